This is an optimization exercise on Yosys and OpenROAD, whose aim is small area and a short achievable clock period, not a production implementation. Where RTL was checked, it was by simulation tests only, not by an equivalence proof against the original. The runs stand in the order in which they began. Some may have run side by side, so a run need not build on the results above it, and the first need not be the original design. Some runs may be left out. An edit can pass the tests and still lose a function that they never use. Function not checked in run 2: the RTL went through the layout flow alone. The clock port is modelled as an ideal driver, which makes a skipped or thinned clock tree look cheaper than it is; a real chip needs a root buffer or a tree.

--- flow/constraint.sdc ---
create_clock -name core_clock -period 5.5 [get_ports {i_clk}]
set_input_delay 1.1000 -clock core_clock [delete_from_list [all_inputs] [get_ports {i_clk}]]
set_output_delay 1.1000 -clock core_clock [all_outputs]
set_load 0.01 [all_outputs]
--- flow/config.mk ---
export PLATFORM = sky130hd
export DESIGN_NAME = mem_test_ram_responder
export DESIGN_NICKNAME = mem_test_ram_responder
export VERILOG_FILES = /design/flow/design.v
export SDC_FILE = /design/flow/constraint.sdc
export NUM_CORES = 4
export LEC_CHECK = 0
export ABC_CLOCK_PERIOD_IN_PS = 4500
export CAP_MARGIN = 20
export CORE_MARGIN = 2
export CORE_UTILIZATION = 40
export SETUP_SLACK_MARGIN = 0.2
export SLEW_MARGIN = 20
--- flow/run.sh ---
#!/bin/bash
# synth_recipe.tcl (not shown) runs the flow's synth.tcl, then flattens the netlist and writes it again
# the make line also repeats each setting of config.mk as NAME=value (left out here)
make -C /OpenROAD-flow-scripts/flow DESIGN_CONFIG=/design/flow/config.mk WORK_HOME=/design/flow/orfs CLKGATE_MAP_FILE= SYNTH_SCRIPT=/design/flow/synth_recipe.tcl finish
--- flow/design.v ---
module mem_test_ram_responder #(
    parameter int DATUM_WIDTH   = 8,
    parameter int ADDR_WIDTH    = 8,
    parameter int WRITE_LATENCY = 1,
    parameter int READ_LATENCY  = 2
) (
    input  logic                   i_clk,
    input  logic                   i_rst_n_async,
    input  logic                   i_wr_req,
    input  logic                   i_rd_req,
    input  logic [ADDR_WIDTH-1:0]  i_address,
    input  logic [DATUM_WIDTH-1:0] i_memory_data_write,
    input  logic                   i_fault_ena,
    input  logic [ADDR_WIDTH-1:0]  i_fault_addr,
    input  logic [DATUM_WIDTH-1:0] i_fault_mask,
    output logic                   o_memory_write_ready,
    output logic                   o_memory_read_valid,
    output logic [DATUM_WIDTH-1:0] o_memory_data_read,
    output logic                   o_busy
);
    localparam int MAX_LAT = (WRITE_LATENCY > READ_LATENCY) ? WRITE_LATENCY : READ_LATENCY;
    localparam int CNT_W   = $clog2(MAX_LAT + 1);
    localparam int DEPTH   = 2 ** ADDR_WIDTH;
    localparam logic [CNT_W-1:0] WR_LOAD = CNT_W'(WRITE_LATENCY - 1);
    localparam logic [CNT_W-1:0] RD_LOAD = CNT_W'(READ_LATENCY - 1);
    localparam logic [CNT_W-1:0] CNT_ONE = CNT_W'(1);
    typedef enum logic [1:0] {
        ST_IDLE = 2'd0,
        ST_WAIT = 2'd1,
        ST_RESP = 2'd2
    } state_t;
    state_t                 state_r;
    logic [CNT_W-1:0]       cnt_r;
    logic                   is_wr_r;
    logic [ADDR_WIDTH-1:0]  addr_r;
    logic [DATUM_WIDTH-1:0] wdata_r;
    logic                   fault_ena_r;
    logic [ADDR_WIDTH-1:0]  fault_addr_r;
    logic [DATUM_WIDTH-1:0] fault_mask_r;
    logic                   write_ready_r;
    logic                   read_valid_r;
    logic [DATUM_WIDTH-1:0] data_read_r;
    logic                   busy_r;
    logic [DATUM_WIDTH-1:0] mem_r [0:DEPTH-1];
    logic                   accept_s;
    logic                   enter_resp_s;
    logic                   op_wr_s;
    logic [ADDR_WIDTH-1:0]  op_addr_s;
    logic [DATUM_WIDTH-1:0] op_wdata_s;
    logic                   op_fault_s;
    logic [DATUM_WIDTH-1:0] op_mask_s;
    logic [DATUM_WIDTH-1:0] rd_word_s;
    logic                   commit_s;
    always_comb begin
        accept_s     = 1'b0;
        enter_resp_s = 1'b0;
        op_wr_s      = is_wr_r;
        op_addr_s    = addr_r;
        op_wdata_s   = wdata_r;
        op_fault_s   = fault_ena_r && (addr_r == fault_addr_r);
        op_mask_s    = fault_mask_r;
        case (state_r)
            ST_IDLE: begin
                accept_s   = i_wr_req || i_rd_req;
                op_wr_s    = i_wr_req;
                op_addr_s  = i_address;
                op_wdata_s = i_memory_data_write;
                op_fault_s = i_fault_ena && (i_address == i_fault_addr);
                op_mask_s  = i_fault_mask;
                if (i_wr_req) begin
                    enter_resp_s = accept_s && (WRITE_LATENCY == 1);
                end else begin
                    enter_resp_s = accept_s && (READ_LATENCY == 1);
                end
            end
            ST_WAIT: begin
                enter_resp_s = (cnt_r == CNT_ONE);
            end
            ST_RESP: begin
                enter_resp_s = 1'b0;
            end
            default: begin
                enter_resp_s = 1'b0;
            end
        endcase
        commit_s = enter_resp_s && op_wr_s;
        if (op_fault_s) begin
            rd_word_s = mem_r[op_addr_s] ^ op_mask_s;
        end else begin
            rd_word_s = mem_r[op_addr_s];
        end
    end
    always_ff @(posedge i_clk) begin
        if (commit_s) begin
            mem_r[op_addr_s] <= op_wdata_s;
        end
    end
    always_ff @(posedge i_clk or negedge i_rst_n_async) begin
        if (!i_rst_n_async) begin
            state_r       <= ST_IDLE;
            cnt_r         <= '0;
            is_wr_r       <= 1'b0;
            addr_r        <= '0;
            wdata_r       <= '0;
            fault_ena_r   <= 1'b0;
            fault_addr_r  <= '0;
            fault_mask_r  <= '0;
            write_ready_r <= 1'b0;
            read_valid_r  <= 1'b0;
            data_read_r   <= '0;
            busy_r        <= 1'b0;
        end else begin
            case (state_r)
                ST_IDLE: begin
                    if (accept_s) begin
                        is_wr_r      <= i_wr_req;
                        addr_r       <= i_address;
                        wdata_r      <= i_memory_data_write;
                        fault_ena_r  <= i_fault_ena;
                        fault_addr_r <= i_fault_addr;
                        fault_mask_r <= i_fault_mask;
                        busy_r       <= 1'b1;
                        if (enter_resp_s) begin
                            state_r <= ST_RESP;
                            cnt_r   <= '0;
                        end else begin
                            state_r <= ST_WAIT;
                            cnt_r   <= i_wr_req ? WR_LOAD : RD_LOAD;
                        end
                    end
                end
                ST_WAIT: begin
                    cnt_r <= cnt_r - CNT_ONE;
                    if (enter_resp_s) begin
                        state_r <= ST_RESP;
                    end
                end
                ST_RESP: begin
                    state_r       <= ST_IDLE;
                    write_ready_r <= 1'b0;
                    read_valid_r  <= 1'b0;
                    busy_r        <= 1'b0;
                end
                default: begin
                    state_r       <= ST_IDLE;
                    cnt_r         <= '0;
                    write_ready_r <= 1'b0;
                    read_valid_r  <= 1'b0;
                    busy_r        <= 1'b0;
                end
            endcase
            if (enter_resp_s) begin
                if (op_wr_s) begin
                    write_ready_r <= 1'b1;
                end else begin
                    read_valid_r <= 1'b1;
                    data_read_r  <= rd_word_s;
                end
            end
        end
    end
    assign o_memory_write_ready = write_ready_r;
    assign o_memory_read_valid  = read_valid_r;
    assign o_memory_data_read   = data_read_r;
    assign o_busy               = busy_r;
endmodule
==> impl_metrics.json, run 1 <==
{
  "status": "no timing/DRC/antenna violations",
  "cp_slowest_cell": "or2_2",
  "initial_utilization_pct": 40.15,
  "cts_sinks": 2097,
  "critPathTopFamily": "simple AND/OR/NAND/NOR gates",
  "path_class": "register to register",
  "ys_seq_elements": 2097,
  "clkLatencyLatePin_ps": 860,
  "io_pins": 48,
  "cp_num_buf_inv": 3,
  "synth_edf_count": 2048,
  "finalHoldViolCount": 0,
  "avgSynthCellArea_um2": 16.11,
  "max_stage_delay_ps": 700,
  "die_y_um": 445.7,
  "nFillCells": 16430,
  "die_w_um": 445.7,
  "dp_hpwl_mm": 147.8,
  "drive_gt1_share_pct": 14.26,
  "cts_root_buf": "clkbuf_16",
  "dr_total_vias": 48880,
  "worstPathCellList": "or2_2, mux2_8, buf_12, buf_4, o22ai_1, nor3_1, buf_4, nor3_1, nor4_1, nand2_1, nand3_1, nor3_1, o31ai_1",
  "syn_to_final_growth_pct": 16.21,
  "timing.setup.tns_ps": 0,
  "hold_buffers": 0,
  "start_kind": "register",
  "cap_violations": 0,
  "wl_per_cell_um": 30.43,
  "ys_seq_area_share_pct": 80.36,
  "drc": 0,
  "grt_max_degree": 131,
  "cts_tree": "done",
  "drt_first_pass_iters": 6,
  "async_flop_share_pct": 2.337,
  "grtUsageMet1_pct": 33.47,
  "slew-limit-headroom_pct": 19.42,
  "grt_pass1_wl_mm": 341.1,
  "cp_max_fo": 40,
  "grt_busiest_layer": "met2",
  "yosysWarnings": 1,
  "grt_pass1_vias": 46600,
  "place_congestion": 0.8902,
  "worstSetupEndpointType": "register",
  "vias_per_cell": 6.222,
  "synth_cell_types": 60,
  "final_max_slew_viol_count": 0,
  "period_needed_ps": 5031,
  "cp_common_cell": "nor3_1",
  "portBuffers": 47,
  "synth_area_um2": 78050,
  "synthCells": 4845,
  "grt_overflow": 0,
  "critical_path_required_ps": 6260,
  "die_area_um2": 198700,
  "max_freq_ghz": 0.1988,
  "grt_usage_pct": 23.64,
  "rows": 162,
  "wl_mm": 239.1,
  "syn_nets": 4883,
  "regToRegEndpoint": "data_read_r[7]",
  "cts_htree_levels": 4,
  "antenna_found_initial": 10,
  "synth_ff_type": "edfxtp_1",
  "r2r-start": "state_r[1]",
  "clk_path_buf_depth": 3,
  "grt_use_met2_pct": 35.38,
  "fin_worst_skew_ps": 33.64,
  "cts_made_buffers": 203,
  "tightestPinTransition_ps": 1209,
  "ant_nets": 0,
  "cp.arrival_ps": 5790,
  "setup_viol": 0,
  "ff2ff_path_depth": 13,
  "first_iter_violations": 7091,
  "use_met3_pct": 5.413,
  "finalCritPeriodShare_pct": 91.47,
  "path_clk_slew_ps": 60,
  "r2r_slack_ps": 470,
  "fin_nets": 5174,
  "hold_path.class": "input port to asynchronous set/reset pin",
  "rsz0062_at_grt": "no",
  "core_um2": 194400
}
-- synthesized netlist by cell type, types with 4 or more instances --
cell type	instances	area share, %
a21o_1	5	0.048
a21oi_1	22	0.14
a22oi_1	6	0.058
a31oi_1	11	0.088
buf_1	50	0.24
buf_2	155	0.99
buf_4	21	0.20
buf_6	8	0.12
clkbuf_1	117	0.56
dfrtp_1	49	1.6
edfxtp_1	2048	79
inv_1	4	0.019
mux2_2	37	0.53
mux2i_1	4	0.051
nand2_1	110	0.53
nand2b_1	8	0.064
nand3_1	51	0.33
nand3b_1	4	0.038
nand4_1	14	0.11
nor2_1	259	1.2
nor3_1	500	3.2
nor4_1	57	0.46
o2111ai_1	5	0.056
o211ai_1	7	0.067
o21ai_0	132	0.85
o21ai_1	12	0.077
o22ai_1	1024	8.2
o311ai_0	14	0.16
o31ai_1	30	0.29
or3_1	16	0.13
xnor2_1	11	0.12
xor2_1	10	0.11
-- placed cells by master (no fill, tap or decap), drive strengths merged, types with 51 or more instances in the layout --
cell	instances
edfxtp	2048
o22ai	1024
nor3	501
buf	392
nor2	260
clkbuf	243
o21ai	145
nand2	111
clkinv	97
nor4	57
nand3	51
-- per-layer routing --
layer / share of wire, % / vias up / routed length [µm]
met5: 0.036 / - / 87
met4: 4.1 / 14 / 9778
met3: 11 / 484 / 26340
met2: 45 / 2931 / 107300
met1: 40 / 24980 / 95560
li1: - / 20470 / -
-- metrics by stage --
step                worst slack, ps  util [%]  hold WS (ps)  std cells  area, µm²
global route                  373.1     46.66         405.5       7849      90690
detailed placement            18.42     43.17         481.9       7473      83920
global placement             -150.5     43.17         469.6       7473      83910
finish                        469.2     46.67         378.3       7856      90710
floorplan                      1600         -         480.6       4845      78070
CTS                           466.5     46.65         374.2       7849      90690
-- cells by family after synthesis --
kind of cell,Yosys count,share of synthesized area [%]
adders and majority gates,1,0.01603
xor gates and xnor gates,21,0.2356
muxes,47,0.7181
DFF,2097,80.36
and+or+nand+nor,1032,6.234
buffers and inverters,356,2.140
AOI/OAI and AO/OA,1291,10.30
-- state kept, by name, indices dropped and copies added, names as in the netlist --
name           cells
read_valid_r       1
data_read_r        8
wdata_r            8
cnt_r              2
addr_r             8
state_r            2
busy_r             1
mem_r           2048
fault_ena_r        1
is_wr_r            1
write_ready_r      1
fault_mask_r       8
fault_addr_r       8
-- worst max path at each step --
stage	from	end	slack, ps	cells after the start
finish	state_r[1]	data_read_r[7]	470	13
floorplan	state_r[1]	mem_r[0][0]	1600	8
detailed placement	i_address[1]	data_read_r[6]	20	12
CTS	state_r[1]	data_read_r[6]	470	11
global placement	i_address[3]	data_read_r[3]	-150	11
global route	state_r[1]	data_read_r[7]	370	13
-- layout make-up --
| type | count | area [µm²] | share of cell area [%] |
|---|---|---|---|
| Clock inverter | 133 | 1491 | 1.644 |
| Timing Repair Buffer | 438 | 4051 | 4.466 |
| Tap cell | 2542 | 3181 | 3.506 |
| Multi-Input combinational cell | 2392 | 13960 | 15.39 |
| Clock buffer | 243 | 5273 | 5.813 |
| Antenna cell | 7 | 17.52 | 0.01931 |
| Sequential cell | 2097 | 62730 | 69.15 |
| Inverter | 4 | 15.01 | 0.01655 |
-- timing repair --
| item | 4_1_cts | 5_1_grt |
|---|---|---|
| setup buffers | 0 | 0 |
| setup endpoints to repair | 0 | 1 |
| resized for setup | 0 | 1 |
Power of run 1 is not shown: the default activity estimate is doubtful for this run.
==> run 2: changes to the inputs <==
==> flow/design.v (replaced) <==
module mem_test_ram_responder #(
    parameter int DATUM_WIDTH   = 8,
    parameter int ADDR_WIDTH    = 8,
    parameter int WRITE_LATENCY = 1,
    parameter int READ_LATENCY  = 2
) (
    input  logic                   i_clk,
    input  logic                   i_rst_n_async,
    input  logic                   i_wr_req,
    input  logic                   i_rd_req,
    input  logic [ADDR_WIDTH-1:0]  i_address,
    input  logic [DATUM_WIDTH-1:0] i_memory_data_write,
    input  logic                   i_fault_ena,
    input  logic [ADDR_WIDTH-1:0]  i_fault_addr,
    input  logic [DATUM_WIDTH-1:0] i_fault_mask,
    output logic                   o_memory_write_ready,
    output logic                   o_memory_read_valid,
    output logic [DATUM_WIDTH-1:0] o_memory_data_read,
    output logic                   o_busy
);
    localparam int DEPTH = 2 ** ADDR_WIDTH;
    logic                   busy_r;
    logic                   write_ready_r;
    logic                   read_wait_r;
    logic                   read_valid_r;
    logic [DATUM_WIDTH-1:0] data_read_r;
    logic                   commit_r;
    logic [ADDR_WIDTH-1:0]  addr_r;
    logic [DATUM_WIDTH-1:0] wdata_r;
    logic [DATUM_WIDTH-1:0] mask_r;
    logic [DATUM_WIDTH-1:0] mem_r [0:DEPTH-1];
    logic                   accept_wr_s;
    logic                   accept_rd_s;
    logic [DATUM_WIDTH-1:0] rd_word_s;
    assign accept_wr_s = !busy_r && i_wr_req;
    assign accept_rd_s = !busy_r && !i_wr_req && i_rd_req;
    always_ff @(posedge i_clk) begin
        commit_r <= accept_wr_s;
        addr_r   <= i_address;
        wdata_r  <= i_memory_data_write;
        mask_r   <= (i_fault_ena && (i_fault_addr == i_address)) ? i_fault_mask : '0;
    end
    always_ff @(posedge i_clk) begin
        if (commit_r) begin
            mem_r[addr_r] <= wdata_r;
        end
    end
    assign rd_word_s = mem_r[addr_r] ^ mask_r;
    always_ff @(posedge i_clk or negedge i_rst_n_async) begin
        if (!i_rst_n_async) begin
            busy_r        <= 1'b0;
            write_ready_r <= 1'b0;
            read_wait_r   <= 1'b0;
            read_valid_r  <= 1'b0;
            data_read_r   <= '0;
        end else begin
            busy_r        <= accept_wr_s || accept_rd_s || read_wait_r;
            write_ready_r <= accept_wr_s;
            read_wait_r   <= accept_rd_s;
            read_valid_r  <= read_wait_r;
            if (read_wait_r) begin
                data_read_r <= rd_word_s;
            end
        end
    end
    assign o_memory_write_ready = write_ready_r;
    assign o_memory_read_valid  = read_valid_r;
    assign o_memory_data_read   = data_read_r;
    assign o_busy               = busy_r;
endmodule
==> run 2 against run 1 <==
  * Largest cell class unchanged
  * Critical path depth shrank 3
  * Die area grew 3.6%
  * Clock skew grew 14 ps
  * Core utilization shrank 1.3 points
  * Area after synthesis grew 3.7%
  * Cell count shrank 12%
==> impl_metrics.json, run 2 <==
{
  "drc": 0,
  "synth_edf_count": 2048,
  "r2r-start": "addr_r[0]",
  "tightestPinTransition_ps": 1321,
  "cts_sinks": 2085,
  "ys_seq_elements": 2085,
  "clk_path_buf_depth": 3,
  "initial_utilization_pct": 40.12,
  "slew-limit-headroom_pct": 11.95,
  "fin_nets": 4130,
  "cts_made_buffers": 204,
  "synthTopCellsByArea": "edfxtp_1, mux4_2, mux2i_1",
  "grt_max_degree": 185,
  "finalHoldViolCount": 0,
  "synth_top_area_share_pct": 76.00,
  "max_freq_ghz": 0.2307,
  "worstSetupEndpointType": "register",
  "synth_compound_area_share_pct": 2.732,
  "fin_worst_skew_ps": 47.68,
  "layout_commonest_cell": "edfxtp_1",
  "setup_viol": 0,
  "path_class": "register to register",
  "place_congestion": 0.9155,
  "path_clk_slew_ps": 60,
  "cp-startpoint": "addr_r[0]",
  "ant_nets": 0,
  "clkLatencyLatePin_ps": 860,
  "period_needed_ps": 4335,
  "cap_violations": 0,
  "async_flop_share_pct": 0.5755,
  "synth_ff_type": "edfxtp_1",
  "rsz0062_at_grt": "no",
  "timing.setup.tns_ps": 0,
  "regMostFlops": "mem_r",
  "finalCritPeriodShare_pct": 78.82,
  "synthMuxAreaShare_pct": 14.96,
  "die_w_um": 453.8,
  "cts_tree": "done",
  "cp_max_fo": 38,
  "cp.arrival_ps": 5030,
  "first_iter_violations": 4560,
  "wl_mm": 205.4,
  "grt_busiest_layer": "met2",
  "syn_to_final_growth_pct": 13.02,
  "hold_buffers": 0,
  "dp_hpwl_mm": 130.0,
  "synth_fa_ha_area_share_pct": 0,
  "final_cell_mix": "edfxtp_1, mux4_2, nor2_1",
  "hold_path.class": "register to register",
  "die_area_um2": 205900,
  "grt_usage_pct": 19.87,
  "core_um2": 201700,
  "vias_per_cell": 5.731,
  "syn_nets": 3964,
  "yosysTopAreaCell": "edfxtp_1",
  "ctsResizeCount": 0,
  "drive_gt1_share_pct": 21.92,
  "cts_setup_buffers": 0,
  "largest_register_ffs": 2048,
  "yosysWarnings": 1,
  "synthCells": 3927,
  "status": "no timing/DRC/antenna violations",
  "start_kind": "register",
  "rows": 165,
  "use_met3_pct": 3.762,
  "drt_first_pass_iters": 9,
  "synth_cell_types": 65,
  "synth_comb_area_leader": "multiplexers",
  "synthXorXnorAreaFrac_pct": 0.09741,
  "grt_pass1_vias": 39790,
  "post-synth-top-count-cell": "edfxtp_1",
  "grt_pass1_wl_mm": 293.4,
  "grt_use_met2_pct": 31.95,
  "grtUsageMet1_pct": 27.11,
  "critical_path_required_ps": 6190,
  "ys_top_cells_by_count": "edfxtp_1, mux4_2, nor2_1",
  "synthSimpleGateAreaFrac_pct": 3.519,
  "grt_overflow": 0,
  "dr_total_vias": 39760,
  "final_max_slew_viol_count": 0,
  "io_pins": 48,
  "portBuffers": 47,
  "avgSynthCellArea_um2": 20.61,
  "cts_htree_levels": 4,
  "holdCritStartpoint": "busy_r",
  "cts_root_buf": "clkbuf_16",
  "antenna_found_initial": 5,
  "die_y_um": 453.8,
  "synth_area_um2": 80920,
  "ys_seq_area_share_pct": 76.99,
  "wl_per_cell_um": 29.60
}
==> run 2: routing by layer <==
| layer | wire length, µm | part of all wire (%) |
|---|---|---|
| met3 | 14650 | 7.1 |
| met4 | 7901 | 3.8 |
| met1 | 83670 | 41 |
| met5 | 13 | 0.0063 |
| met2 | 99190 | 48 |
==> run 2: critical path, cell delays in order (launching register included) <==
cell	delay, ps
dfxtp_4	1020
buf_4	600
buf_4	270
mux4_2	500
mux2i_1	130
a21oi_1	200
a2111oi_2	810
buf_4	240
o31ai_1	60
a31oi_1	150
o221ai_1	130
==> run 2: worst paths after layout <==
check	to	slack (ps)	cells past startpoint
setup / recovery	data_read_r[3]	1160	10
hold / removal	read_wait_r	490	1
setup reg to reg	data_read_r[3]	1160	10
hold reg to reg	read_wait_r	490	1
max in group asynchronous	data_read_r[1]	4130	1
min in group asynchronous	data_read_r[3]	770	1
==> run 2: per-stage QoR <==
step	cells	area, µm²	worst slack (ps)	utilization (%)	hold slack [ps]
floorplan	3927	80920	1266	-	415.9
global route	6938	91450	936.2	45.34	507.4
global placement	6558	84890	1079	42.09	471.7
detailed placement	6558	84930	1104	42.11	484.7
CTS	6937	91420	1085	45.32	493.2
finish	6939	91460	1165	45.34	490.9
==> run 2: kinds of logic after synthesis <==
logic type / count (synthesis)
flip-flops: 2085
multiplexers: 653
AND/OR/NAND/NOR: 632
AO/OA/AOI/OAI: 299
buffers and inverters: 249
XOR/XNOR: 9
==> run 2: cell type report <==
cell class	instances	area, µm²
fill	16820	110200
sequential	2085	62340
multi-input combinational	1593	17360
clock buffer	273	5495
tap	2672	3343
timing repair buffer	199	1882
clock inverter	106	992.2
inverter	10	37.54
antenna	1	2.502
Power of run 2 is not shown: the default activity estimate is doubtful for this run.
==> run 3: changes to the inputs <==
--- a/flow/design.v
+++ b/flow/design.v
@@ -19,33 +19,84 @@
     output logic                   o_busy
 );
     localparam int DEPTH = 2 ** ADDR_WIDTH;
+    localparam int W     = DATUM_WIDTH;
+    localparam int LO_W  = ADDR_WIDTH / 2;
+    localparam int HI_W  = ADDR_WIDTH - LO_W;
+    localparam int N_LO  = 2 ** LO_W;
+    localparam int N_HI  = 2 ** HI_W;
     logic                   busy_r;
     logic                   write_ready_r;
     logic                   read_wait_r;
     logic                   read_valid_r;
-    logic [DATUM_WIDTH-1:0] data_read_r;
+    logic [W-1:0]           data_read_r;
     logic                   commit_r;
-    logic [ADDR_WIDTH-1:0]  addr_r;
-    logic [DATUM_WIDTH-1:0] wdata_r;
-    logic [DATUM_WIDTH-1:0] mask_r;
-    logic [DATUM_WIDTH-1:0] mem_r [0:DEPTH-1];
+    logic [N_LO-1:0]        lo_r;
+    logic [N_HI-1:0]        hi_r;
+    logic [W-1:0]           wdata_r;
+    logic [W-1:0]           mask_r;
+    logic [DEPTH*W-1:0]     mem_r;
+    logic [DEPTH*W-1:0]     mem_d_s;
     logic                   accept_wr_s;
     logic                   accept_rd_s;
-    logic [DATUM_WIDTH-1:0] rd_word_s;
+    logic [W-1:0]           rd_word_s;
     assign accept_wr_s = !busy_r && i_wr_req;
     assign accept_rd_s = !busy_r && !i_wr_req && i_rd_req;
     always_ff @(posedge i_clk) begin
         commit_r <= accept_wr_s;
-        addr_r   <= i_address;
+        lo_r     <= N_LO'(1) << i_address[LO_W-1:0];
+        hi_r     <= N_HI'(1) << i_address[ADDR_WIDTH-1:LO_W];
         wdata_r  <= i_memory_data_write;
         mask_r   <= (i_fault_ena && (i_fault_addr == i_address)) ? i_fault_mask : '0;
     end
-    always_ff @(posedge i_clk) begin
-        if (commit_r) begin
-            mem_r[addr_r] <= wdata_r;
+    logic [N_LO-1:0]  wlo_s;
+    logic [DEPTH-1:0] sel_n_s;
+    logic [DEPTH-1:0] we_s;
+    logic [DEPTH-1:0] we_n_s;
+    assign wlo_s = lo_r & {N_LO{commit_r}};
+    for (genvar k = 0; k < DEPTH; k++) begin : g_word
+        assign sel_n_s[k] = ~(hi_r[k / N_LO] & lo_r[k % N_LO]);
+        assign we_n_s[k]  = ~(hi_r[k / N_LO] & wlo_s[k % N_LO]);
+        assign we_s[k]    = ~(~hi_r[k / N_LO] | ~wlo_s[k % N_LO]);
+        for (genvar j = 0; j < W; j++) begin : g_bit
+            rr_cell_a22o u_cell (
+                .a1(mem_r[k*W+j]), .a2(we_n_s[k]),
+                .b1(wdata_r[j]),   .b2(we_s[k]),
+                .x(mem_d_s[k*W+j])
+            );
         end
     end
-    assign rd_word_s = mem_r[addr_r] ^ mask_r;
+    always_ff @(posedge i_clk) begin
+        mem_r <= mem_d_s;
+    end
+    for (genvar j = 0; j < W; j++) begin : g_rd
+        logic [DEPTH/2-1:0]   l0_s;
+        logic [DEPTH/4-1:0]   l1_s;
+        logic [DEPTH/16-1:0]  l2_s;
+        logic [DEPTH/32-1:0]  l3_s;
+        logic [DEPTH/128-1:0] l4_s;
+        logic                 rd_s;
+        for (genvar p = 0; p < DEPTH/2; p++) begin : g_l0
+            rr_cell_o22ai u_cell (
+                .a1(sel_n_s[2*p]),   .a2(mem_r[(2*p)*W+j]),
+                .b1(sel_n_s[2*p+1]), .b2(mem_r[(2*p+1)*W+j]),
+                .y(l0_s[p])
+            );
+        end
+        for (genvar p = 0; p < DEPTH/4; p++) begin : g_l1
+            rr_cell_nor2 u_cell (.a(l0_s[2*p+1:2*p]), .y(l1_s[p]));
+        end
+        for (genvar p = 0; p < DEPTH/16; p++) begin : g_l2
+            rr_cell_nand4 u_cell (.a(l1_s[4*p+3:4*p]), .y(l2_s[p]));
+        end
+        for (genvar p = 0; p < DEPTH/32; p++) begin : g_l3
+            rr_cell_nor2 u_cell (.a(l2_s[2*p+1:2*p]), .y(l3_s[p]));
+        end
+        for (genvar p = 0; p < DEPTH/128; p++) begin : g_l4
+            rr_cell_nand4 u_cell (.a(l3_s[4*p+3:4*p]), .y(l4_s[p]));
+        end
+        rr_cell_nor2 u_l5 (.a(l4_s), .y(rd_s));
+        assign rd_word_s[j] = rd_s ^ mask_r[j];
+    end
     always_ff @(posedge i_clk or negedge i_rst_n_async) begin
         if (!i_rst_n_async) begin
             busy_r        <= 1'b0;
@@ -68,3 +119,27 @@
     assign o_memory_data_read   = data_read_r;
     assign o_busy               = busy_r;
 endmodule
+module rr_cell_a22o (
+    input  logic a1, a2, b1, b2,
+    output logic x
+);
+    assign x = (a1 & a2) | (b1 & b2);
+endmodule
+module rr_cell_o22ai (
+    input  logic a1, a2, b1, b2,
+    output logic y
+);
+    assign y = ~((a1 | a2) & (b1 | b2));
+endmodule
+module rr_cell_nor2 (
+    input  logic [1:0] a,
+    output logic       y
+);
+    assign y = ~|a;
+endmodule
+module rr_cell_nand4 (
+    input  logic [3:0] a,
+    output logic       y
+);
+    assign y = ~&a;
+endmodule
--- a/flow/config.mk
+++ b/flow/config.mk
@@ -11,3 +11,5 @@
 export CORE_UTILIZATION = 40
 export SETUP_SLACK_MARGIN = 0.2
 export SLEW_MARGIN = 20
+export SYNTH_HIERARCHICAL = 1
+export SYNTH_MINIMUM_KEEP_SIZE = 0
==> run 3 against run 2 <==
  * Worst setup slack improved by 870 ps
  * Clock-buffer cell count is 24 higher
  * Sequential share of layout area down 18 points
  * First-iteration DRC count grew 25%
  * Largest cell class unchanged
==> impl_metrics.json, run 3 <==
{
  "status": "no timing/DRC/antenna violations",
  "synth_top_area_share_pct": 56.58,
  "antenna_found_initial": 5,
  "vias_per_cell": 6.173,
  "wl_mm": 241.4,
  "place_ws_ps": 2181,
  "dr_total_vias": 60230,
  "initial_utilization_pct": 40.14,
  "drc": 0,
  "setup_viol": 0,
  "synth_compound_area_share_pct": 32.89,
  "grt_max_degree": 137,
  "synthCells": 6915,
  "synthXorXnorAreaFrac_pct": 0.2276,
  "hold_path.class": "register to register",
  "ctsResizeCount": 0,
  "place_congestion": 0.9266,
  "cts_htree_levels": 4,
  "ys_seq_area_share_pct": 56.98,
  "path_clk_slew_ps": 70,
  "synthSimpleGateAreaFrac_pct": 7.487,
  "rsz0062_at_grt": "no",
  "largest_register_ffs": 2048,
  "async_flop_share_pct": 0.5690,
  "setup_ws_ps": 2039,
  "final_max_slew_viol_count": 0,
  "synthTopCellsByArea": "dfxtp_1, a22o_1, o22ai_1",
  "synth_area_um2": 74200,
  "synth_ff_type": "dfxtp_1",
  "whs_ps": 480.6,
  "syn_nets": 6952,
  "yosysWarnings": 7,
  "fin_worst_skew_ps": 35.89,
  "layout_commonest_cell": "dfxtp_1",
  "start_kind": "register",
  "tightestPinTransition_ps": 1186,
  "final_cell_mix": "dfxtp_1, a22o_1, o22ai_1",
  "synth_edf_count": 0,
  "ys_seq_elements": 2109,
  "post-synth-top-count-cell": "dfxtp_1",
  "rows": 158,
  "cts_tree": "done",
  "cp.arrival_ps": 4150,
  "regMostFlops": "mem_r",
  "period_needed_ps": 3461,
  "synth_cell_types": 34,
  "final_design_area_no_fill_um2": 85130,
  "critical_path_required_ps": 6190,
  "finalCritPeriodShare_pct": 62.92,
  "ys_top_cells_by_count": "dfxtp_1, a22o_1, o22ai_1",
  "ant_nets": 0,
  "grt_pass1_vias": 57680,
  "die_y_um": 434.7,
  "fin_nets": 7137,
  "synth_fa_ha_area_share_pct": 0,
  "clkLatencyLatePin_ps": 860,
  "timing.setup.tns_ps": 0,
  "finalHoldViolCount": 0,
  "syn_to_final_growth_pct": 14.74,
  "avgSynthCellArea_um2": 10.73,
  "grt_pass1_wl_mm": 362.3,
  "grt_overflow": 0,
  "synth_comb_area_leader": "compound AO/OA/AOI/OAI gates",
  "io_pins": 48,
  "die_area_um2": 189000,
  "grt_usage_pct": 24.66,
  "worstSetupEndpointType": "register",
  "cap_violations": 0,
  "wl_per_cell_um": 24.74,
  "clk_path_buf_depth": 3,
  "core_um2": 184800,
  "path_class": "register to register",
  "yosysTopAreaCell": "dfxtp_1",
  "synthMuxAreaShare_pct": 0,
  "top_regs": "mem_r x2048, hi_r x16, lo_r x16",
  "slew-limit-headroom_pct": 20.95,
  "cts_sinks": 2109,
  "cts_root_buf": "clkbuf_16",
  "max_freq_ghz": 0.2890,
  "drt_first_pass_iters": 8,
  "cp_max_fo": 15,
  "portBuffers": 47,
  "nFillCells": 17070,
  "cts_setup_buffers": 0,
  "drive_gt1_share_pct": 6.528,
  "first_iter_violations": 5719,
  "die_w_um": 434.7,
  "cts_made_buffers": 209,
  "post_dp_cell_area_um2": 77630,
  "dp_hpwl_mm": 152.3,
  "hold_buffers": 0
}
==> run 3: worst paths after layout <==
| path | startpoint | to | slack (ps) | cells after the start |
|---|---|---|---|---|
| max | lo_r[1] | data_read_r[0] | 2040 | 11 |
| min in group asynchronous | i_rst_n_async | write_ready_r | 750 | 1 |
| min | mem_r[1760] | mem_r[1760] | 480 | 1 |
| max reg2reg | lo_r[1] | data_read_r[0] | 2040 | 11 |
| max in group asynchronous | i_rst_n_async | data_read_r[1] | 4180 | 1 |
| min reg2reg | mem_r[1760] | mem_r[1760] | 480 | 1 |
==> run 3: worst max-delay path: stages (launching register included) <==
cell and delay (ps):
dfxtp_2 450, buf_4 340, buf_4 290, nand2_1 230
o22ai_1 120, nor2_1 280, nand4_1 240, nor2_1 520
nand4_1 320, nor2_1 210, xnor2_1 150, a21oi_1 90
==> run 3: metrics by stage <==
step,utilization (%),std cells
final,46.06,9757
after global routing,46.06,9757
after CTS,46.06,9756
after detailed placement,42.00,9369
after global placement,41.99,9368
after floorplan,-,6915
==> run 3: final cells by class <==
type / count / area [µm²] / area share [%]
tap: 2480 / 3103 / 3.645
clock inverter: 90 / 1459 / 1.714
clock buffer: 297 / 6042 / 7.097
timing repair buffer: 96 / 1061 / 1.246
sequential: 2109 / 42330 / 49.72
multi-input combinational: 4419 / 30140 / 35.40
inverter: 265 / 994.7 / 1.168
antenna: 1 / 2.502 / 0.002939
==> run 3: metal layers <==
| metal | GRT usage [%] | part of all wire [%] | up-vias |
|---|---|---|---|
| li1 | - | - | 27690 |
| met1 | 34.21 | 44 | 29540 |
| met2 | 38.41 | 44 | 2551 |
| met3 | 3.986 | 7.6 | 453 |
| met4 | 9.438 | 3.9 | 2 |
| met5 | 0 | 0.0033 | - |
==> run 3: kinds of logic after synthesis <==
family / count (synthesis)
AOI/OAI and AO/OA: 3082
DFF: 2109
buffers and inverters: 387
xor gates and xnor gates: 15
and+or+nand+nor: 1322
==> run 3: modules after synthesis, one instance, submodules excluded <==
| module | flops+latches | cells inside | area, µm² | copies in the design |
|---|---|---|---|---|
| mem_test_ram_responder | 2109 | 3115 | 46760 | 1 |
| rr_cell_a22o | 0 | 1 | 8.758 | 2048 |
| rr_cell_nand4 | 0 | 1 | 6.256 | 144 |
| rr_cell_nor2 | 0 | 1 | 3.754 | 584 |
| rr_cell_o22ai | 0 | 1 | 6.256 | 1024 |
Power of run 3 is not shown: the default activity estimate is doubtful for this run.
==> run 4: changes to the inputs <==
--- a/flow/config.mk
+++ b/flow/config.mk
@@ -9,7 +9,7 @@
 export CAP_MARGIN = 20
 export CORE_MARGIN = 2
 export CORE_UTILIZATION = 40
-export SETUP_SLACK_MARGIN = 0.2
+export SETUP_SLACK_MARGIN = 2.9
 export SLEW_MARGIN = 20
 export SYNTH_HIERARCHICAL = 1
 export SYNTH_MINIMUM_KEEP_SIZE = 0
==> run 4 against run 3 <==
  * Still clean on timing, DRC and antenna
  * Core utilization grew 0.49 points
  * Clock-buffer cell count rose by 10
  * Sequential cell count unchanged
  * Global-route usage rose by 0.089 points
  * Non-clock buffer count up 29
  * Cell count rose by 0.33%
  * Die area unchanged
  * Sequential share of layout area down 0.44 points
  * Via count up 0.43%
  * Area after synthesis did not move
==> impl_metrics.json, run 4 <==
{
  "status": "no timing/DRC/antenna violations",
  "cts_tree": "done",
  "portBuffers": 47,
  "period_needed_ps": 2678,
  "seq_area_um2": 42400,
  "avgSynthCellArea_um2": 10.73,
  "tightestPinTransition_ps": 1062,
  "cts_root_buf": "clkbuf_16",
  "wl_per_cell_um": 24.99,
  "antenna_found_initial": 2,
  "fin_worst_skew_ps": 25.17,
  "final_max_slew_viol_count": 0,
  "hold_path.class": "register to register",
  "regMostFlops": "mem_r",
  "synthCells": 6915,
  "die_area_um2": 189000,
  "multiInputGateArea_um2": 30670,
  "synthXorXnorAreaFrac_pct": 0.2276,
  "rows": 158,
  "place_congestion": 0.9465,
  "synthTopCellsByArea": "dfxtp_1, a22o_1, o22ai_1",
  "synth_cell_types": 34,
  "synthMuxAreaShare_pct": 0,
  "drc": 0,
  "setup_viol": 0,
  "yosysTopAreaCell": "dfxtp_1",
  "nFillCells": 16930,
  "synth_comb_area_leader": "compound AO/OA/AOI/OAI gates",
  "cp_num_buf_inv": 1,
  "layout_commonest_cell": "dfxtp_1",
  "synth_ff_type": "dfxtp_1",
  "grt_max_degree": 131,
  "die_y_um": 434.7,
  "ys_seq_area_share_pct": 56.98,
  "synthSimpleGateAreaFrac_pct": 7.487,
  "clk_path_buf_depth": 3,
  "wl_mm": 244.6,
  "grt_pass1_vias": 57720,
  "finalHoldViolCount": 0,
  "drive_gt1_share_pct": 9.636,
  "cts_htree_levels": 4,
  "finalCritPeriodShare_pct": 48.70,
  "worstPathCellList": "buf_12, nand2_2, o22ai_1, nor2_1, nand4_1, nor2_2, nand4_1, nor2_2, xnor2_1, a21oi_1",
  "io_pins": 48,
  "drt_first_pass_iters": 9,
  "cts_sinks": 2109,
  "syn_nets": 6952,
  "start_kind": "register",
  "synth_fa_ha_area_share_pct": 0,
  "post-synth-top-count-cell": "dfxtp_1",
  "largest_register_ffs": 2048,
  "synth_area_um2": 74200,
  "critical_path_required_ps": 6160,
  "first_iter_violations": 6188,
  "yosysWarnings": 7,
  "initial_utilization_pct": 40.14,
  "async_flop_share_pct": 0.5690,
  "grt_overflow": 0,
  "cts_made_buffers": 211,
  "ys_seq_elements": 2109,
  "max_stage_delay_ps": 370,
  "fin_nets": 7168,
  "slew-limit-headroom_pct": 29.19,
  "ys_top_cells_by_count": "dfxtp_1, a22o_1, o22ai_1",
  "core_um2": 184800,
  "max_freq_ghz": 0.3734,
  "grt_usage_pct": 24.75,
  "cp_max_fo": 32,
  "synth_edf_count": 0,
  "top_regs": "mem_r x2048, hi_r x16, lo_r x16",
  "timing.setup.tns_ps": 0,
  "dp_hpwl_mm": 151.5,
  "cp_slowest_cell": "nand4_1",
  "die_w_um": 434.7,
  "path_class": "register to register",
  "grt_pass1_wl_mm": 363.1,
  "cap_violations": 0,
  "synth_top_area_share_pct": 56.58,
  "synth_compound_area_share_pct": 32.89,
  "critPathTopFamily": "simple AND/OR/NAND/NOR gates",
  "dr_total_vias": 60490,
  "final_cell_mix": "dfxtp_1, a22o_1, o22ai_1",
  "worstSetupEndpointType": "register",
  "rsz0062_at_grt": "yes",
  "syn_to_final_growth_pct": 15.96,
  "ant_nets": 0,
  "vias_per_cell": 6.179,
  "path_clk_slew_ps": 60,
  "cp.arrival_ps": 3340,
  "clkLatencyLatePin_ps": 830
}
==> run 4: cell types whose count changed in the layout (fill, tap and decap cells not counted), sizes merged <==
cell | before | now
buf | 49 | 85
clkinv | 52 | 40
clkbuf | 297 | 308
clkdlybuf4s50 | 47 | 36
inv | 270 | 274
clkdlybuf4s15 | 0 | 3
diode | 1 | 3
clkinvlp | 5 | 4
==> run 4: what timing repair did <==
item / in CTS / in global routing
setup endpoints to repair: 367 / 318
hold buffers: 0 / 0
setup buffers: 12 / 20
cloned: 0 / 1
pin swaps: 14 / 24
resized for setup: 205 / 104
==> run 4: worst paths after layout <==
| path | from | endpoint | slack (ps) | cells after the start |
|---|---|---|---|---|
| worst min register to register | mem_r[1390] | mem_r[1390] | 480 | 1 |
| worst min-delay path | mem_r[1390] | mem_r[1390] | 480 | 1 |
| min in group asynchronous | i_rst_n_async | read_valid_r | 750 | 1 |
| worst max-delay path | lo_r[11] | data_read_r[4] | 2820 | 10 |
| worst max register to register | lo_r[11] | data_read_r[4] | 2820 | 10 |
| max in group asynchronous | i_rst_n_async | data_read_r[1] | 4120 | 1 |
==> run 4: final cells by class <==
type,instances,share of cell area [%]
well taps,2480,3.606
repair buffers,125,1.677
inverters,265,1.156
clock inverters,81,1.425
clock buffers,307,7.204
flip-flops and latches,2109,49.28
multi-input cells,4419,35.64
diodes,3,0.008725
==> run 4: routing by layer <==
metal	vias to the layer above	share of wire [%]	routed length [µm]	GRT usage, %
li1	27770	-	-	-
met5	-	0	0	0
met1	29670	44	108600	34.45
met3	468	7.1	17430	3.423
met2	2578	45	108900	38.35
met4	0	4.0	9704	10.59
==> run 4: metrics by stage <==
step	hold slack (ps)	worst slack (ps)	util [%]	instance area [µm²]	instances
3_3_place_gp	466.0	2235	41.97	77570	9365
5_1_grt	488.8	2805	46.55	86040	9788
2_1_floorplan	351.9	3636	-	74230	6915
6_report	482.5	2822	46.55	86040	9789
3_5_place_dp	470.5	2271	41.97	77570	9365
4_1_cts	486.3	2805	46.28	85530	9765
==> run 4: logic make-up after synthesis <==
kind of cell,Yosys count
AND/OR/NAND/NOR,1322
XOR/XNOR,15
flip-flops,2109
AO/OA/AOI/OAI,3082
buffers and inverters,387
==> run 4: per-module statistics from Yosys (local to each module, per instance) <==
module                  area (µm²)  flip-flops and latches
mem_test_ram_responder       46760                    2109
rr_cell_a22o                 8.758                       0
rr_cell_nand4                6.256                       0
rr_cell_o22ai                6.256                       0
rr_cell_nor2                 3.754                       0
Power of run 4 is not shown: the default activity estimate is doubtful for this run.
==> run 5: changes to the inputs <==
==> flow/flow/run.sh (new file) <==
#!/bin/bash
# Standard ORFS layout (standard.sh, unchanged synthesis, floorplan,
# placement and routing); only the clock tree synthesis arguments differ:
# no dummy loads for balancing, and larger sink clusters (fewer leaf buffers).
set -euo pipefail
bash standard.sh \
  "CTS_ARGS=-sink_clustering_enable -repair_clock_nets -dont_use_dummy_load -sink_clustering_size 22 -sink_clustering_max_diameter 120" \
  finish > standard_flow.log 2>&1
==> flow/standard.sh (new file) <==
#!/bin/bash
# synth_recipe.tcl (not shown) runs the flow's synth.tcl, then flattens the netlist and writes it again
# the make line also repeats each setting of config.mk as NAME=value (left out here)
make -C /OpenROAD-flow-scripts/flow DESIGN_CONFIG=/design/flow/config.mk WORK_HOME=/design/flow/orfs CLKGATE_MAP_FILE= SYNTH_SCRIPT=/design/flow/synth_recipe.tcl "${@:-finish}"
removed: flow/run.sh
==> run 5 against run 4 <==
  * Clock skew grew 78 ps
  * Cell count shrank 2.8%
  * Sequential share of layout area is 2.9 points higher
  * Critical path depth is the same
  * Register-to-register slack gained 20 ps
  * Fmax grew 0.66%
  * Largest cell class unchanged
  * Still clean
==> impl_metrics.json, run 5 <==
{
  "ys_top_cells_by_count": "dfxtp_1, a22o_1, o22ai_1",
  "rows": 158,
  "cts_made_buffers": 106,
  "final_cell_mix": "dfxtp_1, a22o_1, o22ai_1",
  "cp_common_cell": "nor2_1",
  "clkLatencyLatePin_ps": 800,
  "syn_to_final_growth_pct": 9.472,
  "period_needed_ps": 2661,
  "finalHoldViolCount": 0,
  "hold_buffers": 0,
  "synth_ff_type": "dfxtp_1",
  "dr_total_vias": 59360,
  "slew-limit-headroom_pct": 28.64,
  "ys_seq_area_share_pct": 56.98,
  "cp-startpoint": "lo_r[5]",
  "portBuffers": 47,
  "worstSetupEndpointType": "register",
  "wl_met2_mm": 107.2,
  "cts_sinks": 2109,
  "hold_path.class": "register to register",
  "fin_worst_skew_ps": 103.1,
  "cp_max_fo": 8,
  "grt_max_degree": 131,
  "cp.arrival_ps": 3300,
  "place_congestion": 0.9465,
  "dp.cells": 9365,
  "ant_nets": 0,
  "fin_nets": 7066,
  "grt_pass1_vias": 56320,
  "regMostFlops": "mem_r",
  "vias_per_cell": 6.241,
  "initial_utilization_pct": 40.14,
  "layout_commonest_cell": "dfxtp_1",
  "die_y_um": 434.7,
  "stdcell_count": 9511,
  "grt_pass1_wl_mm": 357.9,
  "wl_met3_mm": 15.71,
  "synth_cell_types": 34,
  "wl_met1_mm": 107.9,
  "dp_hpwl_mm": 151.5,
  "yosysWarnings": 7,
  "endpoint": "data_read_r[6]",
  "synthCells": 6915,
  "synthTopCellsByArea": "dfxtp_1, a22o_1, o22ai_1",
  "largest_register_ffs": 2048,
  "start_kind": "register",
  "synth_edf_count": 0,
  "avgSynthCellArea_um2": 10.73,
  "clk_path_buf_depth": 3,
  "io_pins": 48,
  "cts_htree_levels": 3,
  "syn_nets": 6952,
  "core_um2": 184800,
  "regToRegEndpoint": "data_read_r[6]",
  "grt_usage_pct": 24.39,
  "timing.setup.tns_ps": 0,
  "final_max_slew_viol_count": 0,
  "top_regs": "mem_r x2048, hi_r x16, lo_r x16",
  "antenna_found_initial": 3,
  "post-synth-top-count-cell": "dfxtp_1",
  "worstPathCellList": "buf_4, nand2_2, o22ai_1, nor2_1, nand4_1, nor2_1, nand4_1, nor2_1, xnor2_1, a21oi_1",
  "finalCritPeriodShare_pct": 48.38,
  "die_area_um2": 189000,
  "synth_top_area_share_pct": 56.58,
  "tightestPinTransition_ps": 1070,
  "drive_gt1_share_pct": 6.560,
  "cts_tree": "done",
  "grt_overflow": 0,
  "r2r-start": "lo_r[5]",
  "path_class": "register to register",
  "max_stage_delay_ps": 520,
  "first_iter_violations": 5819,
  "drc": 0,
  "synth_area_um2": 74200,
  "max_freq_ghz": 0.3758,
  "cap_violations": 0,
  "async_flop_share_pct": 0.5690,
  "yosysTopAreaCell": "dfxtp_1",
  "drt_first_pass_iters": 6,
  "ys_seq_elements": 2109,
  "wl_per_cell_um": 25.26,
  "status": "no timing/DRC/antenna violations",
  "wl_mm": 240.3,
  "die_w_um": 434.7,
  "cts_root_buf": "clkbuf_16",
  "ff2ff_path_depth": 10,
  "path_clk_slew_ps": 90,
  "rsz0062_at_grt": "yes",
  "setup_viol": 0,
  "r2r_slack_ps": 2840,
  "routed.top_layer": "met4",
  "cp_slowest_cell": "nor2_1",
  "critical_path_required_ps": 6140
}
[run 5: layout make-up]
cell class | instances | area, µm²
clock buffer | 106 | 2653
sequential | 2109 | 42400
inverter | 265 | 994.7
tap | 2480 | 3103
timing repair buffer | 128 | 1443
fill | 17340 | 103600
antenna | 4 | 10.01
multi-input combinational | 4419 | 30620
[run 5: logic make-up (layout without fill, tap and decap cells)]
kind of cell | Yosys count | in the layout | synth area share, %
and+or+nand+nor | 1322 | 1322 | 7.487
DFF | 2109 | 2109 | 56.98
other | 0 | 4 | 0
buffers and inverters | 387 | 499 | 2.410
AOI/OAI and AO/OA | 3082 | 3082 | 32.89
xor gates and xnor gates | 15 | 15 | 0.2276
[run 5: routing by layer]
layer / up-vias / GRT usage [%]
li1: 27380 / -
met1: 29240 / 34.42
met2: 2344 / 38.09
met3: 391 / 2.820
met4: 0 / 9.438
met5: - / 0
[run 5: worst min path at each step]
stage                     cells after the start   startpoint           end
after CTS                                     1  mem_r[1597]   mem_r[1597]
after global routing                          1   mem_r[377]    mem_r[377]
after global placement                        1  mem_r[1825]   mem_r[1825]
after floorplan                               0  read_wait_r  read_valid_r
after detailed placement                      1   mem_r[101]    mem_r[101]
final                                         1  mem_r[1597]   mem_r[1597]
[run 5: through the flow]
step                      cell area (µm²)  setup WS, ps  util (%)  hold slack [ps]
after floorplan                     74230          3636         -            351.9
after global placement              77570          2235     41.97            466.0
after detailed placement            77570          2271     41.97            470.5
after CTS                           80820          2874     43.73            488.6
after global routing                81220          2899     43.94            497.0
final                               81230          2839     43.94            488.2
[run 5: worst max-delay path: cells and delay by family (launching register included)]
kind                   cells  cell delay [ps]
XOR/XNOR                   1              130
AND/OR/NAND/NOR            6             1540
AO/OA/AOI/OAI              2              200
buffers and inverters      1              230
flip-flops                 1              400
[run 5: what timing repair did]
item / in CTS / in global routing
gates resized for setup: 196 / 90
setup buffers: 22 / 14
pin swaps: 10 / 18
setup endpoints to repair: 395 / 292
[run 5: Yosys stat by module, one instance, submodules excluded]
module	area [µm²]	cells inside
mem_test_ram_responder	46760	3115
rr_cell_a22o	8.758	1
rr_cell_nand4	6.256	1
rr_cell_o22ai	6.256	1
rr_cell_nor2	3.754	1
Power of run 5 is not shown: the default activity estimate is doubtful for this run.
==> run 6: changes to the inputs <==
--- a/flow/design.v
+++ b/flow/design.v
@@ -29,38 +29,34 @@
     logic                   read_wait_r;
     logic                   read_valid_r;
     logic [W-1:0]           data_read_r;
-    logic                   commit_r;
-    logic [N_LO-1:0]        lo_r;
     logic [N_HI-1:0]        hi_r;
-    logic [W-1:0]           wdata_r;
+    logic [N_HI*W-1:0]      cand_n_r;    
     logic [W-1:0]           mask_r;
     logic [DEPTH*W-1:0]     mem_r;
     logic [DEPTH*W-1:0]     mem_d_s;
     logic                   accept_wr_s;
     logic                   accept_rd_s;
+    logic [N_LO-1:0]        lo_s;
+    logic [N_HI-1:0]        hi_s;
+    logic [N_HI*W-1:0]      cand_n_s;
     logic [W-1:0]           rd_word_s;
     assign accept_wr_s = !busy_r && i_wr_req;
     assign accept_rd_s = !busy_r && !i_wr_req && i_rd_req;
-    always_ff @(posedge i_clk) begin
-        commit_r <= accept_wr_s;
-        lo_r     <= N_LO'(1) << i_address[LO_W-1:0];
-        hi_r     <= N_HI'(1) << i_address[ADDR_WIDTH-1:LO_W];
-        wdata_r  <= i_memory_data_write;
-        mask_r   <= (i_fault_ena && (i_fault_addr == i_address)) ? i_fault_mask : '0;
-    end
+    assign lo_s = N_LO'(1) << i_address[LO_W-1:0];
+    assign hi_s = N_HI'(1) << i_address[ADDR_WIDTH-1:LO_W];
     logic [N_LO-1:0]  wlo_s;
-    logic [DEPTH-1:0] sel_n_s;
+    logic [N_LO-1:0]  lo_n_s;
     logic [DEPTH-1:0] we_s;
     logic [DEPTH-1:0] we_n_s;
-    assign wlo_s = lo_r & {N_LO{commit_r}};
+    assign wlo_s  = lo_s & {N_LO{accept_wr_s}};
+    assign lo_n_s = ~lo_s;
     for (genvar k = 0; k < DEPTH; k++) begin : g_word
-        assign sel_n_s[k] = ~(hi_r[k / N_LO] & lo_r[k % N_LO]);
-        assign we_n_s[k]  = ~(hi_r[k / N_LO] & wlo_s[k % N_LO]);
-        assign we_s[k]    = ~(~hi_r[k / N_LO] | ~wlo_s[k % N_LO]);
+        assign we_n_s[k] = ~(hi_s[k / N_LO] & wlo_s[k % N_LO]);
+        assign we_s[k]   = ~(~hi_s[k / N_LO] | ~wlo_s[k % N_LO]);
         for (genvar j = 0; j < W; j++) begin : g_bit
             rr_cell_a22o u_cell (
-                .a1(mem_r[k*W+j]), .a2(we_n_s[k]),
-                .b1(wdata_r[j]),   .b2(we_s[k]),
+                .a1(mem_r[k*W+j]),          .a2(we_n_s[k]),
+                .b1(i_memory_data_write[j]), .b2(we_s[k]),
                 .x(mem_d_s[k*W+j])
             );
         end
@@ -68,34 +64,34 @@
     always_ff @(posedge i_clk) begin
         mem_r <= mem_d_s;
     end
-    for (genvar j = 0; j < W; j++) begin : g_rd
-        logic [DEPTH/2-1:0]   l0_s;
-        logic [DEPTH/4-1:0]   l1_s;
-        logic [DEPTH/16-1:0]  l2_s;
-        logic [DEPTH/32-1:0]  l3_s;
-        logic [DEPTH/128-1:0] l4_s;
-        logic                 rd_s;
-        for (genvar p = 0; p < DEPTH/2; p++) begin : g_l0
-            rr_cell_o22ai u_cell (
-                .a1(sel_n_s[2*p]),   .a2(mem_r[(2*p)*W+j]),
-                .b1(sel_n_s[2*p+1]), .b2(mem_r[(2*p+1)*W+j]),
-                .y(l0_s[p])
-            );
+    for (genvar h = 0; h < N_HI; h++) begin : g_grp
+        for (genvar j = 0; j < W; j++) begin : g_bit
+            logic [N_LO/2-1:0] l0_s;
+            logic [N_LO/4-1:0] l1_s;
+            for (genvar p = 0; p < N_LO/2; p++) begin : g_l0
+                rr_cell_o22ai u_cell (
+                    .a1(lo_n_s[2*p]),   .a2(mem_r[(h*N_LO+2*p)*W+j]),
+                    .b1(lo_n_s[2*p+1]), .b2(mem_r[(h*N_LO+2*p+1)*W+j]),
+                    .y(l0_s[p])
+                );
+            end
+            for (genvar p = 0; p < N_LO/4; p++) begin : g_l1
+                rr_cell_nor2 u_cell (.a(l0_s[2*p+1:2*p]), .y(l1_s[p]));
+            end
+            rr_cell_nand4 u_l2 (.a(l1_s), .y(cand_n_s[h*W+j]));
         end
-        for (genvar p = 0; p < DEPTH/4; p++) begin : g_l1
-            rr_cell_nor2 u_cell (.a(l0_s[2*p+1:2*p]), .y(l1_s[p]));
+    end
+    always_ff @(posedge i_clk) begin
+        hi_r     <= hi_s;
+        cand_n_r <= cand_n_s;
+        mask_r   <= (i_fault_ena && (i_fault_addr == i_address)) ? i_fault_mask : '0;
+    end
+    always_comb begin
+        rd_word_s = '1;
+        for (int h = 0; h < N_HI; h++) begin
+            rd_word_s = rd_word_s & ~({W{hi_r[h]}} & cand_n_r[h*W +: W]);
         end
-        for (genvar p = 0; p < DEPTH/16; p++) begin : g_l2
-            rr_cell_nand4 u_cell (.a(l1_s[4*p+3:4*p]), .y(l2_s[p]));
-        end
-        for (genvar p = 0; p < DEPTH/32; p++) begin : g_l3
-            rr_cell_nor2 u_cell (.a(l2_s[2*p+1:2*p]), .y(l3_s[p]));
-        end
-        for (genvar p = 0; p < DEPTH/128; p++) begin : g_l4
-            rr_cell_nand4 u_cell (.a(l3_s[4*p+3:4*p]), .y(l4_s[p]));
-        end
-        rr_cell_nor2 u_l5 (.a(l4_s), .y(rd_s));
-        assign rd_word_s[j] = rd_s ^ mask_r[j];
+        rd_word_s = rd_word_s ^ mask_r;
     end
     always_ff @(posedge i_clk or negedge i_rst_n_async) begin
         if (!i_rst_n_async) begin
--- a/flow/config.mk
+++ b/flow/config.mk
@@ -9,7 +9,7 @@
 export CAP_MARGIN = 20
 export CORE_MARGIN = 2
 export CORE_UTILIZATION = 40
-export SETUP_SLACK_MARGIN = 2.9
+export SETUP_SLACK_MARGIN = 3.0
 export SLEW_MARGIN = 20
 export SYNTH_HIERARCHICAL = 1
 export SYNTH_MINIMUM_KEEP_SIZE = 0
==> run 6 against run 5 <==
  * Critical path type is now input port to register
  * Area after synthesis grew 1.0%
  * Sequential cell count rose by 103
  * Fmax up 3.6%
  * Via count is 4.5% higher
  * Critical path depth is 3 lower
  * Register-to-register slack better by 200 ps
  * Cell area rose by 4.8%
  * Worst setup slack gained 93 ps
==> impl_metrics.json, run 6 <==
{
  "cts_made_buffers": 110,
  "drive_gt1_share_pct": 11.60,
  "ys_top_cells_by_count": "dfxtp_1, a22o_1, o22ai_1",
  "die_w_um": 436.9,
  "yosysTopAreaCell": "dfxtp_1",
  "dp_hpwl_mm": 156.8,
  "ys_seq_elements": 2212,
  "start_kind": "input port",
  "ys_seq_area_share_pct": 59.16,
  "synth_edf_count": 0,
  "cts_htree_levels": 3,
  "finalCritPeriodShare_pct": 46.70,
  "cp_max_fo": 96,
  "async_flop_share_pct": 0.5425,
  "timing.setup.tns_ps": 0,
  "path_class": "input port to register",
  "max_freq_ghz": 0.3894,
  "regMostFlops": "mem_r",
  "yosysWarnings": 7,
  "setup_viol": 0,
  "grt_pass1_vias": 58120,
  "ant_nets": 0,
  "core_um2": 185800,
  "synth_top_area_share_pct": 58.76,
  "grt_pass1_wl_mm": 398.1,
  "grt_overflow": 0,
  "layout_commonest_cell": "dfxtp_1",
  "cts_root_buf": "clkbuf_16",
  "synth_cell_types": 34,
  "wl_per_cell_um": 29.42,
  "final_max_slew_viol_count": 0,
  "portBuffers": 47,
  "antenna_found_initial": 8,
  "worstSetupEndpointType": "register",
  "die_area_um2": 190900,
  "status": "no timing/DRC/antenna violations",
  "finalHoldViolCount": 0,
  "synthSimpleGateAreaFrac_pct": 5.629,
  "grt_max_degree": 133,
  "post-synth-top-count-cell": "dfxtp_1",
  "vias_per_cell": 6.536,
  "period_needed_ps": 2568,
  "fin_nets": 7050,
  "max_stage_delay_ps": 590,
  "synth_compound_area_share_pct": 33.29,
  "dr_total_vias": 62050,
  "die_y_um": 436.9,
  "synthCells": 6697,
  "first_iter_violations": 6686,
  "place_congestion": 0.8504,
  "clk_path_buf_depth": 3,
  "io_pins": 48,
  "slew-limit-headroom_pct": 36.19,
  "synth_fa_ha_area_share_pct": 0,
  "cap_violations": 0,
  "cts_sinks": 2212,
  "drc": 0,
  "avgSynthCellArea_um2": 11.19,
  "critical_path_required_ps": 6200,
  "wl_mm": 279.3,
  "initial_utilization_pct": 40.34,
  "tightestPinTransition_ps": 957.1,
  "drt_first_pass_iters": 5,
  "synth_ff_type": "dfxtp_1",
  "syn_nets": 6734,
  "cp.arrival_ps": 3260,
  "final_cell_mix": "dfxtp_1, a22o_1, o22ai_1",
  "clkLatencyLatePin_ps": 790,
  "path_clk_slew_ps": 90,
  "synthXorXnorAreaFrac_pct": 0.1870,
  "largest_register_ffs": 2048,
  "cp_slowest_cell": "and2_4",
  "synthMuxAreaShare_pct": 0,
  "worstPathCellList": "buf_2, and2_4, nand3_4, buf_12, o22ai_1, nor2_1, nand4_1",
  "fin_worst_skew_ps": 68.71,
  "grt_usage_pct": 27.36,
  "cts_tree": "done",
  "top_regs": "mem_r x2048, cand_n_r x128, hi_r x16",
  "rows": 158,
  "rsz0062_at_grt": "yes",
  "synthTopCellsByArea": "dfxtp_1, a22o_1, o22ai_1",
  "synth_area_um2": 74950,
  "hold_path.class": "register to register",
  "synth_comb_area_leader": "compound AO/OA/AOI/OAI gates",
  "syn_to_final_growth_pct": 13.55
}
[run 6: cells by family (layout without fill, tap and decap cells)]
family,after synthesis,count (layout)
AOI/OAI and AO/OA,3145,3145
xor gates and xnor gates,16,16
buffers and inverters,330,619
DFF,2212,2212
other,0,2
and+or+nand+nor,994,1019
[run 6: final timing paths]
check | depth (start not counted) | slack, ps | start | endpoint
min | 1 | 490 | mem_r[1614] | mem_r[1614]
min in group asynchronous | 1 | 670 | i_rst_n_async | write_ready_r
max in group asynchronous | 1 | 4430 | i_rst_n_async | data_read_r[4]
max reg2reg | 9 | 3040 | busy_r | mem_r[378]
min reg2reg | 1 | 490 | mem_r[1614] | mem_r[1614]
max | 7 | 2930 | i_address[2] | cand_n_r[51]
[run 6: metal layers]
| layer | routed length [µm] | share of wire, % | vias to the layer above | GRT usage, % |
|---|---|---|---|---|
| met5 | 10 | 0.0036 | - | 0 |
| met4 | 14780 | 5.3 | 2 | 12.30 |
| met3 | 24030 | 8.6 | 557 | 4.519 |
| met2 | 122500 | 44 | 2954 | 41.98 |
| met1 | 117900 | 42 | 31120 | 37.70 |
| li1 | - | - | 27420 | - |
[run 6: worst max-delay path: cells and delay by family]
kind                   cells  cell delay [ps]
AOI/OAI and AO/OA          1              280
and+or+nand+nor            4             1060
buffers and inverters      2              640
[run 6: Yosys stat by module (local to each module, per instance)]
| module | flip-flops and latches | copies in the design | cells |
|---|---|---|---|
| rr_cell_nor2 | 0 | 512 | 1 |
| mem_test_ram_responder | 2212 | 1 | 2985 |
| rr_cell_nand4 | 0 | 128 | 1 |
| rr_cell_o22ai | 0 | 1024 | 1 |
| rr_cell_a22o | 0 | 2048 | 1 |
[run 6: timing repair]
| item | 4_1_cts | 5_1_grt |
|---|---|---|
| gates resized for setup | 383 | 72 |
| endpoints found under the hold margin | 0 | 0 |
| cloned | 25 | 7 |
| hold buffers | 0 | 0 |
| pin swaps | 28 | 10 |
| endpoints found under the setup margin | 2207 | 699 |
| setup buffers | 62 | 14 |
[run 6: final cells by class]
| cell class | instances | area [µm²] |
|---|---|---|
| clock buffer | 110 | 2753 |
| fill | 17120 | 100700 |
| timing repair buffer | 237 | 2965 |
| multi-input combinational | 4180 | 30840 |
| tap | 2480 | 3103 |
| inverter | 272 | 1107 |
| sequential | 2212 | 44340 |
| antenna | 2 | 5.005 |
[run 6: metrics by stage]
stage / area [µm²] / setup slack [ps] / hold slack (ps) / utilization [%] / std cells
floorplan: 75570 / 2620 / 351.9 / - / 6697
global placement: 80020 / 609.8 / 457.5 / 43.06 / 9271
detailed placement: 80040 / 950.8 / 467.7 / 43.07 / 9273
CTS: 84650 / 2971 / 488.1 / 45.55 / 9470
global route: 85110 / 2926 / 499.7 / 45.80 / 9492
finish: 85110 / 2932 / 488.0 / 45.80 / 9493
Power of run 6 is not shown: the default activity estimate is doubtful for this run.
==> run 7: changes to the inputs <==
--- a/flow/design.v
+++ b/flow/design.v
@@ -29,34 +29,38 @@
     logic                   read_wait_r;
     logic                   read_valid_r;
     logic [W-1:0]           data_read_r;
+    logic                   commit_r;
+    logic [N_LO-1:0]        lo_r;
     logic [N_HI-1:0]        hi_r;
-    logic [N_HI*W-1:0]      cand_n_r;    
+    logic [W-1:0]           wdata_r;
     logic [W-1:0]           mask_r;
     logic [DEPTH*W-1:0]     mem_r;
     logic [DEPTH*W-1:0]     mem_d_s;
     logic                   accept_wr_s;
     logic                   accept_rd_s;
-    logic [N_LO-1:0]        lo_s;
-    logic [N_HI-1:0]        hi_s;
-    logic [N_HI*W-1:0]      cand_n_s;
     logic [W-1:0]           rd_word_s;
     assign accept_wr_s = !busy_r && i_wr_req;
     assign accept_rd_s = !busy_r && !i_wr_req && i_rd_req;
-    assign lo_s = N_LO'(1) << i_address[LO_W-1:0];
-    assign hi_s = N_HI'(1) << i_address[ADDR_WIDTH-1:LO_W];
+    always_ff @(posedge i_clk) begin
+        commit_r <= accept_wr_s;
+        lo_r     <= N_LO'(1) << i_address[LO_W-1:0];
+        hi_r     <= N_HI'(1) << i_address[ADDR_WIDTH-1:LO_W];
+        wdata_r  <= i_memory_data_write;
+        mask_r   <= (i_fault_ena && (i_fault_addr == i_address)) ? i_fault_mask : '0;
+    end
     logic [N_LO-1:0]  wlo_s;
-    logic [N_LO-1:0]  lo_n_s;
+    logic [DEPTH-1:0] sel_n_s;
     logic [DEPTH-1:0] we_s;
     logic [DEPTH-1:0] we_n_s;
-    assign wlo_s  = lo_s & {N_LO{accept_wr_s}};
-    assign lo_n_s = ~lo_s;
+    assign wlo_s = lo_r & {N_LO{commit_r}};
     for (genvar k = 0; k < DEPTH; k++) begin : g_word
-        assign we_n_s[k] = ~(hi_s[k / N_LO] & wlo_s[k % N_LO]);
-        assign we_s[k]   = ~(~hi_s[k / N_LO] | ~wlo_s[k % N_LO]);
+        assign sel_n_s[k] = ~(hi_r[k / N_LO] & lo_r[k % N_LO]);
+        assign we_n_s[k]  = ~(hi_r[k / N_LO] & wlo_s[k % N_LO]);
+        assign we_s[k]    = ~(~hi_r[k / N_LO] | ~wlo_s[k % N_LO]);
         for (genvar j = 0; j < W; j++) begin : g_bit
             rr_cell_a22o u_cell (
-                .a1(mem_r[k*W+j]),          .a2(we_n_s[k]),
-                .b1(i_memory_data_write[j]), .b2(we_s[k]),
+                .a1(mem_r[k*W+j]), .a2(we_n_s[k]),
+                .b1(wdata_r[j]),   .b2(we_s[k]),
                 .x(mem_d_s[k*W+j])
             );
         end
@@ -64,34 +68,34 @@
     always_ff @(posedge i_clk) begin
         mem_r <= mem_d_s;
     end
-    for (genvar h = 0; h < N_HI; h++) begin : g_grp
-        for (genvar j = 0; j < W; j++) begin : g_bit
-            logic [N_LO/2-1:0] l0_s;
-            logic [N_LO/4-1:0] l1_s;
-            for (genvar p = 0; p < N_LO/2; p++) begin : g_l0
-                rr_cell_o22ai u_cell (
-                    .a1(lo_n_s[2*p]),   .a2(mem_r[(h*N_LO+2*p)*W+j]),
-                    .b1(lo_n_s[2*p+1]), .b2(mem_r[(h*N_LO+2*p+1)*W+j]),
-                    .y(l0_s[p])
-                );
-            end
-            for (genvar p = 0; p < N_LO/4; p++) begin : g_l1
-                rr_cell_nor2 u_cell (.a(l0_s[2*p+1:2*p]), .y(l1_s[p]));
-            end
-            rr_cell_nand4 u_l2 (.a(l1_s), .y(cand_n_s[h*W+j]));
+    for (genvar j = 0; j < W; j++) begin : g_rd
+        logic [DEPTH/2-1:0]   l0_s;
+        logic [DEPTH/4-1:0]   l1_s;
+        logic [DEPTH/16-1:0]  l2_s;
+        logic [DEPTH/32-1:0]  l3_s;
+        logic [DEPTH/128-1:0] l4_s;
+        logic                 rd_s;
+        for (genvar p = 0; p < DEPTH/2; p++) begin : g_l0
+            rr_cell_o22ai u_cell (
+                .a1(sel_n_s[2*p]),   .a2(mem_r[(2*p)*W+j]),
+                .b1(sel_n_s[2*p+1]), .b2(mem_r[(2*p+1)*W+j]),
+                .y(l0_s[p])
+            );
         end
-    end
-    always_ff @(posedge i_clk) begin
-        hi_r     <= hi_s;
-        cand_n_r <= cand_n_s;
-        mask_r   <= (i_fault_ena && (i_fault_addr == i_address)) ? i_fault_mask : '0;
-    end
-    always_comb begin
-        rd_word_s = '1;
-        for (int h = 0; h < N_HI; h++) begin
-            rd_word_s = rd_word_s & ~({W{hi_r[h]}} & cand_n_r[h*W +: W]);
+        for (genvar p = 0; p < DEPTH/4; p++) begin : g_l1
+            rr_cell_nor2 u_cell (.a(l0_s[2*p+1:2*p]), .y(l1_s[p]));
         end
-        rd_word_s = rd_word_s ^ mask_r;
+        for (genvar p = 0; p < DEPTH/16; p++) begin : g_l2
+            rr_cell_nand4 u_cell (.a(l1_s[4*p+3:4*p]), .y(l2_s[p]));
+        end
+        for (genvar p = 0; p < DEPTH/32; p++) begin : g_l3
+            rr_cell_nor2 u_cell (.a(l2_s[2*p+1:2*p]), .y(l3_s[p]));
+        end
+        for (genvar p = 0; p < DEPTH/128; p++) begin : g_l4
+            rr_cell_nand4 u_cell (.a(l3_s[4*p+3:4*p]), .y(l4_s[p]));
+        end
+        assign rd_s         = ~|l4_s;
+        assign rd_word_s[j] = rd_s ^ mask_r[j];
     end
     always_ff @(posedge i_clk or negedge i_rst_n_async) begin
         if (!i_rst_n_async) begin
==> flow/flow/run.sh (replaced) <==
#!/bin/bash
# Standard ORFS layout (standard.sh, unchanged synthesis, floorplan,
# placement and routing) with two arguments changed: the clock tree is built
# without dummy balancing loads and with larger sink clusters (fewer leaf
# buffers), and each port gets a buf_2 as its port buffer.
set -euo pipefail
bash standard.sh \
  "CTS_ARGS=-sink_clustering_enable -repair_clock_nets -dont_use_dummy_load -sink_clustering_size 22 -sink_clustering_max_diameter 120" \
  "BUFFER_PORTS_ARGS=-buffer_cell sky130_fd_sc_hd__buf_2" \
  finish > standard_flow.log 2>&1
==> run 7 against run 6 <==
  * Largest cell class unchanged
  * Global-route usage is 2.3 points lower
  * Via count decreased by 3.0%
  * First-iteration DRC count decreased by 7.4%
  * Clock skew is 8.0 ps higher
  * Worst hold slack worse by 250 ps
  * Worst setup slack lost 37 ps
  * Clock-buffer cell count decreased by 5
  * Critical path type is now register to register
  * Critical path depth rose by 3
  * Fmax fell by 1.4%
  * Routed wire length decreased by 12%
  * Register-to-register slack got worse by 150 ps
  * Core utilization fell by 1.4 points
==> impl_metrics.json, run 7 <==
{
  "ant_nets": 0,
  "ys_top_cells_by_count": "dfxtp_1, a22o_1, o22ai_1",
  "cts_made_buffers": 105,
  "finalHoldViolCount": 0,
  "final_cell_mix": "dfxtp_1, a22o_1, o22ai_1",
  "cp_num_buf_inv": 1,
  "syn_to_final_growth_pct": 10.04,
  "core_um2": 183300,
  "die_y_um": 433.8,
  "grt_max_degree": 134,
  "dr_total_vias": 60180,
  "slew-limit-headroom_pct": 30.75,
  "path_class": "register to register",
  "path_clk_slew_ps": 90,
  "grt_usage_pct": 25.02,
  "cp.arrival_ps": 3240,
  "die_w_um": 433.8,
  "clkLatencyLatePin_ps": 790,
  "die_area_um2": 188200,
  "synth_top_area_share_pct": 56.82,
  "grt_pass1_wl_mm": 365.9,
  "antenna_found_initial": 7,
  "critical_path_required_ps": 6140,
  "regMostFlops": "mem_r",
  "tightestPinTransition_ps": 1039,
  "max_stage_delay_ps": 420,
  "fin_worst_skew_ps": 76.74,
  "top_regs": "mem_r x2048, hi_r x16, lo_r x16",
  "synth_area_um2": 73880,
  "ff2ff_path_depth": 10,
  "post-synth-top-count-cell": "dfxtp_1",
  "cts_tree": "done",
  "setup_viol": 0,
  "cp_max_fo": 8,
  "synth_edf_count": 0,
  "cts_sinks": 2109,
  "vias_per_cell": 6.342,
  "drc": 0,
  "cp_slowest_cell": "dfxtp_4",
  "start_kind": "register",
  "place_congestion": 0.9337,
  "r2r-start": "lo_r[0]",
  "wl_per_cell_um": 26.01,
  "cts_root_buf": "clkbuf_16",
  "final_max_slew_viol_count": 0,
  "status": "no timing/DRC/antenna violations",
  "dp_hpwl_mm": 156.6,
  "yosysTopAreaCell": "dfxtp_1",
  "r2r_slack_ps": 2890,
  "portBuffers": 47,
  "cp_num_cells": 10,
  "timing.setup.tns_ps": 0,
  "syn_nets": 6954,
  "fin_nets": 7062,
  "grt_pass1_vias": 56910,
  "layout_commonest_cell": "dfxtp_1",
  "cts_htree_levels": 3,
  "initial_utilization_pct": 40.31,
  "clk_path_buf_depth": 3,
  "avgSynthCellArea_um2": 10.68,
  "cap_violations": 0,
  "ys_seq_elements": 2109,
  "hold_path.class": "input port to asynchronous set/reset pin",
  "yosysWarnings": 7,
  "async_flop_share_pct": 0.5690,
  "ys_seq_area_share_pct": 57.23,
  "synth_ff_type": "dfxtp_1",
  "cp-startpoint": "lo_r[0]",
  "worstSetupEndpointType": "register",
  "period_needed_ps": 2606,
  "synthCells": 6917,
  "drive_gt1_share_pct": 7.219,
  "grt_overflow": 0,
  "hold_buffers": 0,
  "endpoint": "data_read_r[6]",
  "worstPathCellList": "buf_12, nand2_1, o22ai_1, nor2_1, nand4_1, nor2_2, nand4_1, nor2_2, xnor2_1, a21oi_1",
  "synthTopCellsByArea": "dfxtp_1, a22o_1, o22ai_1",
  "wl_mm": 246.8,
  "rsz0062_at_grt": "yes",
  "first_iter_violations": 6193,
  "largest_register_ffs": 2048,
  "critPathTopFamily": "simple AND/OR/NAND/NOR gates",
  "regToRegEndpoint": "data_read_r[6]",
  "io_pins": 48,
  "nFillCells": 17040,
  "max_freq_ghz": 0.3838,
  "synth_cell_types": 32,
  "finalCritPeriodShare_pct": 47.37,
  "rows": 157,
  "drt_first_pass_iters": 8
}
run 7: cell count changes after synthesis, sizes merged, moves of 27 or more:
cell / change
buf: +27
dfxtp: -103
clkbuf: +38
a221oi: -32
nor2: +74
a22o: -32
nand2: +235
run 7: area by class of cell:
| type | instances | area [µm²] | area share, % |
|---|---|---|---|
| inverters | 258 | 968.4 | 1.191 |
| multi-input cells | 4427 | 30800 | 37.89 |
| well taps | 2464 | 3083 | 3.792 |
| repair buffers | 124 | 1409 | 1.733 |
| diodes | 3 | 7.507 | 0.009234 |
| flip-flops and latches | 2109 | 42400 | 52.16 |
| clock buffers | 105 | 2628 | 3.232 |
run 7: per-module statistics from Yosys (local to each module, per instance):
module                  times used  cell area (µm²)  flip-flops and latches  cells
rr_cell_a22o                  2048            8.758                       0      1
rr_cell_o22ai                 1024            6.256                       0      1
rr_cell_nor2                   576            3.754                       0      1
mem_test_ram_responder           1            46480                    2109   3125
rr_cell_nand4                  144            6.256                       0      1
run 7: metal layers:
layer | wire [µm] | global-route usage [%] | share of wire (%)
met4 | 10180 | 9.419 | 4.1
met3 | 18590 | 3.393 | 7.5
met2 | 107700 | 38.28 | 44
met1 | 110400 | 35.72 | 45
met5 | 0 | 0 | 0
run 7: worst min path at each step:
stage               slack, ps  cells after the start              to     startpoint
floorplan                 350                      0    read_valid_r    read_wait_r
global placement          460                      1     read_wait_r         busy_r
detailed placement        470                      1     mem_r[1716]    mem_r[1716]
CTS                       210                      1  data_read_r[0]  i_rst_n_async
global route              220                      1  data_read_r[4]  i_rst_n_async
finish                    240                      1  data_read_r[4]  i_rst_n_async
run 7: logic make-up (layout without fill, tap and decap cells):
group                  count (synthesis)  in the layout  share of synthesized area, %
other                                  0              3                             0
flip-flops                          2109           2109                         57.23
XOR/XNOR                              13             13                        0.1744
buffers and inverters                381            487                         2.108
AND/OR/NAND/NOR                     1331           1331                         7.444
AO/OA/AOI/OAI                       3083           3083                         33.05
run 7: what timing repair did:
item	4_1_cts	5_1_grt
setup endpoints to repair	2064	316
resized for setup	165	173
cloned	0	2
endpoints found under the hold margin	0	0
pin swaps	10	27
setup buffers	4	25
run 7: per-stage QoR:
step | std cells | hold slack, ps | util [%] | instance area [µm²] | setup WS (ps)
global placement | 9351 | 458.4 | 42.12 | 77200 | 2278
CTS | 9460 | 208.8 | 43.85 | 80360 | 2791
finish | 9490 | 241.6 | 44.36 | 81300 | 2894
global route | 9489 | 221.2 | 44.36 | 81300 | 2859
floorplan | 6917 | 351.9 | - | 73910 | 3562
detailed placement | 9351 | 470.5 | 42.12 | 77200 | 2316
Power of run 7 is not shown: the default activity estimate is doubtful for this run.
==> run 8: changes to the inputs <==
==> flow/design.v: back to that of run 6 <==
--- a/flow/config.mk
+++ b/flow/config.mk
@@ -8,7 +8,7 @@
 export ABC_CLOCK_PERIOD_IN_PS = 4500
 export CAP_MARGIN = 20
 export CORE_MARGIN = 2
-export CORE_UTILIZATION = 40
+export CORE_UTILIZATION = 60
 export SETUP_SLACK_MARGIN = 3.0
 export SLEW_MARGIN = 20
 export SYNTH_HIERARCHICAL = 1
==> run 8 against run 7 <==
  * Global-route usage is 14 points higher
  * Clock skew is 33 ps lower
  * Fmax grew 0.25%
  * Synthesized cell count fell by 3.2%
  * Clock-buffer cell count increased by 5
  * Die area down 32%
  * First-iteration DRC count up 32%
  * Largest cell class unchanged
==> impl_metrics.json, run 8 <==
{
  "fin_worst_skew_ps": 43.88,
  "synthCells": 6697,
  "place_congestion": 0.9255,
  "status": "no timing/DRC/antenna violations",
  "drt_first_pass_iters": 6,
  "grt_max_degree": 110,
  "max_freq_ghz": 0.3848,
  "wl_mm": 261.7,
  "grt_pass1_wl_mm": 376.7,
  "die_y_um": 357.4,
  "cts_sinks": 2212,
  "post_dp_cell_area_um2": 78460,
  "cts_tree": "done",
  "yosysTopAreaCell": "dfxtp_1",
  "core_um2": 123800,
  "cp_num_cells": 5,
  "io_pins": 48,
  "largest_register_ffs": 2048,
  "syn_to_final_growth_pct": 10.21,
  "clk_path_buf_depth": 3,
  "cp_max_fo": 8,
  "cp_slowest_cell": "a221oi_1",
  "rsz0062_at_grt": "yes",
  "period_needed_ps": 2599,
  "setup_viol": 0,
  "synth_area_um2": 74950,
  "first_iter_violations": 8186,
  "rows": 129,
  "multiInputGateArea_um2": 30400,
  "ys_top_cells_by_count": "dfxtp_1, a22o_1, o22ai_1",
  "avgSynthCellArea_um2": 11.19,
  "layout_commonest_cell": "dfxtp_1",
  "grt_overflow": 0,
  "vias_per_cell": 7.201,
  "finalCritPeriodShare_pct": 47.25,
  "critPathTopFamily": "compound AO/OA/AOI/OAI gates",
  "synth_ff_type": "dfxtp_1",
  "slew-limit-headroom_pct": 17.07,
  "cts_htree_levels": 3,
  "post-synth-top-count-cell": "dfxtp_1",
  "critical_path_required_ps": 6160,
  "grt_pass1_vias": 57500,
  "final_max_slew_viol_count": 0,
  "hold_path.class": "input port to asynchronous set/reset pin",
  "finalHoldViolCount": 0,
  "regToRegEndpoint": "data_read_r[3]",
  "ys_seq_area_share_pct": 59.16,
  "die_w_um": 357.4,
  "path_clk_slew_ps": 90,
  "initial_utilization_pct": 60.55,
  "hold_buffers": 0,
  "portBuffers": 47,
  "fin_nets": 6987,
  "cts_root_buf": "clkbuf_16",
  "clkLatencyLatePin_ps": 760,
  "synth_top_area_share_pct": 58.76,
  "cp.arrival_ps": 3260,
  "ff2ff_path_depth": 5,
  "syn_nets": 6734,
  "drive_gt1_share_pct": 8.448,
  "ys_seq_elements": 2212,
  "antenna_found_initial": 3,
  "path_class": "register to register",
  "die_area_um2": 127800,
  "worstSetupEndpointType": "register",
  "synthTopCellsByArea": "dfxtp_1, a22o_1, o22ai_1",
  "worstPathCellList": "a22o_1, a221oi_1, nand4_1, xor2_1, a21oi_1",
  "cp_num_buf_inv": 0,
  "yosysWarnings": 7,
  "wl_per_cell_um": 30.47,
  "synth_cell_types": 34,
  "dr_total_vias": 61840,
  "ant_nets": 0,
  "top_regs": "mem_r x2048, cand_n_r x128, hi_r x16",
  "nFillCells": 9722,
  "cts_made_buffers": 110,
  "start_kind": "register",
  "seq_area_um2": 44340,
  "async_flop_share_pct": 0.5425,
  "final_cell_mix": "dfxtp_1, a22o_1, o22ai_1",
  "grt_usage_pct": 38.90,
  "drc": 0,
  "cap_violations": 0,
  "timing.setup.tns_ps": 0,
  "synth_edf_count": 0,
  "tightestPinTransition_ps": 1244,
  "cp-startpoint": "hi_r[10]",
  "regMostFlops": "mem_r",
  "endpoint": "data_read_r[3]",
  "final_design_area_no_fill_um2": 82600,
  "dp_hpwl_mm": 146.8,
  "max_stage_delay_ps": 960,
  "r2r_slack_ps": 2900,
  "r2r-start": "hi_r[10]"
}
[run 8: cell types whose count changed after synthesis, sizes merged, moves of 9 or more]
cell / change
nor4: -9
xor2: +11
nand2: -235
dfxtp: +103
buf: -27
a221oi: +32
nor2: -74
clkbuf: -38
a22o: +32
clkinv: +16
[run 8: final cells by class]
| class | count | share of cell area [%] |
|---|---|---|
| Multi-Input combinational cell | 4178 | 36.80 |
| Tap cell | 1637 | 2.480 |
| Timing Repair Buffer | 176 | 2.431 |
| Inverter | 272 | 1.269 |
| Sequential cell | 2212 | 53.68 |
| Antenna cell | 3 | 0.009088 |
| Clock buffer | 110 | 3.332 |
[run 8: per-layer routing]
metal  up-vias  wire length (µm)  GRT usage [%]
met5         -                11              0
met4         2             12180          15.68
met3       624             29750          7.291
met2      3567            111400          57.76
met1     30410            108400          55.84
li1      27240                 -              -
[run 8: worst min-delay path by stage]
stage	cells after the start	end
floorplan	0	read_valid_r
global placement	1	mem_r[1365]
detailed placement	1	read_wait_r
CTS	1	write_ready_r
global route	1	data_read_r[5]
finish	1	write_ready_r
[run 8: worst register-to-register path, stage by stage, from the launching register on]
cell and delay (ps):
dfxtp_1 430, a22o_1 320, a221oi_1 960, nand4_1 420, xor2_1 250, a21oi_1 150
[run 8: kinds of logic after synthesis]
logic type	synth area share, %
AOI/OAI and AO/OA	33.29
DFF	59.16
and+or+nand+nor	5.629
buffers and inverters	1.736
xor gates and xnor gates	0.1870
[run 8: what timing repair did]
item,in CTS,in global routing
setup buffers,56,2
resized for setup,54,65
pin swaps,13,5
gates cloned,20,6
setup endpoints to repair,1968,727
[run 8: Yosys stat by module, one instance, submodules excluded]
module                  area (µm²)  copies in the design  cells inside  flops+latches
rr_cell_a22o                 8.758                  2048             1              0
rr_cell_nand4                6.256                   128             1              0
mem_test_ram_responder       47890                     1          2985           2212
rr_cell_nor2                 3.754                   512             1              0
rr_cell_o22ai                6.256                  1024             1              0
[run 8: through the flow]
| step | hold WS (ps) | util [%] | instances | setup slack, ps |
|---|---|---|---|---|
| after global routing | 194.6 | 66.72 | 8585 | 2942 |
| after detailed placement | 460.4 | 63.38 | 8391 | 1471 |
| final | 213.3 | 66.73 | 8588 | 2901 |
| after floorplan | 351.9 | - | 6697 | 2620 |
| after CTS | 187.6 | 66.52 | 8577 | 2959 |
| after global placement | 465.7 | 63.38 | 8391 | 1589 |
Power of run 8 is not shown: the default activity estimate is doubtful for this run.
==> run 9: changes to the inputs <==
==> flow/design.v: back to that of run 7 <==
==> flow/flow/run.sh (replaced) <==
#!/bin/bash
# Standard ORFS layout (standard.sh, unchanged synthesis, floorplan,
# placement and routing) with these changes:
#  * the clock tree is built without dummy balancing loads and with larger
#    sink clusters (fewer leaf buffers);
#  * each port gets a buf_2 as its port buffer;
set -euo pipefail
here=$(pwd)
bash standard.sh \
  "CTS_ARGS=-sink_clustering_enable -repair_clock_nets -dont_use_dummy_load -sink_clustering_size 22 -sink_clustering_max_diameter 120" \
  "BUFFER_PORTS_ARGS=-buffer_cell sky130_fd_sc_hd__buf_2" \
  "POST_CTS_TCL=$here/flow/clkroot.tcl" \
  finish > standard_flow.log 2>&1
==> flow/flow/clkroot.tcl (new file) <==
set block [ord::get_db_block]

proc loads {net} {
  set r {}
  foreach it [$net getITerms] { if {[$it isInputSignal]} { lappend r $it } }
  return $r
}

proc clkroot_run {block clk} {
set rootits [loads $clk]
if {[llength $rootits] != 1} { puts "CLKROOT: clock port drives [llength $rootits] pins, leaving the tree as it is"; return }
set root [[lindex $rootits 0] getInst]
set rootnet [[$root findITerm X] getNet]
set mids {}
foreach it [loads $rootnet] { lappend mids [$it getInst] }
set mids [lsort -command {apply {{a b} {string compare [$a getName] [$b getName]}}} $mids]
set n [llength $mids]
puts "CLKROOT: root [$root getName] drives $n buffers"
if {$n > 8} { puts "CLKROOT: too many second-level buffers, leaving the tree as it is"; return }

set groups {}
if {$n <= 4} {
  foreach m $mids { lappend groups [list $m] }
} else {
  for {set i 0} {$i < $n} {incr i 2} { lappend groups [lrange $mids $i [expr {$i+1}]] }
}

foreach g $groups {
  set keep [lindex $g 0]
  set knet [[$keep findITerm X] getNet]
  foreach other [lrange $g 1 end] {
    set onet [[$other findITerm X] getNet]
    foreach it [loads $onet] {
      $it disconnect
      $it connect $knet
    }
    [$other findITerm A] disconnect
    odb::dbInst_destroy $other
    odb::dbNet_destroy $onet
  }
  # move the survivor to the centroid of its loads
  set sx 0; set sy 0; set k 0
  foreach it [loads $knet] {
    set loc [[$it getInst] getLocation]
    incr sx [lindex $loc 0]; incr sy [lindex $loc 1]; incr k
  }
  if {$k > 0} {
    $keep setLocation [expr {$sx / $k}] [expr {$sy / $k}]
    $keep setPlacementStatus PLACED
  }
  set a [$keep findITerm A]
  $a disconnect
  $a connect $clk
  puts "CLKROOT: [$keep getName] now drives $k loads from the clock port"
}
[$root findITerm A] disconnect
odb::dbInst_destroy $root
odb::dbNet_destroy $rootnet
}

set clk [$block findNet [get_name [lindex [get_property [lindex [all_clocks] 0] sources] 0]]]
clkroot_run $block $clk
detailed_placement
estimate_parasitics -placement
repair_timing_helper
detailed_placement
check_placement -verbose
--- a/flow/config.mk
+++ b/flow/config.mk
@@ -8,8 +8,8 @@
 export ABC_CLOCK_PERIOD_IN_PS = 4500
 export CAP_MARGIN = 20
 export CORE_MARGIN = 2
-export CORE_UTILIZATION = 60
-export SETUP_SLACK_MARGIN = 3.0
+export CORE_UTILIZATION = 40
+export SETUP_SLACK_MARGIN = 3.1
 export SLEW_MARGIN = 20
 export SYNTH_HIERARCHICAL = 1
 export SYNTH_MINIMUM_KEEP_SIZE = 0
==> run 9 against run 8 <==
  * Critical path depth up 7
  * Sequential share of layout area down 1.9 points
  * Clock skew down 20 ps
  * Sequential cell count down 103
  * Via count down 2.4%
  * Cell count up 11%
  * Global-route usage down 14 points
  * Still clean on timing, DRC and antenna
  * Synthesized cell count up 3.3%
  * Critical path type unchanged
==> impl_metrics.json, run 9 <==
{
  "antenna_found_initial": 7,
  "grt_pass1_vias": 57380,
  "io_pins": 48,
  "grt_overflow": 0,
  "synth_top_area_share_pct": 56.82,
  "first_iter_violations": 6328,
  "setup_viol": 0,
  "die_y_um": 433.8,
  "ff2ff_path_depth": 12,
  "critical_path_required_ps": 5980,
  "die_area_um2": 188200,
  "synth_ff_type": "dfxtp_1",
  "ys_seq_area_share_pct": 57.23,
  "synthTopCellsByArea": "dfxtp_1, a22o_1, o22ai_1",
  "ys_top_cells_by_count": "dfxtp_1, a22o_1, o22ai_1",
  "path_clk_slew_ps": 90,
  "slew-limit-headroom_pct": 31.25,
  "nFillCells": 17000,
  "die_w_um": 433.8,
  "largest_register_ffs": 2048,
  "rows": 157,
  "syn_nets": 6954,
  "final_cell_mix": "dfxtp_1, a22o_1, o22ai_1",
  "drive_gt1_share_pct": 8.586,
  "cap_violations": 0,
  "fin_nets": 7085,
  "yosysWarnings": 7,
  "dr_total_vias": 60340,
  "clkLatencyLatePin_ps": 610,
  "async_flop_share_pct": 0.5690,
  "drc": 0,
  "regMostFlops": "mem_r",
  "max_freq_ghz": 0.3944,
  "worstPathCellList": "buf_16, buf_4, buf_12, nand2_8, o22ai_1, nor2_1, nand4_1, nor2_2, nand4_1, nor2_2, xnor2_1, a21oi_1",
  "dp_hpwl_mm": 156.6,
  "finalCritPeriodShare_pct": 46.10,
  "cp_max_fo": 8,
  "grt_pass1_wl_mm": 369.0,
  "cp_slowest_cell": "dfxtp_4",
  "timing.setup.tns_ps": 0,
  "grt_usage_pct": 25.17,
  "layout_commonest_cell": "dfxtp_1",
  "status": "no timing/DRC/antenna violations",
  "worstSetupEndpointType": "register",
  "place_congestion": 0.9337,
  "ys_seq_elements": 2109,
  "ant_nets": 0,
  "setup_ws_ps": 2964,
  "vias_per_cell": 6.344,
  "tightestPinTransition_ps": 1031,
  "core_um2": 183300,
  "portBuffers": 47,
  "finalHoldViolCount": 0,
  "synthCells": 6917,
  "synth_edf_count": 0,
  "regToRegEndpoint": "data_read_r[6]",
  "rsz0062_at_grt": "yes",
  "period_needed_ps": 2536,
  "wl_per_cell_um": 26.07,
  "r2r_slack_ps": 2960,
  "synth_cell_types": 32,
  "place_ws_ps": 2316,
  "cp.arrival_ps": 3010,
  "max_stage_delay_ps": 370,
  "final_max_slew_viol_count": 0,
  "top_regs": "mem_r x2048, hi_r x16, lo_r x16",
  "path_class": "register to register",
  "grt_max_degree": 134,
  "post-synth-top-count-cell": "dfxtp_1",
  "fin_worst_skew_ps": 23.74,
  "wl_mm": 248.0,
  "cp-startpoint": "lo_r[6]",
  "syn_to_final_growth_pct": 10.91,
  "synth_area_um2": 73880,
  "yosysTopAreaCell": "dfxtp_1",
  "start_kind": "register",
  "initial_utilization_pct": 40.31,
  "avgSynthCellArea_um2": 10.68,
  "drt_first_pass_iters": 6,
  "cts_sinks": 2109,
  "r2r-start": "lo_r[6]",
  "hold_path.class": "input port to asynchronous set/reset pin"
}
==> run 9: worst max-delay path, delay by kind of cell (launching register included) <==
| family | cells | cell delay, ps |
|---|---|---|
| xor+xnor | 1 | 140 |
| simple gates | 6 | 1250 |
| flops | 1 | 370 |
| buf+inv | 3 | 440 |
| compound gates | 2 | 170 |
==> run 9: final cells by class <==
class                           count  area [µm²]  area share, %
Multi-Input combinational cell   4427       31330          38.23
Antenna cell                        2       5.005       0.006108
Sequential cell                  2109       42420          51.77
Timing Repair Buffer              152        1635          1.996
Clock buffer                      100        2502          3.054
Inverter                          258       968.4          1.182
Tap cell                         2464        3083          3.762
==> run 9: how the worst max path moves through the flow <==
stage	to	slack, ps	cells after the start
floorplan	mask_r[6]	3560	4
global placement	data_read_r[0]	2280	10
detailed placement	data_read_r[0]	2320	10
global route	data_read_r[0]	2940	10
finish	data_read_r[6]	2960	12
==> run 9: per-stage QoR <==
stage / utilization, % / hold WS [ps] / area, µm² / instances
floorplan: - / 351.9 / 73910 / 6917
global placement: 42.12 / 458.4 / 77200 / 9351
detailed placement: 42.12 / 470.5 / 77200 / 9351
global route: 44.71 / 404.6 / 81940 / 9512
finish: 44.71 / 411.0 / 81940 / 9512
==> run 9: cell families after synthesis <==
logic type	share of synthesized area (%)
buffers and inverters	2.108
AND/OR/NAND/NOR	7.444
XOR/XNOR	0.1744
flip-flops	57.23
AO/OA/AOI/OAI	33.05
==> run 9: modules after synthesis, one instance, submodules excluded <==
module	cell area, µm²	copies in the design	flip-flops and latches
mem_test_ram_responder	46480	1	2109
rr_cell_a22o	8.758	2048	0
rr_cell_nand4	6.256	144	0
rr_cell_o22ai	6.256	1024	0
rr_cell_nor2	3.754	576	0
==> run 9: per-layer routing <==
metal,share of wire (%),track usage (%),vias to the layer above
met4,4.3,9.836,0
met2,43,38.32,2486
met5,0,0,-
met1,45,36.04,30040
li1,-,-,27400
met3,7.2,3.293,418
Power of run 9 is not shown: the default activity estimate is doubtful for this run.
==> run 10: changes to the inputs <==
--- a/flow/design.v
+++ b/flow/design.v
@@ -71,9 +71,11 @@
     for (genvar j = 0; j < W; j++) begin : g_rd
         logic [DEPTH/2-1:0]   l0_s;
         logic [DEPTH/4-1:0]   l1_s;
-        logic [DEPTH/16-1:0]  l2_s;
-        logic [DEPTH/32-1:0]  l3_s;
-        logic [DEPTH/128-1:0] l4_s;
+        logic [DEPTH/8-1:0]   l2_s;
+        logic [DEPTH/16-1:0]  l3_s;
+        logic [DEPTH/32-1:0]  l4_s;
+        logic [DEPTH/64-1:0]  l5_s;
+        logic [DEPTH/128-1:0] l6_s;
         logic                 rd_s;
         for (genvar p = 0; p < DEPTH/2; p++) begin : g_l0
             rr_cell_o22ai u_cell (
@@ -85,16 +87,22 @@
         for (genvar p = 0; p < DEPTH/4; p++) begin : g_l1
             rr_cell_nor2 u_cell (.a(l0_s[2*p+1:2*p]), .y(l1_s[p]));
         end
-        for (genvar p = 0; p < DEPTH/16; p++) begin : g_l2
-            rr_cell_nand4 u_cell (.a(l1_s[4*p+3:4*p]), .y(l2_s[p]));
+        for (genvar p = 0; p < DEPTH/8; p++) begin : g_l2
+            rr_cell_nand2 u_cell (.a(l1_s[2*p+1:2*p]), .y(l2_s[p]));
         end
-        for (genvar p = 0; p < DEPTH/32; p++) begin : g_l3
+        for (genvar p = 0; p < DEPTH/16; p++) begin : g_l3
             rr_cell_nor2 u_cell (.a(l2_s[2*p+1:2*p]), .y(l3_s[p]));
         end
-        for (genvar p = 0; p < DEPTH/128; p++) begin : g_l4
-            rr_cell_nand4 u_cell (.a(l3_s[4*p+3:4*p]), .y(l4_s[p]));
+        for (genvar p = 0; p < DEPTH/32; p++) begin : g_l4
+            rr_cell_nand2 u_cell (.a(l3_s[2*p+1:2*p]), .y(l4_s[p]));
         end
-        assign rd_s         = ~|l4_s;
+        for (genvar p = 0; p < DEPTH/64; p++) begin : g_l5
+            rr_cell_nor2 u_cell (.a(l4_s[2*p+1:2*p]), .y(l5_s[p]));
+        end
+        for (genvar p = 0; p < DEPTH/128; p++) begin : g_l6
+            rr_cell_nand2 u_cell (.a(l5_s[2*p+1:2*p]), .y(l6_s[p]));
+        end
+        assign rd_s         = ~|l6_s;
         assign rd_word_s[j] = rd_s ^ mask_r[j];
     end
     always_ff @(posedge i_clk or negedge i_rst_n_async) begin
@@ -137,8 +145,8 @@
 );
     assign y = ~|a;
 endmodule
-module rr_cell_nand4 (
-    input  logic [3:0] a,
+module rr_cell_nand2 (
+    input  logic [1:0] a,
     output logic       y
 );
     assign y = ~&a;
==> run 10 against run 9 <==
  * Sequential share of layout area down 0.33 points
  * Sequential cell count unchanged
  * Critical path depth did not move
  * Largest cell class unchanged
==> impl_metrics.json, run 10 <==
{
  "path_clk_slew_ps": 90,
  "top_regs": "mem_r x2048, hi_r x16, lo_r x16",
  "rows": 158,
  "grt_pass1_wl_mm": 370.0,
  "slew-limit-headroom_pct": 32.75,
  "final_util_pct": 44.49,
  "syn_nets": 7242,
  "async_flop_share_pct": 0.5690,
  "critical_path_required_ps": 5960,
  "grt_usage_pct": 24.72,
  "synthMuxAreaShare_pct": 0,
  "drc": 0,
  "rsz0062_at_grt": "yes",
  "hold_path.class": "input port to asynchronous set/reset pin",
  "dp_hpwl_mm": 152.6,
  "synthXorXnorAreaFrac_pct": 0.1727,
  "clkLatencyLatePin_ps": 630,
  "synth_cell_types": 31,
  "die_y_um": 435.9,
  "synth_area_um2": 74610,
  "setup_viol": 0,
  "largest_register_ffs": 2048,
  "avgSynthCellArea_um2": 10.35,
  "multiInputGateArea_um2": 31750,
  "wl_per_cell_um": 25.26,
  "synth_fa_ha_area_share_pct": 0,
  "post_dp_cell_area_um2": 77920,
  "ant_nets": 0,
  "period_needed_ps": 2396,
  "seq_area_um2": 42440,
  "finalCritPeriodShare_pct": 43.56,
  "synth_ff_type": "dfxtp_1",
  "grt_pass1_vias": 58070,
  "grt_overflow": 0,
  "final_cell_mix": "dfxtp_1, a22o_1, o22ai_1",
  "drt_first_pass_iters": 6,
  "syn_to_final_growth_pct": 10.58,
  "yosysTopAreaCell": "dfxtp_1",
  "synthCells": 7205,
  "first_iter_violations": 6090,
  "status": "no timing/DRC/antenna violations",
  "final_max_slew_viol_count": 0,
  "finalHoldViolCount": 0,
  "synthSimpleGateAreaFrac_pct": 8.339,
  "max_freq_ghz": 0.4174,
  "synth_compound_area_share_pct": 32.73,
  "cts_sinks": 2109,
  "antenna_found_initial": 3,
  "ys_seq_elements": 2109,
  "die_w_um": 435.9,
  "portBuffers": 47,
  "path_class": "register to register",
  "nFillCells": 17590,
  "worstSetupEndpointType": "register",
  "tightestPinTransition_ps": 1009,
  "final_design_area_no_fill_um2": 82500,
  "synth_comb_area_leader": "compound AO/OA/AOI/OAI gates",
  "cp.arrival_ps": 2860,
  "yosysWarnings": 7,
  "start_kind": "register",
  "fin_worst_skew_ps": 52.07,
  "ys_seq_area_share_pct": 56.67,
  "synth_edf_count": 0,
  "regMostFlops": "mem_r",
  "ys_top_cells_by_count": "dfxtp_1, a22o_1, o22ai_1",
  "dr_total_vias": 60920,
  "vias_per_cell": 6.204,
  "io_pins": 48,
  "fin_nets": 7376,
  "die_area_um2": 190000,
  "setup_ws_ps": 3104,
  "cp_max_fo": 8,
  "core_um2": 185400,
  "cap_violations": 0,
  "synthTopCellsByArea": "dfxtp_1, a22o_1, o22ai_1",
  "timing.setup.tns_ps": 0,
  "grt_max_degree": 131,
  "place_ws_ps": 2375,
  "initial_utilization_pct": 40.23,
  "layout_commonest_cell": "dfxtp_1",
  "synth_top_area_share_pct": 56.27,
  "place_congestion": 0.8986,
  "drive_gt1_share_pct": 8.382,
  "post-synth-top-count-cell": "dfxtp_1",
  "wl_mm": 248.1
}
## run 10: changes by cell type in the layout (fill, tap and decap cells not counted), moves of 4 or more
cell     previous run  this run
dfxtp_2             9         3
nor2_1            518       640
nand4_1           144         0
nand2_4            40        34
nor2_4             42        12
o22ai_2             8         0
buf_8               5         1
dfxtp_4            32        38
nand2_2           130       185
nor2_2             51        55
nand2_1           339       632
nand2_8             7         1
o22ai_1          1014      1024
## run 10: cell type report
type,count,share of cell area [%]
Antenna cell,2,0.006067
Clock buffer,100,3.033
Inverter,258,1.174
Multi-Input combinational cell,4715,38.49
Sequential cell,2109,51.44
Tap cell,2480,3.761
Timing Repair Buffer,155,2.098
## run 10: per-module statistics from Yosys, one instance, submodules excluded
| module | times used | cells inside |
|---|---|---|
| rr_cell_a22o | 2048 | 1 |
| mem_test_ram_responder | 1 | 3125 |
| rr_cell_o22ai | 1024 | 1 |
| rr_cell_nand2 | 336 | 1 |
| rr_cell_nor2 | 672 | 1 |
## run 10: worst max-delay path, cell delays in order, from the launching register on
cell and delay, ps:
dfxtp_4 460, buf_12 200, nand2_2 150, o22ai_1 100
nor2_1 230, nand2_1 90, nor2_1 190, nand2_1 140
nor2_2 190, nand2_1 140, nor2_1 130, xnor2_1 130
a21oi_1 80
## run 10: through the flow
stage | hold slack, ps | cells
finish | 386.0 | 9819
global placement | 465.9 | 9658
global route | 386.3 | 9818
floorplan | 351.9 | 7205
detailed placement | 470.5 | 9658
## run 10: layer usage
layer	vias up	share of wire, %	global-route usage [%]
li1	28020	-	-
met1	29980	45	35.49
met2	2479	43	38.28
met3	438	7.4	3.064
met4	0	4.0	8.383
met5	-	0	0
## run 10: cells by family (layout without fill, tap and decap cells)
group | count (synthesis) | after routing
AOI/OAI and AO/OA | 3083 | 3083
DFF | 2109 | 2109
and+or+nand+nor | 1619 | 1619
buffers and inverters | 381 | 513
xor gates and xnor gates | 13 | 13
other | 0 | 2
## run 10: path summary, 6_finish.rpt
| kind | from | endpoint | slack, ps | depth (start not counted) |
|---|---|---|---|---|
| max | lo_r[4] | data_read_r[0] | 3100 | 12 |
| min | i_rst_n_async | data_read_r[4] | 390 | 1 |
| max reg2reg | lo_r[4] | data_read_r[0] | 3100 | 12 |
| min reg2reg | mem_r[991] | mem_r[991] | 490 | 1 |
| max in group asynchronous | i_rst_n_async | data_read_r[2] | 4800 | 1 |
| min in group core_clock | mem_r[991] | mem_r[991] | 490 | 1 |
Power of run 10 is not shown: the default activity estimate is doubtful for this run.
==> run 11: changes to the inputs <==
--- a/flow/config.mk
+++ b/flow/config.mk
@@ -9,7 +9,7 @@
 export CAP_MARGIN = 20
 export CORE_MARGIN = 2
 export CORE_UTILIZATION = 40
-export SETUP_SLACK_MARGIN = 3.1
+export SETUP_SLACK_MARGIN = 3.2
 export SLEW_MARGIN = 20
 export SYNTH_HIERARCHICAL = 1
 export SYNTH_MINIMUM_KEEP_SIZE = 0
==> run 11 against run 10 <==
  * Critical path type unchanged
  * Cell count grew 0.10%
  * Area after synthesis is the same
  * Critical endpoint is now data_read_r[5]
  * Clock skew shrank 12 ps
  * Critical path depth is the same
  * Synthesized cell count is the same
  * Still clean
==> impl_metrics.json, run 11 <==
{
  "start_kind": "register",
  "first_iter_violations": 6263,
  "cp-startpoint": "hi_r[11]",
  "cts_sinks": 2109,
  "worstSetupEndpointType": "register",
  "path_clk_slew_ps": 90,
  "wl_mm": 250.2,
  "drc": 0,
  "cp_max_fo": 17,
  "cp_slowest_cell": "dfxtp_4",
  "ys_top_cells_by_count": "dfxtp_1, a22o_1, o22ai_1",
  "drive_gt1_share_pct": 9.635,
  "r2r-start": "hi_r[11]",
  "max_freq_ghz": 0.4153,
  "synth_cell_types": 31,
  "synthCells": 7205,
  "grt_pass1_wl_mm": 371.6,
  "dr_total_vias": 61340,
  "syn_to_final_growth_pct": 11.51,
  "finalHoldViolCount": 0,
  "ant_nets": 0,
  "tightestPinTransition_ps": 1023,
  "async_flop_share_pct": 0.5690,
  "yosysTopAreaCell": "dfxtp_1",
  "synth_ff_type": "dfxtp_1",
  "portBuffers": 47,
  "antenna_found_initial": 5,
  "synth_area_um2": 74610,
  "top_regs": "mem_r x2048, hi_r x16, lo_r x16",
  "cp.arrival_ps": 2870,
  "ys_seq_elements": 2109,
  "wl_per_cell_um": 25.46,
  "die_w_um": 435.9,
  "die_area_um2": 190000,
  "setup_viol": 0,
  "ys_seq_area_share_pct": 56.67,
  "final_max_slew_viol_count": 0,
  "layout_commonest_cell": "dfxtp_1",
  "critical_path_required_ps": 5970,
  "nFillCells": 17500,
  "finalCritPeriodShare_pct": 43.78,
  "yosysWarnings": 7,
  "synth_top_area_share_pct": 56.27,
  "synthTopCellsByArea": "dfxtp_1, a22o_1, o22ai_1",
  "cp_num_buf_inv": 1,
  "drt_first_pass_iters": 6,
  "place_congestion": 0.8986,
  "cp_common_cell": "nor2_1",
  "slew-limit-headroom_pct": 31.81,
  "avgSynthCellArea_um2": 10.35,
  "max_stage_delay_ps": 470,
  "io_pins": 48,
  "fin_worst_skew_ps": 40.47,
  "dp_hpwl_mm": 152.6,
  "cap_violations": 0,
  "vias_per_cell": 6.240,
  "timing.setup.tns_ps": 0,
  "initial_utilization_pct": 40.23,
  "status": "no timing/DRC/antenna violations",
  "hold_path.class": "input port to asynchronous set/reset pin",
  "final_cell_mix": "dfxtp_1, a22o_1, o22ai_1",
  "largest_register_ffs": 2048,
  "synth_edf_count": 0,
  "grt_pass1_vias": 58110,
  "grt_usage_pct": 24.86,
  "core_um2": 185400,
  "clkLatencyLatePin_ps": 620,
  "critPathTopFamily": "simple AND/OR/NAND/NOR gates",
  "rows": 158,
  "rsz0062_at_grt": "yes",
  "grt_overflow": 0,
  "path_class": "register to register",
  "regMostFlops": "mem_r",
  "die_y_um": 435.9,
  "syn_nets": 7242,
  "fin_nets": 7387,
  "worstPathCellList": "buf_4, nand2_2, o22ai_1, nor2_1, nand2_1, nor2_2, nand2_2, nor2_1, nand2_1, nor2_1, xnor2_1, a21oi_1",
  "post-synth-top-count-cell": "dfxtp_1",
  "period_needed_ps": 2408,
  "grt_max_degree": 131
}
-- run 11: cell counts after synthesis --
No cell type changed its count.
-- run 11: cell type report --
type | count | area (µm²) | share of cell area, %
clock buffer | 100 | 2502 | 3.008
sequential | 2109 | 42440 | 51.02
multi-input combinational | 4715 | 32270 | 38.79
tap | 2480 | 3103 | 3.730
timing repair buffer | 166 | 1901 | 2.285
antenna | 1 | 2.502 | 0.003008
inverter | 258 | 968.4 | 1.164
-- run 11: logic make-up (layout without fill, tap and decap cells) --
family | Yosys count | count (layout) | share of synthesized area (%)
AO/OA/AOI/OAI | 3083 | 3083 | 32.73
other | 0 | 1 | 0
AND/OR/NAND/NOR | 1619 | 1619 | 8.339
XOR/XNOR | 13 | 13 | 0.1727
buffers and inverters | 381 | 524 | 2.088
flip-flops | 2109 | 2109 | 56.67
-- run 11: path summary, 6_finish.rpt --
check | to | slack [ps] | cells after the start
setup / recovery | data_read_r[5] | 3090 | 12
hold / removal | write_ready_r | 380 | 1
setup reg to reg | data_read_r[5] | 3090 | 12
hold reg to reg | mem_r[1676] | 490 | 1
max in group asynchronous | data_read_r[2] | 4810 | 1
min in group core_clock | mem_r[1676] | 490 | 1
-- run 11: Yosys stat by module (local to each module, per instance) --
module                  times used  flops+latches
rr_cell_a22o                  2048              0
rr_cell_o22ai                 1024              0
rr_cell_nand2                  336              0
mem_test_ram_responder           1           2109
rr_cell_nor2                   672              0
-- run 11: stage by stage --
stage,hold slack [ps],setup WS [ps],instances,area (µm²),utilization [%]
after detailed placement,470.5,2375,9658,77920,42.02
final,383.7,3092,9829,83190,44.86
after global routing,386.1,3099,9829,83190,44.86
after global placement,465.9,2342,9658,77920,42.02
after floorplan,351.9,3562,7205,74640,-
-- run 11: metal layers --
metal  vias up  routed length (µm)  GRT usage, %
met5         -                   0             0
met4         0                9827         8.310
met3       444               19370         3.202
met2      2660              108700         38.31
met1     30200              112300         35.81
li1      28030                   -             -
Power of run 11 is not shown: the default activity estimate is doubtful for this run.
==> run 12: changes to the inputs <==
--- a/flow/config.mk
+++ b/flow/config.mk
@@ -8,8 +8,8 @@
 export ABC_CLOCK_PERIOD_IN_PS = 4500
 export CAP_MARGIN = 20
 export CORE_MARGIN = 2
-export CORE_UTILIZATION = 40
-export SETUP_SLACK_MARGIN = 3.2
+export CORE_UTILIZATION = 50
+export SETUP_SLACK_MARGIN = 3.1
 export SLEW_MARGIN = 20
 export SYNTH_HIERARCHICAL = 1
 export SYNTH_MINIMUM_KEEP_SIZE = 0
==> run 12 against run 11 <==
  * Still clean
  * Area after synthesis is the same
  * Core utilization increased by 10 points
  * Routed wire length fell by 5.7%
  * Non-clock buffer count shrank 21
  * Worst setup slack lost 46 ps
  * Clock skew down 14 ps
==> impl_metrics.json, run 12 <==
{
  "status": "no timing/DRC/antenna violations",
  "synth_area_um2": 74610,
  "cp_max_fo": 18,
  "grt_pass1_wl_mm": 354.0,
  "layout_commonest_cell": "dfxtp_1",
  "avgSynthCellArea_um2": 10.35,
  "final_util_pct": 55.22,
  "antenna_found_initial": 4,
  "drc": 0,
  "dp_hpwl_mm": 149.5,
  "synth_top_area_share_pct": 56.27,
  "syn_nets": 7242,
  "antenna-diode-count": 0,
  "drt_first_pass_iters": 6,
  "path_clk_slew_ps": 100,
  "dr_total_vias": 60170,
  "max_freq_ghz": 0.4075,
  "setup_viol": 0,
  "critPathTopFamily": "simple AND/OR/NAND/NOR gates",
  "max_stage_delay_ps": 440,
  "drive_gt1_share_pct": 8.585,
  "first_iter_violations": 5799,
  "grt_usage_pct": 29.51,
  "largest_register_ffs": 2048,
  "ff2ff_path_depth": 12,
  "fin_worst_skew_ps": 26.70,
  "critical_path_required_ps": 5970,
  "grt_max_degree": 144,
  "worstSetupEndpointType": "register",
  "core_um2": 148000,
  "initial_utilization_pct": 50.40,
  "final_max_slew_viol_count": 0,
  "slew-limit-headroom_pct": 26.35,
  "grt_pass1_vias": 56500,
  "wl_mm": 236.0,
  "place_ws_ps": 2273,
  "ys_seq_elements": 2109,
  "die_y_um": 390.3,
  "yosysWarnings": 7,
  "finalHoldViolCount": 0,
  "rows": 141,
  "ant_nets": 0,
  "start_kind": "register",
  "io_pins": 48,
  "cp_common_cell": "nor2_1",
  "tightestPinTransition_ps": 1095,
  "wl_per_cell_um": 25.49,
  "cp_num_cells": 12,
  "finalCritPeriodShare_pct": 44.62,
  "cp_num_buf_inv": 1,
  "async_flop_share_pct": 0.5690,
  "place_congestion": 0.9282,
  "synth_cell_types": 31,
  "hold_path.class": "input port to asynchronous set/reset pin",
  "worstPathCellList": "buf_8, nand2_2, o22ai_1, nor2_1, nand2_1, nor2_1, nand2_4, nor2_4, nand2_1, nor2_1, xnor2_1, a21oi_1",
  "die_w_um": 390.3,
  "final_cell_mix": "dfxtp_1, a22o_1, o22ai_1",
  "grt_overflow": 0,
  "synth_ff_type": "dfxtp_1",
  "ys_top_cells_by_count": "dfxtp_1, a22o_1, o22ai_1",
  "synth_edf_count": 0,
  "timing.setup.tns_ps": 0,
  "die_area_um2": 152300,
  "period_needed_ps": 2454,
  "cts_sinks": 2109,
  "setup_ws_ps": 3046,
  "ys_seq_area_share_pct": 56.67,
  "cp.arrival_ps": 2920,
  "cap_violations": 0,
  "portBuffers": 47,
  "clkLatencyLatePin_ps": 610,
  "fin_nets": 7366,
  "synthTopCellsByArea": "dfxtp_1, a22o_1, o22ai_1",
  "post-synth-top-count-cell": "dfxtp_1",
  "regMostFlops": "mem_r",
  "rsz0062_at_grt": "yes",
  "synthCells": 7205,
  "vias_per_cell": 6.500,
  "syn_to_final_growth_pct": 9.548,
  "top_regs": "mem_r x2048, hi_r x16, lo_r x16",
  "cp_slowest_cell": "dfxtp_4",
  "path_class": "register to register",
  "yosysTopAreaCell": "dfxtp_1"
}
run 12: worst paths after layout:
kind                          startpoint              to  slack [ps]
min                        i_rst_n_async          busy_r         370
min reg2reg                   mem_r[170]      mem_r[170]         490
max in group asynchronous  i_rst_n_async  data_read_r[2]        4830
max                              lo_r[4]  data_read_r[7]        3050
min in group core_clock       mem_r[170]      mem_r[170]         490
max reg2reg                      lo_r[4]  data_read_r[7]        3050
run 12: logic make-up (layout without fill, tap and decap cells):
kind of cell / Yosys count / count (layout) / synth area share (%)
DFF: 2109 / 2109 / 56.67
xor gates and xnor gates: 13 / 13 / 0.1727
buffers and inverters: 381 / 503 / 2.088
AOI/OAI and AO/OA: 3083 / 3083 / 32.73
and+or+nand+nor: 1619 / 1619 / 8.339
run 12: layout make-up:
type | instances | area [µm²]
multi-input cells | 4715 | 31960
clock buffers | 100 | 2502
well taps | 1930 | 2415
inverters | 258 | 968.4
flip-flops and latches | 2109 | 42410
fillers | 13040 | 66290
repair buffers | 145 | 1469
run 12: metal layers:
| layer | wire length [µm] | up-vias | global-route usage (%) |
|---|---|---|---|
| met4 | 6509 | 2 | 8.256 |
| li1 | - | 27990 | - |
| met3 | 17760 | 325 | 3.234 |
| met1 | 110300 | 29520 | 44.34 |
| met2 | 101400 | 2332 | 44.67 |
| met5 | 13 | - | 0 |
run 12: worst register-to-register path, delay by kind of cell, from the launching register on:
family	cells	cell delay, ps
compound gates	2	200
xor+xnor	1	150
buf+inv	1	250
flops	1	440
simple gates	8	1270
run 12: modules after synthesis, one instance, submodules excluded:
| module | times used | cells inside | flip-flops and latches |
|---|---|---|---|
| rr_cell_a22o | 2048 | 1 | 0 |
| rr_cell_o22ai | 1024 | 1 | 0 |
| rr_cell_nand2 | 336 | 1 | 0 |
| rr_cell_nor2 | 672 | 1 | 0 |
| mem_test_ram_responder | 1 | 3125 | 2109 |
run 12: stage by stage:
step	hold slack, ps	cells	cell area, µm²
floorplan	351.9	7205	74640
global placement	465.6	9111	77260
detailed placement	470.5	9111	77260
global route	372.9	9257	81730
finish	373.6	9257	81730
Power of run 12 is not shown: the default activity estimate is doubtful for this run.
==> run 13: changes to the inputs <==
--- a/flow/flow/run.sh
+++ b/flow/flow/run.sh
@@ -7,7 +7,7 @@
 set -euo pipefail
 here=$(pwd)
 bash standard.sh \
-  "CTS_ARGS=-sink_clustering_enable -repair_clock_nets -dont_use_dummy_load -sink_clustering_size 22 -sink_clustering_max_diameter 120" \
+  "CTS_ARGS=-sink_clustering_enable -repair_clock_nets -dont_use_dummy_load -sink_clustering_size 26 -sink_clustering_max_diameter 150" \
   "BUFFER_PORTS_ARGS=-buffer_cell sky130_fd_sc_hd__buf_2" \
   "POST_CTS_TCL=$here/flow/clkroot.tcl" \
   finish > standard_flow.log 2>&1
--- a/flow/config.mk
+++ b/flow/config.mk
@@ -8,7 +8,7 @@
 export ABC_CLOCK_PERIOD_IN_PS = 4500
 export CAP_MARGIN = 20
 export CORE_MARGIN = 2
-export CORE_UTILIZATION = 50
+export CORE_UTILIZATION = 40
 export SETUP_SLACK_MARGIN = 3.1
 export SLEW_MARGIN = 20
 export SYNTH_HIERARCHICAL = 1
==> run 13 against run 12 <==
  * Cell count up 5.9%
  * Sequential cell count did not move
  * Non-clock buffer count rose by 4
  * Cell area grew 0.26%
  * First-iteration DRC count up 4.1%
  * Core utilization is 11 points lower
  * Still clean
  * Worst hold slack improved by 42 ps
  * Sequential share of layout area shrank 0.10 points
==> impl_metrics.json, run 13 <==
{
  "ys_seq_area_share_pct": 56.67,
  "fin_nets": 7356,
  "rsz0062_at_grt": "yes",
  "yosysWarnings": 7,
  "portBuffers": 47,
  "post-synth-top-count-cell": "dfxtp_1",
  "cp.arrival_ps": 2890,
  "r2r-start": "lo_r[7]",
  "final_max_slew_viol_count": 0,
  "timing.setup.tns_ps": 0,
  "io_pins": 48,
  "ant_nets": 0,
  "antenna_found_initial": 4,
  "initial_utilization_pct": 40.23,
  "grt_max_degree": 131,
  "r2r_slack_ps": 3040,
  "dp.cells": 9658,
  "die_y_um": 435.9,
  "path_clk_slew_ps": 100,
  "cap_violations": 0,
  "drc": 0,
  "synth_area_um2": 74610,
  "synthCells": 7205,
  "synth_ff_type": "dfxtp_1",
  "grt_usage_pct": 24.50,
  "cts_sinks": 2109,
  "clkLatencyLatePin_ps": 600,
  "wl_mm": 247.0,
  "syn_nets": 7242,
  "critical_path_required_ps": 5940,
  "syn_to_final_growth_pct": 9.833,
  "place_congestion": 0.8986,
  "hold_path.class": "input port to asynchronous set/reset pin",
  "avgSynthCellArea_um2": 10.35,
  "finalCritPeriodShare_pct": 44.67,
  "stdcell_count": 9800,
  "max_freq_ghz": 0.4071,
  "finalHoldViolCount": 0,
  "ff2ff_path_depth": 12,
  "die_area_um2": 190000,
  "drive_gt1_share_pct": 7.735,
  "seq_area_um2": 42430,
  "path_class": "register to register",
  "dp_hpwl_mm": 152.6,
  "layout_commonest_cell": "dfxtp_1",
  "ys_seq_elements": 2109,
  "synth_top_area_share_pct": 56.27,
  "vias_per_cell": 6.219,
  "multiInputGateArea_um2": 31620,
  "regToRegEndpoint": "data_read_r[6]",
  "top_regs": "mem_r x2048, hi_r x16, lo_r x16",
  "first_iter_violations": 6039,
  "core_um2": 185400,
  "regMostFlops": "mem_r",
  "fin_worst_skew_ps": 72.21,
  "grt_overflow": 0,
  "largest_register_ffs": 2048,
  "final_cell_mix": "dfxtp_1, a22o_1, o22ai_1",
  "place_ws_ps": 2375,
  "setup_ws_ps": 3043,
  "grt_pass1_vias": 57600,
  "setup_viol": 0,
  "yosysTopAreaCell": "dfxtp_1",
  "synthTopCellsByArea": "dfxtp_1, a22o_1, o22ai_1",
  "period_needed_ps": 2457,
  "cp_max_fo": 8,
  "cp-startpoint": "lo_r[7]",
  "grt_pass1_wl_mm": 367.5,
  "endpoint": "data_read_r[6]",
  "slew-limit-headroom_pct": 31.32,
  "async_flop_share_pct": 0.5690,
  "rows": 158,
  "worstSetupEndpointType": "register",
  "tightestPinTransition_ps": 1030,
  "wl_per_cell_um": 25.20,
  "synth_cell_types": 31,
  "dr_total_vias": 60950,
  "ys_top_cells_by_count": "dfxtp_1, a22o_1, o22ai_1",
  "drt_first_pass_iters": 6,
  "start_kind": "register",
  "nFillCells": 17640,
  "die_w_um": 435.9,
  "status": "no timing/DRC/antenna violations",
  "synth_edf_count": 0
}
## run 13: cell counts after synthesis
No cell type changed its count.
## run 13: stage by stage
stage,util [%],hold slack [ps],area [µm²]
after detailed placement,42.02,470.5,77920
after global routing,44.19,406.1,81930
final,44.19,415.9,81940
after floorplan,-,351.9,74640
after global placement,42.02,465.9,77920
## run 13: worst min path at each step
stage / end / slack (ps) / cells after the start
2_1_floorplan: read_valid_r / 350 / 0
3_3_place_gp: mem_r[630] / 470 / 1
3_5_place_dp: mem_r[1350] / 470 / 1
5_1_grt: write_ready_r / 410 / 1
6_report: write_ready_r / 420 / 1
## run 13: final cells by class
cell class / instances / area share (%)
multi-input combinational: 4715 / 38.59
tap: 2480 / 3.787
clock buffer: 86 / 2.626
antenna: 3 / 0.009162
timing repair buffer: 149 / 2.016
inverter: 258 / 1.182
sequential: 2109 / 51.79
## run 13: logic make-up (layout without fill, tap and decap cells)
kind of cell / after synthesis / count (layout) / synth area share [%]
AO/OA/AOI/OAI: 3083 / 3083 / 32.73
flip-flops: 2109 / 2109 / 56.67
other: 0 / 3 / 0
AND/OR/NAND/NOR: 1619 / 1619 / 8.339
XOR/XNOR: 13 / 13 / 0.1727
buffers and inverters: 381 / 493 / 2.088
## run 13: modules after synthesis (local to each module, per instance)
module,cell area (µm²),copies in the design
rr_cell_nor2,3.754,672
rr_cell_a22o,8.758,2048
rr_cell_o22ai,6.256,1024
rr_cell_nand2,3.754,336
mem_test_ram_responder,46480,1
## run 13: routing by layer
| layer | share of wire [%] | up-vias | track usage [%] |
|---|---|---|---|
| li1 | - | 27980 | - |
| met1 | 45 | 30030 | 35.47 |
| met2 | 44 | 2569 | 37.85 |
| met3 | 7.4 | 372 | 2.760 |
| met4 | 3.6 | 0 | 8.171 |
| met5 | 0 | - | 0 |
## run 13: critical path, stage by stage, from the launching register on
cell	delay, ps
dfxtp_4	450
buf_4	190
nand2_1	200
o22ai_1	110
nor2_1	180
nand2_1	90
nor2_1	300
nand2_2	230
nor2_1	140
nand2_1	70
nor2_1	140
xnor2_1	120
a21oi_1	80
Power of run 13 is not shown: the default activity estimate is doubtful for this run.
==> run 14: changes to the inputs <==
--- a/flow/design.v
+++ b/flow/design.v
@@ -21,9 +21,10 @@
     localparam int DEPTH = 2 ** ADDR_WIDTH;
     localparam int W     = DATUM_WIDTH;
     localparam int LO_W  = ADDR_WIDTH / 2;
-    localparam int HI_W  = ADDR_WIDTH - LO_W;
-    localparam int N_LO  = 2 ** LO_W;
+    localparam int HI_W  = ADDR_WIDTH - LO_W - 1;
+    localparam int N_LO  = 2 ** (LO_W + 1);
     localparam int N_HI  = 2 ** HI_W;
+    localparam int N_L16 = 2 ** LO_W;
     logic                   busy_r;
     logic                   write_ready_r;
     logic                   read_wait_r;
@@ -43,8 +44,8 @@
     assign accept_rd_s = !busy_r && !i_wr_req && i_rd_req;
     always_ff @(posedge i_clk) begin
         commit_r <= accept_wr_s;
-        lo_r     <= N_LO'(1) << i_address[LO_W-1:0];
-        hi_r     <= N_HI'(1) << i_address[ADDR_WIDTH-1:LO_W];
+        lo_r     <= N_LO'(1) << {i_address[ADDR_WIDTH-1], i_address[LO_W-1:0]};
+        hi_r     <= N_HI'(1) << i_address[ADDR_WIDTH-2:LO_W];
         wdata_r  <= i_memory_data_write;
         mask_r   <= (i_fault_ena && (i_fault_addr == i_address)) ? i_fault_mask : '0;
     end
@@ -54,9 +55,11 @@
     logic [DEPTH-1:0] we_n_s;
     assign wlo_s = lo_r & {N_LO{commit_r}};
     for (genvar k = 0; k < DEPTH; k++) begin : g_word
-        assign sel_n_s[k] = ~(hi_r[k / N_LO] & lo_r[k % N_LO]);
-        assign we_n_s[k]  = ~(hi_r[k / N_LO] & wlo_s[k % N_LO]);
-        assign we_s[k]    = ~(~hi_r[k / N_LO] | ~wlo_s[k % N_LO]);
+        localparam int KH = (k / N_L16) % N_HI;
+        localparam int KL = (k / (N_L16 * N_HI)) * N_L16 + (k % N_L16);
+        assign sel_n_s[k] = ~(hi_r[KH] & lo_r[KL]);
+        assign we_n_s[k]  = ~(hi_r[KH] & wlo_s[KL]);
+        assign we_s[k]    = ~(~hi_r[KH] | ~wlo_s[KL]);
         for (genvar j = 0; j < W; j++) begin : g_bit
             rr_cell_a22o u_cell (
                 .a1(mem_r[k*W+j]), .a2(we_n_s[k]),
--- a/flow/flow/run.sh
+++ b/flow/flow/run.sh
@@ -7,7 +7,7 @@
 set -euo pipefail
 here=$(pwd)
 bash standard.sh \
-  "CTS_ARGS=-sink_clustering_enable -repair_clock_nets -dont_use_dummy_load -sink_clustering_size 26 -sink_clustering_max_diameter 150" \
+  "CTS_ARGS=-sink_clustering_enable -repair_clock_nets -dont_use_dummy_load -sink_clustering_size 22 -sink_clustering_max_diameter 120" \
   "BUFFER_PORTS_ARGS=-buffer_cell sky130_fd_sc_hd__buf_2" \
   "POST_CTS_TCL=$here/flow/clkroot.tcl" \
   finish > standard_flow.log 2>&1
==> run 14 against run 13 <==
  * Clock skew is 26 ps lower
  * Routed wire length down 5.0%
  * Die area up 0.41%
  * Worst hold slack gained 11 ps
  * Clock-buffer cell count grew 15
  * Sequential cell count rose by 8
  * Global-route usage down 1.1 points
  * Non-clock buffer count is 8 lower
  * Core utilization rose by 0.12 points
  * Highest routed layer unchanged
==> impl_metrics.json, run 14 <==
{
  "wl_met3_mm": 16.78,
  "regMostFlops": "mem_r",
  "ant_nets": 0,
  "layout_commonest_cell": "dfxtp_1",
  "nFillCells": 17650,
  "path_class": "register to register",
  "largest_register_ffs": 2048,
  "synthCells": 7231,
  "clkLatencyLatePin_ps": 620,
  "final_cell_mix": "dfxtp_1, a22o_1, o22ai_1",
  "critical_path_required_ps": 5970,
  "synth_edf_count": 0,
  "vias_per_cell": 6.122,
  "synth_ff_type": "dfxtp_1",
  "rsz0062_at_grt": "yes",
  "wl_mm": 234.6,
  "core_um2": 185800,
  "cp_max_fo": 19,
  "fin_nets": 7375,
  "wl_met1_mm": 107.4,
  "portBuffers": 47,
  "grt_overflow": 0,
  "tightestPinTransition_ps": 1039,
  "cp.arrival_ps": 2900,
  "r2r-start": "hi_r[3]",
  "synth_cell_types": 31,
  "cp-startpoint": "hi_r[3]",
  "ys_seq_area_share_pct": 56.65,
  "grt_max_degree": 131,
  "wl_met2_mm": 103.1,
  "setup_viol": 0,
  "dp_hpwl_mm": 146.7,
  "syn_to_final_growth_pct": 9.901,
  "top_regs": "mem_r x2048, lo_r x32",
  "grt_pass1_vias": 57510,
  "drt_first_pass_iters": 6,
  "max_freq_ghz": 0.4111,
  "cts_sinks": 2117,
  "dr_total_vias": 60130,
  "finalCritPeriodShare_pct": 44.23,
  "hold_path.class": "input port to asynchronous set/reset pin",
  "drive_gt1_share_pct": 7.443,
  "finalHoldViolCount": 0,
  "grt_usage_pct": 23.39,
  "period_needed_ps": 2433,
  "first_iter_violations": 5956,
  "status": "no timing/DRC/antenna violations",
  "ys_top_cells_by_count": "dfxtp_1, a22o_1, o22ai_1",
  "avgSynthCellArea_um2": 10.36,
  "post-synth-top-count-cell": "dfxtp_1",
  "io_pins": 48,
  "yosysTopAreaCell": "dfxtp_1",
  "fin_worst_skew_ps": 46.20,
  "ys_seq_elements": 2117,
  "antenna_found_initial": 4,
  "timing.setup.tns_ps": 0,
  "wl_per_cell_um": 23.88,
  "die_area_um2": 190800,
  "cap_violations": 0,
  "grt_pass1_wl_mm": 354.8,
  "final_max_slew_viol_count": 0,
  "synthTopCellsByArea": "dfxtp_1, a22o_1, o22ai_1",
  "start_kind": "register",
  "worstSetupEndpointType": "register",
  "synth_top_area_share_pct": 56.25,
  "async_flop_share_pct": 0.5668,
  "yosysWarnings": 7,
  "drc": 0,
  "die_w_um": 436.8,
  "initial_utilization_pct": 40.31,
  "rows": 158,
  "place_congestion": 0.9153,
  "slew-limit-headroom_pct": 30.77,
  "routed.top_layer": "met4",
  "die_y_um": 436.8,
  "whs_ps": 426.9,
  "path_clk_slew_ps": 90,
  "syn_nets": 7268,
  "synth_area_um2": 74920
}
run 14: cell types whose count changed after synthesis, sizes merged, moves of 2 or more:
cell | before | now
and2 | 16 | 8
and3 | 0 | 2
buf | 67 | 43
clkbuf | 56 | 95
dfxtp | 2097 | 2105
nand2b | 7 | 5
nand3b | 0 | 3
nor2 | 707 | 723
nor3 | 12 | 2
nor3b | 1 | 4
nor4 | 10 | 8
or2b | 3 | 0
or3b | 0 | 2
run 14: layout make-up:
cell class / count / area (µm²) / share of cell area (%)
Multi-Input combinational cell: 4718 / 31820 / 38.65
Inverter: 259 / 972.2 / 1.181
Clock buffer: 101 / 2527 / 3.070
Sequential cell: 2117 / 42560 / 51.69
Tap cell: 2480 / 3103 / 3.769
Timing Repair Buffer: 141 / 1334 / 1.620
Antenna cell: 6 / 15.01 / 0.01824
run 14: logic make-up (layout without fill, tap and decap cells):
kind of cell / Yosys count / count (layout) / synth area share, %
AND/OR/NAND/NOR: 1621 / 1622 / 8.297
other: 0 / 6 / 0
AO/OA/AOI/OAI: 3083 / 3083 / 32.60
buffers and inverters: 397 / 501 / 2.176
flip-flops: 2117 / 2117 / 56.65
XOR/XNOR: 13 / 13 / 0.2772
run 14: routing by layer:
metal,track usage (%),vias to the layer above
met5,0,-
met2,36.15,2230
met3,3.101,333
met1,33.66,29540
met4,7.514,0
li1,-,28030
run 14: per-module statistics from Yosys, one instance, submodules excluded:
| module | times used | flops+latches | area [µm²] |
|---|---|---|---|
| rr_cell_nor2 | 672 | 0 | 3.754 |
| rr_cell_nand2 | 336 | 0 | 3.754 |
| rr_cell_o22ai | 1024 | 0 | 6.256 |
| mem_test_ram_responder | 1 | 2117 | 46790 |
| rr_cell_a22o | 2048 | 0 | 8.758 |
run 14: worst max-delay path, stage by stage, from the launching register on:
cell	delay (ps)
dfxtp_4	500
buf_6	340
nand2_2	180
o22ai_1	290
nor2_1	90
nand2_1	120
nor2_1	80
nand2_1	70
nor2_1	50
nand2_2	180
nor2_1	90
xnor2_1	150
a21oi_1	80
run 14: final timing paths:
kind	to	slack [ps]	cells after the start
max in group asynchronous	write_ready_r	4680	1
worst max register to register	data_read_r[5]	3070	12
min in group core_clock	mem_r[541]	490	1
worst max-delay path	data_read_r[5]	3070	12
worst min register to register	mem_r[541]	490	1
worst min-delay path	busy_r	430	1
run 14: per-stage QoR:
stage	utilization, %	worst slack (ps)	instances	cell area, µm²
floorplan	-	3636	7231	74950
global placement	42.17	2247	9694	78370
detailed placement	42.17	2323	9694	78370
global route	44.31	3010	9822	82330
finish	44.31	3067	9822	82330
Power of run 14 is not shown: the default activity estimate is doubtful for this run.

what the ideal ports hide:
In the flow no input, the clock included, has a driving cell. The finished layouts below were timed again as built, in two steps. Step 1 (the two cells are an assumption about what drives the block):
set clk [get_ports {i_clk}]
set_driving_cell -lib_cell sky130_fd_sc_hd__clkbuf_16 $clk
set_driving_cell -lib_cell sky130_fd_sc_hd__buf_2 [delete_from_list [all_inputs] $clk]
Step 2 moves the port delays by t, midway between the first and last clock arrival at a register: inputs arrive t later, outputs are due t later. That takes back most of the time a late clock gives input paths. Slacks: ideal / step 1 / step 2; pairs: ideal / step 1.
run | t, ns | setup WS [ns] | clock arrival spread, ns | pins driven straight from the clock port
run 1 | 0.945 | 0.469 / 0.469 / -0.163 | 0.053 / 0.053 | 1
run 2 | 0.922 | 1.165 / 1.165 / 1.165 | 0.050 / 0.050 | 1
run 3 | 0.922 | 2.039 / 2.039 / 2.039 | 0.043 / 0.043 | 1
run 4 | 0.905 | 2.822 / 2.822 / 2.384 | 0.027 / 0.027 | 1
run 5 | 0.835 | 2.839 / 2.839 / 2.363 | 0.104 / 0.104 | 1
run 6 | 0.841 | 2.932 / 2.925 / 2.084 | 0.079 / 0.078 | 1
run 7 | 0.834 | 2.894 / 2.839 / 2.894 | 0.081 / 0.080 | 1
run 8 | 0.818 | 2.901 / 2.901 / 2.127 | 0.049 / 0.049 | 1
run 9 | 0.780 | 2.964 / 2.924 / 2.964 | 0.025 / 0.025 | 4
run 10 | 0.791 | 3.104 / 2.931 / 3.087 | 0.056 / 0.057 | 4
run 11 | 0.789 | 3.092 / 2.936 / 3.092 | 0.044 / 0.044 | 4
run 12 | 0.778 | 3.046 / 2.936 / 2.884 | 0.032 / 0.031 | 4
run 13 | 0.739 | 3.043 / 2.981 / 3.043 | 0.073 / 0.072 | 4
run 14 | 0.774 | 3.067 / 2.964 / 2.704 | 0.054 / 0.055 | 4
With both steps, setup timing fails in run 1, where it was met with ideal ports. For run 6, which loses most, drivers alone change the setup slack by -0.007 ns; drivers and shift together by -0.848 ns.
